Source: an optimization exercise on an open RTL-to-GDS flow (aim: a short achievable clock period and few clock cycles). Production flows keep margins and buffers that such runs may drop.
RTL that was checked went through simulation tests only; none was proved equivalent to the original.
The runs stand in the order in which they began. Some may have run side by side, so a run need not build on the results above it, and the first need not be the original design.
Some runs may be left out. An edit can pass the tests and still lose a function that they never use.
Function not checked in runs 1 and 2: the RTL went through the layout flow alone.
Power and IR drop assume default switching activity.

==> flow/flow/run.sh <==
#!/bin/bash
set -euo pipefail
bash standard.sh SETUP_SLACK_MARGIN=7.8 finish > standard_flow.log 2>&1
==> flow/standard.sh <==
#!/bin/bash
# synth_recipe.tcl (not shown) runs the flow's synth.tcl, then flattens the netlist and writes it again
# the make line also repeats each setting of config.mk as NAME=value (left out here)
make -C /OpenROAD-flow-scripts/flow DESIGN_CONFIG=/design/flow/config.mk WORK_HOME=/design/flow/orfs CLKGATE_MAP_FILE= SYNTH_SCRIPT=/design/flow/synth_recipe.tcl "${@:-finish}"
==> flow/config.mk <==
export PLATFORM = sky130hd
export DESIGN_NAME = mips_cpu_harvard
export DESIGN_NICKNAME = mips_cpu_harvard
export VERILOG_FILES = /design/flow/design.v
export SDC_FILE = /design/flow/constraint.sdc
export NUM_CORES = 4
export LEC_CHECK = 0
export ABC_CLOCK_PERIOD_IN_PS = 3000
export CAP_MARGIN = 20
export CORE_MARGIN = 2
export CORE_UTILIZATION = 40
export SLEW_MARGIN = 20
==> flow/constraint.sdc <==
create_clock -name core_clock -period 11.0 [get_ports {clk}]
set_input_delay 2.2000 -clock core_clock [delete_from_list [all_inputs] [get_ports {clk}]]
set_output_delay 2.2000 -clock core_clock [all_outputs]
set_load 0.01 [all_outputs]
==> flow/design.v <==
package mips_pkg;
    typedef logic [31:0] word_t;
    typedef struct packed {
        logic [5:0] opcode;
        logic [4:0] rs;
        logic [4:0] rt;
        logic [4:0] rd;
        logic [4:0] shamt;
        logic [5:0] funct;
    } r_fmt_t;
    typedef struct packed {
        logic [5:0]  opcode;
        logic [4:0]  rs;
        logic [4:0]  rt;
        logic [15:0] imm16;
    } i_fmt_t;
    typedef struct packed {
        logic [5:0]  opcode;
        logic [25:0] target26;
    } j_fmt_t;
    typedef union packed {
        r_fmt_t r;
        i_fmt_t i;
        j_fmt_t j;
    } instr_t;
    typedef enum logic [3:0] {
        ALU_ADD,
        ALU_SUB,
        ALU_AND,
        ALU_OR,
        ALU_XOR,
        ALU_LUI,    
        ALU_SLT,
        ALU_SLTU,
        ALU_SLL,
        ALU_SRL,
        ALU_SRA
    } alu_op_t;
    typedef enum logic [1:0] {PC_SEQ, PC_BRANCH, PC_JUMP, PC_REG} pc_sel_t;
    typedef enum logic [1:0] {WB_ALU, WB_LOAD, WB_LINK} wb_sel_t;
    typedef enum logic {MEM_BYTE, MEM_WORD} mem_size_t;
endpackage
`timescale 1ns/1ps
module mips_cpu_harvard (
    input  logic        clk,
    input  logic        clk_enable,
    input  logic        reset,
    output logic        active,
    output logic [31:0] register_v0,
    input  logic [31:0] instr_readdata,
    output logic [31:0] instr_address,
    output logic        instr_read,
    output logic [3:0]  byte_enable,
    output logic [31:0] data_address,
    output logic        data_write,
    output logic        data_read,
    output logic [31:0] data_writedata,
    input  logic [31:0] data_readdata
);
    logic en;
    assign en = clk_enable;
    logic [31:0] pc_f;
    logic        halted_f;             
    logic [31:0] ir_d;
    logic        v_d, hm_d;            
    logic [31:0] ras;                  
    logic        v_e, hm_e;
    logic [31:0] a_e, b_e, c_e, alt_e;
    logic        fa_m_e, fa_w_e, fb_m_e, fb_w_e, fc_m_e, fc_w_e;
    logic        op_add_e, op_sub_e, op_slt_e, op_sltu_e, op_and_e, op_or_e, op_xor_e;
    logic        op_passb_e, op_sll_e, op_srl_e, op_sra_e;
    logic [4:0]  sh_e;
    logic        we_e, ld_e, st_e, sb_e, lw_e, lb_e, ctl_e, x_e, jr_e;
    logic [4:0]  dst_e;
    logic        hm_m;
    logic [31:0] res_m, wdata_m;
    logic [3:0]  be_m;
    logic        rd_m, wr_m, we_m, lw_m, lb_m;
    logic [4:0]  dst_m;
    logic        we_w;
    logic [4:0]  dst_w;
    logic [31:0] res_w;
    logic [31:0] rf [32];
    logic [31:0] rvalid;
    logic [5:0]  op, fn;
    logic [4:0]  rs, rt, rd;
    logic [15:0] imm;
    assign op  = ir_d[31:26];
    assign rs  = ir_d[25:21];
    assign rt  = ir_d[20:16];
    assign rd  = ir_d[15:11];
    assign fn  = ir_d[5:0];
    assign imm = ir_d[15:0];
    logic special, r_alu, r_shift, is_jr, is_j, is_jal, is_beq, is_bne;
    logic i_alu, is_lui, is_ld, is_st;
    logic uses_rs, uses_rt;
    logic d_we;
    logic [4:0] d_dst;
    always_comb begin
        special = (op == 6'h00);
        r_shift = special && (fn == 6'h00 || fn == 6'h02 || fn == 6'h03);
        r_alu   = special && (fn == 6'h00 || fn == 6'h02 || fn == 6'h03 ||
                              fn == 6'h21 || fn == 6'h23 || fn == 6'h24 ||
                              fn == 6'h25 || fn == 6'h26 || fn == 6'h2A || fn == 6'h2B);
        is_jr   = special && (fn == 6'h08);
        is_j    = (op == 6'h02);
        is_jal  = (op == 6'h03);
        is_beq  = (op == 6'h04);
        is_bne  = (op == 6'h05);
        is_lui  = (op == 6'h0F);
        i_alu   = (op == 6'h09 || op == 6'h0A || op == 6'h0B || op == 6'h0C ||
                   op == 6'h0D || op == 6'h0E || op == 6'h0F);
        is_ld   = (op == 6'h20 || op == 6'h24 || op == 6'h23);
        is_st   = (op == 6'h28 || op == 6'h2B);
        uses_rs = (r_alu && !r_shift) || is_jr || is_beq || is_bne || (i_alu && !is_lui) ||
                  is_ld || is_st;
        uses_rt = r_alu || is_beq || is_bne || is_st;
        d_dst   = r_alu ? rd : (is_jal ? 5'd31 : rt);
        d_we    = (r_alu || i_alu || is_ld || is_jal) && (d_dst != 5'd0);
    end
    logic [31:0] rd_a, rd_b;
    always_comb begin
        rd_a = rvalid[rs] ? rf[rs] : 32'h0;
        rd_b = rvalid[rt] ? rf[rt] : 32'h0;
        if (we_w && dst_w == rs) rd_a = res_w;
        if (we_w && dst_w == rt) rd_b = res_w;
    end
    logic stall;
    assign stall = v_d && v_e && ld_e &&
                   ((uses_rs && rs == dst_e) || (uses_rt && rt == dst_e));
    logic [31:0] pc_f4, br_tgt, j_tgt, d_tgt, jr_pred;
    logic        pred_tk, d_redir;
    assign pc_f4   = pc_f + 32'd4;
    assign br_tgt  = pc_f + {{14{imm[15]}}, imm, 2'b00};
    assign j_tgt   = {pc_f[31:28], ir_d[25:0], 2'b00};
    assign jr_pred = (rs == 5'd0) ? 32'h0 : ras;
    assign pred_tk = (is_bne && rs != rt) || (is_beq && rs == rt);
    assign d_redir = v_d && (is_j || is_jal || is_jr || ((is_beq || is_bne) && pred_tk));
    always_comb begin
        if (is_j || is_jal) d_tgt = j_tgt;
        else if (is_jr)     d_tgt = jr_pred;
        else                d_tgt = br_tgt;
    end
    logic [31:0] a, b, c, sum, diff, logic_r, shl, shr, res_e;
    logic [32:0] diff33;
    logic        slt, sltu, eq, misp;
    assign a = fa_m_e ? res_m : (fa_w_e ? res_w : a_e);
    assign b = fb_m_e ? res_m : (fb_w_e ? res_w : b_e);
    assign c = fc_m_e ? res_m : (fc_w_e ? res_w : c_e);
    assign sum    = a + b;
    assign diff33 = {1'b0, a} - {1'b0, b};
    assign diff   = diff33[31:0];
    assign sltu   = diff33[32];
    assign slt    = (a[31] != b[31]) ? a[31] : diff[31];
    assign shl    = b << sh_e;
    assign shr    = 32'($signed({op_sra_e & b[31], b}) >>> sh_e);
    always_comb begin
        res_e = 32'h0;
        if (op_add_e)   res_e = res_e | sum;
        if (op_sub_e)   res_e = res_e | diff;
        if (op_slt_e)   res_e = res_e | {31'h0, slt};
        if (op_sltu_e)  res_e = res_e | {31'h0, sltu};
        if (op_and_e)   res_e = res_e | (a & b);
        if (op_or_e)    res_e = res_e | (a | b);
        if (op_xor_e)   res_e = res_e | (a ^ b);
        if (op_passb_e) res_e = res_e | b_e;
        if (op_sll_e)   res_e = res_e | shl;
        if (op_srl_e || op_sra_e) res_e = res_e | shr;
    end
    assign eq   = (a == b);
    assign misp = v_e && ctl_e && (eq ^ x_e);
    logic [31:0] e_tgt;
    assign e_tgt = jr_e ? a : alt_e;
    logic [7:0]  lane;
    logic [31:0] ld_val;
    always_comb begin
        case (res_m[1:0])
            2'd0:    lane = data_readdata[31:24];
            2'd1:    lane = data_readdata[23:16];
            2'd2:    lane = data_readdata[15:8];
            default: lane = data_readdata[7:0];
        endcase
        ld_val = lw_m ? data_readdata : {{24{lb_m & lane[7]}}, lane};
    end
    logic adv_d;    
    assign adv_d = !stall;
    logic f_zero;
    assign f_zero = (pc_f == 32'h00000000);
    always_ff @(posedge clk) begin
        if (reset) begin
            pc_f     <= 32'hBFC00000;
            halted_f <= 1'b0;
            v_d      <= 1'b0;
            hm_d     <= 1'b0;
        end else if (en) begin
            if (misp) begin
                pc_f <= e_tgt;
                v_d  <= 1'b0;
                hm_d <= 1'b0;
            end else if (adv_d) begin
                if (halted_f || f_zero) begin
                    v_d  <= 1'b0;
                    hm_d <= !halted_f;
                    halted_f <= 1'b1;
                end else begin
                    v_d  <= 1'b1;
                    hm_d <= 1'b0;
                    pc_f <= d_redir ? d_tgt : pc_f4;
                end
            end
        end
    end
    always_ff @(posedge clk) begin
        if (en && adv_d)
            ir_d <= instr_readdata;
        if (en && adv_d && v_d && is_jal)
            ras <= pc_f4;
    end
    always_ff @(posedge clk) begin
        if (reset) begin
            v_e  <= 1'b0;
            hm_e <= 1'b0;
        end else if (en) begin
            v_e  <= v_d && adv_d;
            hm_e <= hm_d && adv_d;
        end
    end
    always_ff @(posedge clk) begin
        if (en) begin
            a_e <= rd_a;
            if (is_jal)
                b_e <= pc_f4;
            else if (is_jr)
                b_e <= jr_pred;
            else if (is_lui)
                b_e <= {imm, 16'h0};
            else if (op == 6'h0C || op == 6'h0D || op == 6'h0E)
                b_e <= {16'h0, imm};
            else if (special || is_beq || is_bne)
                b_e <= rd_b;
            else
                b_e <= {{16{imm[15]}}, imm};
            c_e   <= rd_b;
            alt_e <= pred_tk ? pc_f4 : br_tgt;
            sh_e  <= ir_d[10:6];
            fa_m_e <= uses_rs && v_e && we_e && dst_e == rs;
            fa_w_e <= uses_rs && we_m && dst_m == rs;
            fb_m_e <= (r_alu || is_beq || is_bne) && v_e && we_e && dst_e == rt;
            fb_w_e <= (r_alu || is_beq || is_bne) && we_m && dst_m == rt;
            fc_m_e <= is_st && v_e && we_e && dst_e == rt;
            fc_w_e <= is_st && we_m && dst_m == rt;
            op_add_e   <= (special && fn == 6'h21) || op == 6'h09 || is_ld || is_st;
            op_sub_e   <= special && fn == 6'h23;
            op_slt_e   <= (special && fn == 6'h2A) || op == 6'h0A;
            op_sltu_e  <= (special && fn == 6'h2B) || op == 6'h0B;
            op_and_e   <= (special && fn == 6'h24) || op == 6'h0C;
            op_or_e    <= (special && fn == 6'h25) || op == 6'h0D;
            op_xor_e   <= (special && fn == 6'h26) || op == 6'h0E;
            op_passb_e <= is_lui || is_jal;
            op_sll_e   <= special && fn == 6'h00;
            op_srl_e   <= special && fn == 6'h02;
            op_sra_e   <= special && fn == 6'h03;
            we_e  <= d_we;
            dst_e <= d_dst;
            ld_e  <= is_ld;
            st_e  <= is_st;
            sb_e  <= (op == 6'h28);
            lw_e  <= (op == 6'h23);
            lb_e  <= (op == 6'h20);
            ctl_e <= is_beq || is_bne || is_jr;
            x_e   <= is_jr || (is_bne ^ pred_tk);
            jr_e  <= is_jr;
        end
    end
    always_ff @(posedge clk) begin
        if (reset) begin
            hm_m <= 1'b0;
            rd_m <= 1'b0;
            wr_m <= 1'b0;
            we_m <= 1'b0;
        end else if (en) begin
            hm_m <= hm_e;
            rd_m <= v_e && ld_e;
            wr_m <= v_e && st_e;
            we_m <= v_e && we_e;
        end
    end
    always_ff @(posedge clk) begin
        if (en) begin
            res_m   <= res_e;
            wdata_m <= sb_e ? {4{c[7:0]}} : c;
            be_m    <= sb_e ? (4'b1000 >> sum[1:0]) : 4'b1111;
            dst_m   <= dst_e;
            lw_m    <= lw_e;
            lb_m    <= lb_e;
        end
    end
    always_ff @(posedge clk) begin
        if (reset)
            we_w <= 1'b0;
        else if (en)
            we_w <= we_m;
    end
    always_ff @(posedge clk) begin
        if (en) begin
            res_w <= rd_m ? ld_val : res_m;
            dst_w <= dst_m;
        end
    end
    always_ff @(posedge clk) begin
        if (reset)
            rvalid <= 32'h0;
        else if (we_w)
            rvalid[dst_w] <= 1'b1;
    end
    always_ff @(posedge clk) begin
        if (!reset && we_w)
            rf[dst_w] <= res_w;
    end
    always_ff @(posedge clk) begin
        if (reset)
            active <= 1'b1;
        else if (en && hm_m)
            active <= 1'b0;
    end
    assign instr_address  = pc_f;
    assign instr_read     = active;
    assign data_address   = {res_m[31:2], 2'b00};
    assign data_read      = rd_m;
    assign data_write     = wr_m;
    assign byte_enable    = be_m;
    assign data_writedata = wdata_m;
    assign register_v0    = rvalid[2] ? rf[2] : 32'h0;
endmodule
==> results of run 1 <==
-- final cells by class --
| cell class | instances | area (sq um) |
|---|---|---|
| antenna | 9 | 22.52 |
| clock buffer | 194 | 4154 |
| clock inverter | 96 | 953.4 |
| fill | 16400 | 96280 |
| inverter | 164 | 623.1 |
| multi-input combinational | 3437 | 37680 |
| sequential | 1449 | 42830 |
| tap | 2624 | 3283 |
| timing repair buffer | 856 | 9579 |
-- final timing paths --
| path | to | slack, ps | depth (start not counted) |
|---|---|---|---|
| max | pc_f[30] | 6070 | 22 |
| min | hm_e | 480 | 2 |
| max reg2reg | pc_f[30] | 6070 | 22 |
| min reg2reg | hm_e | 480 | 2 |
-- routing by layer --
layer | GRT usage, % | vias to the layer above
met5 | 0 | -
met4 | 20.12 | 4
met3 | 5.892 | 845
met2 | 49.35 | 3942
met1 | 39.67 | 29990
li1 | - | 23180
-- timing repair --
| action | 4_1_cts | 5_1_grt |
|---|---|---|
| setup buffers | 341 | 99 |
| resized for setup | 1448 | 323 |
| setup endpoints to repair | 1542 | 627 |
| cloned | 40 | 10 |
| pin swaps | 166 | 159 |
-- sequential cells by signal (all words and copies together) (netlist names), 4 cells and up, named ones only --
| signal | cells |
|---|---|
| be_m | 4 |
| a_e | 32 |
| sh_e | 5 |
| c_e | 32 |
| wdata_m | 32 |
| rvalid | 32 |
| res_m | 32 |
| rf | 1024 |
| dst_e | 5 |
| ir_d | 32 |
| ras | 32 |
| alt_e | 32 |
| dst_w | 5 |
| b_e | 32 |
| pc_f | 32 |
| dst_m | 5 |
| res_w | 32 |
-- tightest hold or removal path: stages, from the launching register on --
cell      delay (ps)
dfxtp_1          310
nand2b_1          60
a21oi_1           50
-- power by group through the flow --
stage	combinational, mW	clock [mW]	sequential [mW]
3_5_place_dp	2.29	0	6.48
3_3_place_gp	2.29	0	6.48
4_1_cts	2.84	5.40	6.29
2_1_floorplan	1.46	0	6.38
6_report	3.06	5.35	6.29
5_1_grt	3.15	5.61	6.29
-- layout by cell type, fill, tap and decap left out, types with 42 or more instances in the layout --
master and count:
xnor2_1 61, edfxtp_1 1364, nor3_1 52, ha_1 90, dfxtp_4 43, buf_6 243
o211ai_1 47, mux2i_1 216, nor2_1 336, clkdlybuf4s50_1 60, nand3_1 60, nor2_4 49
buf_12 71, nand2_1 355, buf_4 354, a21oi_1 199, a21oi_2 63, inv_1 156
xor2_1 51, mux4_2 713, o21ai_2 42, o21ai_0 180, buf_2 43, clkbuf_16 167
-- kinds of logic after synthesis --
family	count (synthesis)	share of synthesized area, %
other	1	0.004757
adders and majority gates	136	2.197
muxes	1025	24.43
and+or+nand+nor	1112	6.287
xor gates and xnor gates	119	1.322
DFF	1449	54.12
AOI/OAI and AO/OA	1033	8.406
buffers and inverters	616	3.230
-- metrics by stage --
step                      std cells  hold slack (ps)  util [%]
after floorplan                5492            400.3         -
after global routing           8820            480.3     50.72
after CTS                      8709            483.6     49.46
final                          8829            480.1     50.73
after global placement         8038            460.0     43.15
after detailed placement       8038            470.6     43.15
==> reports/qor.csv, run 1 <==
stage,metric,value,unit
global_route,Tot GR Track Use,31.27,%
global_route,first-pass GRT wire length,437600,microns
logic_synthesis,share of Yosys cell area claimed by the top area cell type,51.96,%
power,Pint,10.44,mW
clock_tree,CTS Buf Count,159,
clock_tree,H-tree lvl count,4,
routing,via count,57960,
sta,fin crit share,44.86,%
sta,worst-case clock skew,84.43,ps
logic_synthesis,"count leader, synth",edfxtp_1,
sta,min Tclk post-route,4935,ps
power,Comb pwr share,20.8,%
logic_synthesis,#FFs+latches synth,1449,
floorplan,Initial Util,40.34,%
setup_path,crit start category,register,
global_route,largest net degree at the start of global routing,81,
setup_path,"Slowest-stage cell, CP",or4_4,
sta,setup TNS,0,ps
placed_design,Setup WS pre-CTS,4575,ps
routing,wl on met1,115400,microns
floorplan,die span in x,447.9,microns
job,max capacitance violation total,0,
clock_tree,CTS root buffer,clkbuf_16,
sta,Fin. Hold Viols,0,
sta,Slew @ Worst Pin,1278,ps
hold_path,worst hold-check path type,reg -> reg,
floorplan,# rows,162,
outcome,outcome,no timing/DRC/antenna violations,
logic_synthesis,commonest cells in the netlist,"edfxtp_1, mux4_2, nor2_1, nand2_1, o21ai_0",
setup_path,worst path required time,11750,ps
global_route,gr ovfl total,0,
finish,ratio of cells with drive above 1 in the final layout,38.62,%
floorplan,io pins,203,
floorplan,Die Area,200600,sq um
setup_path,CP Buf/Inv Count,10,
setup_path,"delay-heaviest family, CP",simple AND/OR/NAND/NOR gates,
placed_design,DP Area,84310,sq um
setup_path,CP max stage delay,550,ps
sta,"Setup violations, final",0,
routing,Residual DRC,0,
routing,detail-routed net length per standard cell,36.39,microns
setup_path,Worst path most repeated cell,buf_6,
clock_tree,CTS clock-pin slew for the worst setup and hold paths,60,ps
logic_synthesis,async set-reset flop share out of synthesis,0,%
routing,final WL,321300,microns
logic_synthesis,post-synth top area cell,edfxtp_1,
routing,First-pass DRT Iterations,6,
global_route,vias in the first global route,55350,
setup_path,Critical path origin,fb_w_e,
floorplan,core region area,195400,sq um
logic_synthesis,Synth area leaders,"edfxtp_1, mux4_2, mux2i_1",
power,Pwr Density,148.3,nW/um^2
floorplan,die height,447.9,microns
power,Net Sw Frac,29.01,%
sta,fin worst setup slack,6065,ps
power,net load switching power,4.265,mW
finish,Final nets,6270,
setup_path,CP cell instances,buf_6 -> buf_12 -> mux2_4 -> mux2i_4 -> ha_4 -> or4_4 -> buf_6 -> buf_6 -> buf_6 -> buf_6 -> buf_6 -> or3_4 -> or4_4 -> a21oi_4 -> a21oi_2 -> a21boi_4 -> buf_12 -> buf_8 -> buf_16 -> and2_4 -> o21bai_1 -> a41oi_1,
logic_synthesis,Syn Inst Count,5491,
routing,DR vias/cell,6.564,
power,VDD IR max,0.1749,mV
placed_design,PortBufs,200,
clock_tree,clk sink count,1449,
routing,DR top layer,met5,
placed_design,gpl congestion,1.037,
sta,RSZ-0062 raised after global routing,true,
logic_synthesis,fraction of the yosys area taken by sequential cells,54.12,%
hold_path,worst hold start,hm_e,
logic_synthesis,"Cell Area, Synth",78830,sq um
routing,DRT antenna net count,0,
placed_design,post-DP HPWL,197000,microns
setup_path,highest net fanout along the worst path,7,
clock_tree,CTS tree,done,
logic_synthesis,Post-synth EDFFs,1364,
finish,Final Cell Area,99120,sq um
sta,pins over their slew limit,0,
sta,fmax,0.2026,GHz
power,Flop pwr share,42.8,%
setup_path,worst reg2reg startpoint,fb_w_e,
logic_synthesis,Ys Warns,1,
routing,met2 routed WL,149900,microns
clock_tree,Skew-Pair Late Insertion Delay,870,ps
power,Pwr Total,14.70,mW
finish,area delta synth->final,25.74,%
routing,met3 routed WL,31030,microns
clock_tree,"Hold-fix buffers, CTS",0,
setup_path,CP endpoint kind,register,
setup_path,Setup CP Type,reg -> reg,
clock_tree,Max Buffers Root-to-Sink,3,
logic_synthesis,unique cell type count in the Yosys netlist,88,
power,Clk pwr share,36.4,%
logic_synthesis,top_reg_cell synth,edfxtp_1,
power,Pleak,33.71,nW
sta,Relative slew margins,12.37,%
global_route,initial antenna violation count,11,
routing,initial DRC count,8775,
setup_path,CP arrival,5680,ps
logic_synthesis,Mapped Avg Cell Area,14.36,sq um
==> inputs of run 2 (changes only) <==
--- a/flow/design.v
+++ b/flow/design.v
@@ -41,6 +41,36 @@
     typedef enum logic {MEM_BYTE, MEM_WORD} mem_size_t;
 endpackage
 `timescale 1ns/1ps
+module mips_ks_add #(parameter int W = 32) (
+    input  logic [W-1:0] a,
+    input  logic [W-1:0] b,
+    input  logic         cin,
+    output logic [W-1:0] sum,
+    output logic         cout
+);
+    localparam int L = $clog2(W);
+    logic [W-1:0] p0;
+    logic [W-1:0] g [L+1];
+    logic [W-1:0] p [L+1];
+    assign p0   = a ^ b;
+    assign g[0] = (a & b) | {{(W-1){1'b0}}, p0[0] & cin};
+    assign p[0] = p0;
+    for (genvar l = 0; l < L; l++) begin : lvl
+        localparam int D = 1 << l;
+        for (genvar i = 0; i < W; i++) begin : bit_
+            if (i >= D) begin : comb
+                assign g[l+1][i] = g[l][i] | (p[l][i] & g[l][i-D]);
+                assign p[l+1][i] = p[l][i] & p[l][i-D];
+            end else begin : pass
+                assign g[l+1][i] = g[l][i];
+                assign p[l+1][i] = p[l][i];
+            end
+        end
+    end
+    assign sum  = p0 ^ {g[L][W-2:0], cin};
+    assign cout = g[L][W-1];
+endmodule
+`timescale 1ns/1ps
 module mips_cpu_harvard (
     input  logic        clk,
     input  logic        clk_enable,
@@ -65,8 +95,7 @@
     logic        v_d, hm_d;            
     logic [31:0] ras;                  
     logic        v_e, hm_e;
-    logic [31:0] a_e, b_e, c_e, alt_e;
-    logic        fa_m_e, fa_w_e, fb_m_e, fb_w_e, fc_m_e, fc_w_e;
+    logic [31:0] a_e, b_e, bn_e, bs_e, c_e, alt_e;
     logic        op_add_e, op_sub_e, op_slt_e, op_sltu_e, op_and_e, op_or_e, op_xor_e;
     logic        op_passb_e, op_sll_e, op_srl_e, op_sra_e;
     logic [4:0]  sh_e;
@@ -82,6 +111,7 @@
     logic [31:0] res_w;
     logic [31:0] rf [32];
     logic [31:0] rvalid;
+    logic [31:0] v0_q;
     logic [5:0]  op, fn;
     logic [4:0]  rs, rt, rd;
     logic [15:0] imm;
@@ -92,7 +122,7 @@
     assign fn  = ir_d[5:0];
     assign imm = ir_d[15:0];
     logic special, r_alu, r_shift, is_jr, is_j, is_jal, is_beq, is_bne;
-    logic i_alu, is_lui, is_ld, is_st;
+    logic i_alu, is_lui, is_ld, is_st, reg_b;
     logic uses_rs, uses_rt;
     logic d_we;
     logic [4:0] d_dst;
@@ -112,26 +142,22 @@
                    op == 6'h0D || op == 6'h0E || op == 6'h0F);
         is_ld   = (op == 6'h20 || op == 6'h24 || op == 6'h23);
         is_st   = (op == 6'h28 || op == 6'h2B);
+        reg_b   = r_alu || is_beq || is_bne;    
         uses_rs = (r_alu && !r_shift) || is_jr || is_beq || is_bne || (i_alu && !is_lui) ||
                   is_ld || is_st;
         uses_rt = r_alu || is_beq || is_bne || is_st;
         d_dst   = r_alu ? rd : (is_jal ? 5'd31 : rt);
         d_we    = (r_alu || i_alu || is_ld || is_jal) && (d_dst != 5'd0);
     end
-    logic [31:0] rd_a, rd_b;
-    always_comb begin
-        rd_a = rvalid[rs] ? rf[rs] : 32'h0;
-        rd_b = rvalid[rt] ? rf[rt] : 32'h0;
-        if (we_w && dst_w == rs) rd_a = res_w;
-        if (we_w && dst_w == rt) rd_b = res_w;
-    end
     logic stall;
     assign stall = v_d && v_e && ld_e &&
                    ((uses_rs && rs == dst_e) || (uses_rt && rt == dst_e));
     logic [31:0] pc_f4, br_tgt, j_tgt, d_tgt, jr_pred;
-    logic        pred_tk, d_redir;
+    logic        pred_tk, d_redir, br_co;
     assign pc_f4   = pc_f + 32'd4;
-    assign br_tgt  = pc_f + {{14{imm[15]}}, imm, 2'b00};
+    mips_ks_add #(30) tgt_1 (.a(pc_f[31:2]), .b({{14{imm[15]}}, imm}), .cin(1'b0),
+                             .sum(br_tgt[31:2]), .cout(br_co));
+    assign br_tgt[1:0] = 2'b00;
     assign j_tgt   = {pc_f[31:28], ir_d[25:0], 2'b00};
     assign jr_pred = (rs == 5'd0) ? 32'h0 : ras;
     assign pred_tk = (is_bne && rs != rt) || (is_beq && rs == rt);
@@ -141,38 +167,47 @@
         else if (is_jr)     d_tgt = jr_pred;
         else                d_tgt = br_tgt;
     end
-    logic [31:0] a, b, c, sum, diff, logic_r, shl, shr, res_e;
-    logic [32:0] diff33;
-    logic        slt, sltu, eq, misp;
-    assign a = fa_m_e ? res_m : (fa_w_e ? res_w : a_e);
-    assign b = fb_m_e ? res_m : (fb_w_e ? res_w : b_e);
-    assign c = fc_m_e ? res_m : (fc_w_e ? res_w : c_e);
-    assign sum    = a + b;
-    assign diff33 = {1'b0, a} - {1'b0, b};
-    assign diff   = diff33[31:0];
-    assign sltu   = diff33[32];
-    assign slt    = (a[31] != b[31]) ? a[31] : diff[31];
-    assign shl    = b << sh_e;
-    assign shr    = 32'($signed({op_sra_e & b[31], b}) >>> sh_e);
+    logic [31:0] imm_b;
+    always_comb begin
+        if (is_jal)
+            imm_b = pc_f4;
+        else if (is_jr)
+            imm_b = jr_pred;
+        else if (is_lui)
+            imm_b = {imm, 16'h0};
+        else if (op == 6'h0C || op == 6'h0D || op == 6'h0E)
+            imm_b = {16'h0, imm};
+        else
+            imm_b = {{16{imm[15]}}, imm};
+    end
+    logic [31:0] a, b, sum, diff, shl, shr, res_e;
+    logic        slt, sltu, eq, misp, add_co, sub_co;
+    assign a = a_e;
+    assign b = b_e;
+    mips_ks_add #(32) add_1 (.a(a), .b(b), .cin(1'b0), .sum(sum), .cout(add_co));
+    mips_ks_add #(32) sub_1 (.a(a), .b(bn_e), .cin(1'b1), .sum(diff), .cout(sub_co));
+    assign sltu = !sub_co;
+    assign slt  = (a[31] == bn_e[31]) ? a[31] : diff[31];
+    assign shl  = bs_e << sh_e;
+    assign shr  = 32'($signed({op_sra_e & bs_e[31], bs_e}) >>> sh_e);
+    logic [31:0] res_o;
     always_comb begin
-        res_e = 32'h0;
-        if (op_add_e)   res_e = res_e | sum;
-        if (op_sub_e)   res_e = res_e | diff;
-        if (op_slt_e)   res_e = res_e | {31'h0, slt};
-        if (op_sltu_e)  res_e = res_e | {31'h0, sltu};
-        if (op_and_e)   res_e = res_e | (a & b);
-        if (op_or_e)    res_e = res_e | (a | b);
-        if (op_xor_e)   res_e = res_e | (a ^ b);
-        if (op_passb_e) res_e = res_e | b_e;
-        if (op_sll_e)   res_e = res_e | shl;
-        if (op_srl_e || op_sra_e) res_e = res_e | shr;
+        res_o = 32'h0;
+        if (op_and_e)   res_o = res_o | (a & b);
+        if (op_or_e)    res_o = res_o | (a | b);
+        if (op_xor_e)   res_o = res_o | (a ^ b);
+        if (op_passb_e) res_o = res_o | bs_e;
+        if (op_sll_e)   res_o = res_o | shl;
+        if (op_srl_e || op_sra_e) res_o = res_o | shr;
+        res_e = ({32{op_add_e}} & sum) | ({32{op_sub_e}} & diff) | res_o |
+                {31'h0, (op_slt_e & slt) | (op_sltu_e & sltu)};
     end
     assign eq   = (a == b);
     assign misp = v_e && ctl_e && (eq ^ x_e);
     logic [31:0] e_tgt;
     assign e_tgt = jr_e ? a : alt_e;
     logic [7:0]  lane;
-    logic [31:0] ld_val;
+    logic [31:0] ld_val, m_val;
     always_comb begin
         case (res_m[1:0])
             2'd0:    lane = data_readdata[31:24];
@@ -181,6 +216,28 @@
             default: lane = data_readdata[7:0];
         endcase
         ld_val = lw_m ? data_readdata : {{24{lb_m & lane[7]}}, lane};
+        m_val  = rd_m ? ld_val : res_m;
+    end
+    logic fe_a, fm_a, fw_a, fe_b, fm_b, fw_b;
+    assign fe_a = v_e && we_e && dst_e == rs;
+    assign fm_a = we_m && dst_m == rs;
+    assign fw_a = we_w && dst_w == rs;
+    assign fe_b = v_e && we_e && dst_e == rt;
+    assign fm_b = we_m && dst_m == rt;
+    assign fw_b = we_w && dst_w == rt;
+    logic [31:0] rf_a, rf_b, op_a, op_b, early_a, early_b, early_bi;
+    always_comb begin
+        rf_a = rvalid[rs] ? rf[rs] : 32'h0;
+        rf_b = rvalid[rt] ? rf[rt] : 32'h0;
+        if (fm_a)      early_a = m_val;
+        else if (fw_a) early_a = res_w;
+        else           early_a = rf_a;
+        if (fm_b)      early_b = m_val;
+        else if (fw_b) early_b = res_w;
+        else           early_b = rf_b;
+        early_bi = reg_b ? early_b : imm_b;
+        op_a = fe_a ? res_e : early_a;
+        op_b = fe_b ? res_e : early_b;
     end
     logic adv_d;    
     assign adv_d = !stall;
@@ -227,28 +284,13 @@
     end
     always_ff @(posedge clk) begin
         if (en) begin
-            a_e <= rd_a;
-            if (is_jal)
-                b_e <= pc_f4;
-            else if (is_jr)
-                b_e <= jr_pred;
-            else if (is_lui)
-                b_e <= {imm, 16'h0};
-            else if (op == 6'h0C || op == 6'h0D || op == 6'h0E)
-                b_e <= {16'h0, imm};
-            else if (special || is_beq || is_bne)
-                b_e <= rd_b;
-            else
-                b_e <= {{16{imm[15]}}, imm};
-            c_e   <= rd_b;
+            a_e   <= op_a;
+            b_e   <= (reg_b && fe_b) ? res_e : early_bi;
+            bn_e  <= ~((reg_b && fe_b) ? res_e : early_bi);
+            bs_e  <= (r_shift || is_lui || is_jal) ? ((r_shift && fe_b) ? res_e : early_bi) : 32'h0;
+            c_e   <= op_b;
             alt_e <= pred_tk ? pc_f4 : br_tgt;
             sh_e  <= ir_d[10:6];
-            fa_m_e <= uses_rs && v_e && we_e && dst_e == rs;
-            fa_w_e <= uses_rs && we_m && dst_m == rs;
-            fb_m_e <= (r_alu || is_beq || is_bne) && v_e && we_e && dst_e == rt;
-            fb_w_e <= (r_alu || is_beq || is_bne) && we_m && dst_m == rt;
-            fc_m_e <= is_st && v_e && we_e && dst_e == rt;
-            fc_w_e <= is_st && we_m && dst_m == rt;
             op_add_e   <= (special && fn == 6'h21) || op == 6'h09 || is_ld || is_st;
             op_sub_e   <= special && fn == 6'h23;
             op_slt_e   <= (special && fn == 6'h2A) || op == 6'h0A;
@@ -288,7 +330,7 @@
     always_ff @(posedge clk) begin
         if (en) begin
             res_m   <= res_e;
-            wdata_m <= sb_e ? {4{c[7:0]}} : c;
+            wdata_m <= sb_e ? {4{c_e[7:0]}} : c_e;
             be_m    <= sb_e ? (4'b1000 >> sum[1:0]) : 4'b1111;
             dst_m   <= dst_e;
             lw_m    <= lw_e;
@@ -303,7 +345,7 @@
     end
     always_ff @(posedge clk) begin
         if (en) begin
-            res_w <= rd_m ? ld_val : res_m;
+            res_w <= m_val;
             dst_w <= dst_m;
         end
     end
@@ -314,11 +356,17 @@
             rvalid[dst_w] <= 1'b1;
     end
     always_ff @(posedge clk) begin
-        if (!reset && we_w)
+        if (we_w)
             rf[dst_w] <= res_w;
     end
     always_ff @(posedge clk) begin
         if (reset)
+            v0_q <= 32'h0;
+        else if (we_w && dst_w == 5'd2)
+            v0_q <= res_w;
+    end
+    always_ff @(posedge clk) begin
+        if (reset)
             active <= 1'b1;
         else if (en && hm_m)
             active <= 1'b0;
@@ -330,5 +378,5 @@
     assign data_write     = wr_m;
     assign byte_enable    = be_m;
     assign data_writedata = wdata_m;
-    assign register_v0    = rvalid[2] ? rf[2] : 32'h0;
+    assign register_v0    = v0_q;
 endmodule
==> flow/flow/run.sh (replaced) <==
#!/bin/bash
set -euo pipefail
bash standard.sh SETUP_SLACK_MARGIN=7.6 finish > standard_flow.log 2>&1
==> run 2 against run 1 <==
Net effect:
- first-iteration DRC count fell by 2.6%
- utilization decreased by 1.5 points
- via count rose by 1.6%
- sequential cell count rose by 90
- critical path type is now reg -> out
- largest power group unchanged
==> reports/qor.csv, run 2 <==
stage,metric,value,unit,change
sta,fin worst setup slack,7130,ps,+1065 ps
sta,fin crit share,35.18,%,-9.7 points
sta,setup TNS,0,ps,unchanged
setup_path,Setup crit end,data_address[5],,
setup_path,CP Buf/Inv Count,1,,-9
logic_synthesis,XOR/XNOR share of the synthesized area,1.375,%,+0.053 points
finish,max FFs per register,1024,,unchanged
routing,initial DRC count,8548,,-2.6%
floorplan,core region area,204400,sq um,+4.6%
setup_path,CP arrival,1670,ps,-4010 ps
routing,DRT antenna net count,0,,unchanged
floorplan,die height,457.2,microns,+2.1%
setup_path,"delay-heaviest family, CP",flip-flops,,
logic_synthesis,unique cell type count in the Yosys netlist,94,,+6.8%
logic_synthesis,"Cell Area, Synth",82140,sq um,+4.2%
finish,"most common cell after layout, fill and taps aside",edfxtp_1,,
sta,Slew @ Worst Pin,1112,ps,-165.9 ps
sta,RSZ-0062 raised after global routing,true,,
clock_tree,CTS root buffer,clkbuf_16,,
setup_path,"Slowest-stage cell, CP",edfxtp_1,,
logic_synthesis,post-synthesis adder-cell area fraction,2.069,%,-0.13 points
logic_synthesis,Mapped Avg Cell Area,14.32,sq um,-0.28%
hold_path,worst hold-check path type,reg -> reg,,
routing,DR vias/cell,6.545,,-0.30%
setup_path,worst reg2reg startpoint,a_e[0],,
global_route,first-pass GRT wire length,436600,microns,-0.22%
logic_synthesis,commonest cells in the netlist,"edfxtp_1, mux4_2, nor2_1, nand2_1, a21oi_1",,
sta,min Tclk post-route,3870,ps,-1065 ps
global_route,initial antenna violation count,14,,+3
logic_synthesis,compound-cell area share of the yosys netlist,9.310,%,+0.90 points
setup_path,r2r setup slk,7370,ps,+1300 ps
logic_synthesis,simple-gate share of the synthesized area,6.046,%,-0.24 points
placed_design,gpl congestion,0.9932,,-4.2%
routing,met2 routed WL,147300,microns,-1.7%
job,max capacitance violation total,0,,unchanged
sta,fmax,0.2584,GHz,+28%
floorplan,# rows,166,,+2.5%
clock_tree,Skew-Pair Late Insertion Delay,870,ps,about the same
setup_path,CP Depth,1,,-95%
power,Pleak,33.84,nW,+0.38%
logic_synthesis,fraction of the yosys area taken by sequential cells,54.84,%,+0.72 points
finish,area delta synth->final,22.40,%,
logic_synthesis,Synth area leaders,"edfxtp_1, mux4_2, dfxtp_1",,
routing,First-pass DRT Iterations,8,,+2
setup_path,CP endpoint kind,output pin,,
global_route,largest net degree at the start of global routing,91,,+12%
finish,Final nets,6366,,+1.5%
placed_design,DP Area,87450,sq um,+3.7%
logic_synthesis,Ys Warns,7,,+6
finish,largest reg by FF count,rf,,
clock_tree,CTS Buf Count,168,,+5.7%
global_route,vias in the first global route,56430,,+2.0%
setup_path,Setup CP Type,reg -> out,,
clock_tree,H-tree lvl count,4,,unchanged
clock_tree,CTS clock-pin slew for the worst setup and hold paths,60,ps,about the same
routing,DR top layer,met5,,
setup_path,highest net fanout along the worst path,2,,-5
clock_tree,Max Buffers Root-to-Sink,3,,unchanged
floorplan,Initial Util,40.19,%,-0.15 points
logic_synthesis,Post-synth EDFFs,1422,,+4.3%
finish,Layout Utilization,49.19,%,-1.5 points
logic_synthesis,#FFs+latches synth,1539,,+6.2%
routing,final WL,318300,microns,-0.94%
sta,worst-case clock skew,48.11,ps,-36.32 ps
sta,"Setup violations, final",0,,unchanged
global_route,gr ovfl total,0,,unchanged
routing,met3 routed WL,29340,microns,-5.4%
routing,wl on met1,114100,microns,-1.1%
finish,most frequent cells in the layout,"edfxtp_1, mux4_2, buf_4",,
logic_synthesis,post-synthesis mux area share,23.00,%,-1.4 points
placed_design,post-DP HPWL,197900,microns,+0.45%
routing,detail-routed net length per standard cell,35.36,microns,-2.8%
floorplan,io pins,203,,unchanged
outcome,outcome,no timing/DRC/antenna violations,,
finish,Final Cell Area,100500,sq um,+1.4%
power,VDD IR max,0.1635,mV,-6.5%
logic_synthesis,post-synth top area cell,edfxtp_1,,
setup_path,worst reg2reg path depth,13,,-41%
finish,ratio of cells with drive above 1 in the final layout,36.12,%,-2.5 points
sta,Relative slew margins,23.74,%,+11 points
logic_synthesis,"count leader, synth",edfxtp_1,,
logic_synthesis,Syn Inst Count,5738,,+4.5%
clock_tree,CTS tree,done,,
setup_path,Critical path origin,res_m[5],,
floorplan,Die Area,209000,sq um,+4.2%
setup_path,worst path required time,8800,ps,-2950 ps
setup_path,CP cell instances,buf_2,,
placed_design,Setup WS pre-CTS,5912,ps,+1337 ps
routing,via count,58900,,+1.6%
clock_tree,clk sink count,1539,,+6.2%
setup_path,crit start category,register,,
setup_path,worst reg2reg path endpoint,a_e[30],,
logic_synthesis,async set-reset flop share out of synthesis,0,%,unchanged
floorplan,die span in x,457.2,microns,+2.1%
logic_synthesis,top_reg_cell synth,edfxtp_1,,
power,Pwr Density,146.7,nW/um^2,-1.1%
logic_synthesis,share of Yosys cell area claimed by the top area cell type,51.99,%,about the same
sta,Fin. Hold Viols,0,,unchanged
logic_synthesis,main combinational cell family by area after synthesis,multiplexers,,
routing,Residual DRC,0,,unchanged
setup_path,CP max stage delay,600,ps,+50 ps
sta,pins over their slew limit,0,,unchanged
placed_design,PortBufs,200,,unchanged
global_route,Tot GR Track Use,29.42,%,-1.8 points
run 2: worst min-delay path by stage:
stage | cells past startpoint | slack, ps | to | startpoint
2_1_floorplan | 0 | 400 | lb_m | lb_e
3_3_place_gp | 2 | 450 | v0_q[30] | v0_q[30]
3_5_place_dp | 2 | 450 | v0_q[25] | v0_q[25]
4_1_cts | 2 | 460 | v0_q[25] | v0_q[25]
5_1_grt | 2 | 480 | v0_q[30] | v0_q[30]
6_report | 2 | 460 | v0_q[25] | v0_q[25]
run 2: cells by family (layout without fill, tap and decap cells):
family | Yosys count | after routing
buffers and inverters | 660 | 1220
muxes | 977 | 977
other | 1 | 8
xor gates and xnor gates | 129 | 129
AOI/OAI and AO/OA | 1207 | 1207
adders and majority gates | 134 | 134
DFF | 1539 | 1539
and+or+nand+nor | 1091 | 1098
run 2: final cells by class:
| cell class | count | area, sq um |
|---|---|---|
| Fill cell | 17340 | 103800 |
| Sequential cell | 1539 | 45250 |
| Multi-Input combinational cell | 3547 | 38090 |
| Timing Repair Buffer | 721 | 7520 |
| Clock buffer | 205 | 4446 |
| Tap cell | 2688 | 3363 |
| Clock inverter | 106 | 1139 |
| Inverter | 188 | 721.9 |
| Antenna cell | 6 | 15.01 |
run 2: through the flow:
stage	hold WS [ps]	total power [mW]	std cells
2_1_floorplan	400.3	7.938	5739
3_3_place_gp	445.1	8.667	8299
3_5_place_dp	446.9	8.673	8301
4_1_cts	460.9	14.60	8852
5_1_grt	478.8	15.12	8995
6_report	461.0	14.75	9000
run 2: repair_timing:
item | CTS | global route
pin swaps | 89 | 137
resized for setup | 1199 | 291
gates cloned | 15 | 12
setup endpoints to repair | 693 | 439
setup buffers | 225 | 114
hold buffers | 0 | 0
run 2: per-layer routing:
layer / vias to the layer above / track usage [%]
li1: 23900 / -
met1: 30430 / 37.02
met2: 3752 / 46.00
met3: 819 / 5.504
met4: 4 / 20.72
met5: - / 0
run 2: report_power, final:
part / total [mW] / internal [mW] / switching [mW] / leakage [nW]
Combinational: 2.33 / 1.01 / 1.32 / 17.1
Clock: 5.74 / 3.22 / 2.52 / 2.71
Sequential: 6.68 / 6.51 / 0.162 / 14.0
Total: 14.7 / 10.7 / 4.00 / 33.8
run 2: tightest hold or removal path, cell delays in order, from the launching register on:
cell and delay [ps]:
dfxtp_2 320, nand2_1 50, a21oi_1 50
==> inputs of run 3 (changes only) <==
==> flow/design.v (replaced) <==
package mips_pkg;
    typedef logic [31:0] word_t;
    typedef struct packed {
        logic [5:0] opcode;
        logic [4:0] rs;
        logic [4:0] rt;
        logic [4:0] rd;
        logic [4:0] shamt;
        logic [5:0] funct;
    } r_fmt_t;
    typedef struct packed {
        logic [5:0]  opcode;
        logic [4:0]  rs;
        logic [4:0]  rt;
        logic [15:0] imm16;
    } i_fmt_t;
    typedef struct packed {
        logic [5:0]  opcode;
        logic [25:0] target26;
    } j_fmt_t;
    typedef union packed {
        r_fmt_t r;
        i_fmt_t i;
        j_fmt_t j;
    } instr_t;
    typedef enum logic [3:0] {
        ALU_ADD,
        ALU_SUB,
        ALU_AND,
        ALU_OR,
        ALU_XOR,
        ALU_LUI,    
        ALU_SLT,
        ALU_SLTU,
        ALU_SLL,
        ALU_SRL,
        ALU_SRA
    } alu_op_t;
    typedef enum logic [1:0] {PC_SEQ, PC_BRANCH, PC_JUMP, PC_REG} pc_sel_t;
    typedef enum logic [1:0] {WB_ALU, WB_LOAD, WB_LINK} wb_sel_t;
    typedef enum logic {MEM_BYTE, MEM_WORD} mem_size_t;
endpackage
`timescale 1ns/1ps
module mips_ks_add #(parameter int W = 32, parameter int L = 5) (
    input  logic [W-1:0] a,
    input  logic [W-1:0] b,
    input  logic         cin,
    output logic [W-1:0] sum,
    output logic         cout
);
    logic [W-1:0] p0;
    logic [W-1:0] g [L+1];
    logic [W-1:0] p [L+1];
    assign p0   = a ^ b;
    assign g[0] = (a & b) | {{(W-1){1'b0}}, p0[0] & cin};
    assign p[0] = p0;
    for (genvar l = 0; l < L; l++) begin : lvl
        localparam int D = 1 << l;
        for (genvar i = 0; i < W; i++) begin : bit_
            if (i >= D) begin : comb
                assign g[l+1][i] = g[l][i] | (p[l][i] & g[l][i-D]);
                assign p[l+1][i] = p[l][i] & p[l][i-D];
            end else begin : pass
                assign g[l+1][i] = g[l][i];
                assign p[l+1][i] = p[l][i];
            end
        end
    end
    assign sum  = p0 ^ {g[L][W-2:0], cin};
    assign cout = g[L][W-1];
endmodule
`timescale 1ns/1ps
module mips_cpu_harvard (
    input  logic        clk,
    input  logic        clk_enable,
    input  logic        reset,
    output logic        active,
    output logic [31:0] register_v0,
    input  logic [31:0] instr_readdata,
    output logic [31:0] instr_address,
    output logic        instr_read,
    output logic [3:0]  byte_enable,
    output logic [31:0] data_address,
    output logic        data_write,
    output logic        data_read,
    output logic [31:0] data_writedata,
    input  logic [31:0] data_readdata
);
    logic en;
    assign en = clk_enable;
    logic [31:0] pc_f;
    logic        halted_f;             
    logic [31:0] ir_d;
    logic        v_d, hm_d;            
    logic [31:0] rs_oh, rt_oh;         
    logic        rs0_d, rt0_d, rseqrt_d;
    logic        fe_a, fm_a, fw_a, fe_b, fm_b, fw_b;    
    logic [31:0] ras;                  
    logic        v_e, hm_e;
    logic [31:0] a_e, b_e, bn_e, bs_e, c_e, alt_e;
    logic [31:0] ac_e, bc_e;           
    logic        op_add_e, op_sub_e, op_slt_e, op_sltu_e, op_and_e, op_or_e, op_xor_e;
    logic        op_passb_e, op_sll_e, op_srl_e, op_sra_e;
    logic [4:0]  sh_e;
    logic        we_e, ld_e, st_e, sb_e, lw_e, lb_e, ctl_e, x_e, jr_e, zok_e;
    logic [4:0]  dst_e;
    logic        hm_m;
    logic [31:0] res_m, wdata_m, addr_m;
    logic [3:0]  be_m;
    logic        rd_m, wr_m, we_m, lw_m, ldsel_m;
    logic [3:0]  ls_m, lss_m;          
    logic [4:0]  dst_m;
    logic        we_w;
    logic [4:0]  dst_w;
    logic [31:0] res_w;
    logic [31:0] rf [32];
    logic [31:0] rvalid;
    logic [31:0] zb;                   
    logic [31:0] v0_q;
    logic [5:0]  op, fn;
    logic [4:0]  rs, rt, rd;
    logic [15:0] imm;
    assign op  = ir_d[31:26];
    assign rs  = ir_d[25:21];
    assign rt  = ir_d[20:16];
    assign rd  = ir_d[15:11];
    assign fn  = ir_d[5:0];
    assign imm = ir_d[15:0];
    logic special, r_alu, r_shift, is_jr, is_j, is_jal, is_beq, is_bne, is_br;
    logic i_alu, is_lui, is_ld, is_st, reg_b;
    logic uses_rs, uses_rt;
    logic d_we;
    logic [4:0] d_dst;
    always_comb begin
        special = (op == 6'h00);
        r_shift = special && (fn == 6'h00 || fn == 6'h02 || fn == 6'h03);
        r_alu   = special && (fn == 6'h00 || fn == 6'h02 || fn == 6'h03 ||
                              fn == 6'h21 || fn == 6'h23 || fn == 6'h24 ||
                              fn == 6'h25 || fn == 6'h26 || fn == 6'h2A || fn == 6'h2B);
        is_jr   = special && (fn == 6'h08);
        is_j    = (op == 6'h02);
        is_jal  = (op == 6'h03);
        is_beq  = (op == 6'h04);
        is_bne  = (op == 6'h05);
        is_br   = is_beq || is_bne;
        is_lui  = (op == 6'h0F);
        i_alu   = (op == 6'h09 || op == 6'h0A || op == 6'h0B || op == 6'h0C ||
                   op == 6'h0D || op == 6'h0E || op == 6'h0F);
        is_ld   = (op == 6'h20 || op == 6'h24 || op == 6'h23);
        is_st   = (op == 6'h28 || op == 6'h2B);
        reg_b   = r_alu || is_br;    
        uses_rs = (r_alu && !r_shift) || is_jr || is_br || (i_alu && !is_lui) || is_ld || is_st;
        uses_rt = r_alu || is_br || is_st;
        d_dst   = r_alu ? rd : (is_jal ? 5'd31 : rt);
        d_we    = (r_alu || i_alu || is_ld || is_jal) && (d_dst != 5'd0);
    end
    logic stall;
    assign stall = v_d && ld_e && ((uses_rs && fe_a) || (uses_rt && fe_b));
    logic [31:0] a, b, sum, diff, shl, shr, res_e, res_o;
    logic        slt, sltu, eq, misp, add_co, sub_co;
    assign a = a_e;
    assign b = b_e;
    mips_ks_add #(32) add_1 (.a(a), .b(b), .cin(1'b0), .sum(sum), .cout(add_co));
    mips_ks_add #(32) sub_1 (.a(a), .b(bn_e), .cin(1'b1), .sum(diff), .cout(sub_co));
    assign sltu = !sub_co;
    assign slt  = (a[31] == bn_e[31]) ? a[31] : diff[31];
    assign shl  = bs_e << sh_e;
    assign shr  = 32'($signed({op_sra_e & bs_e[31], bs_e}) >>> sh_e);
    always_comb begin
        res_o = 32'h0;
        if (op_and_e)   res_o = res_o | (a & b);
        if (op_or_e)    res_o = res_o | (a | b);
        if (op_xor_e)   res_o = res_o | (a ^ b);
        if (op_passb_e) res_o = res_o | bs_e;
        if (op_sll_e)   res_o = res_o | shl;
        if (op_srl_e || op_sra_e) res_o = res_o | shr;
        res_o = res_o | {31'h0, (op_slt_e & slt) | (op_sltu_e & sltu)};
        res_e = ({32{op_add_e}} & sum) | ({32{op_sub_e}} & diff) | res_o;
    end
    assign eq   = (ac_e == bc_e);
    assign misp = v_e && ctl_e && (eq ^ x_e);
    logic [31:0] e_tgt;
    assign e_tgt = jr_e ? ac_e : alt_e;
    logic [31:0] zk, zmaj;
    logic        z_add;
    assign zk    = ac_e ^ bc_e;
    assign zmaj  = (ac_e & bc_e) | (ac_e & zk) | (bc_e & zk);
    assign z_add = !zk[0] && (zk[31:1] == zmaj[30:0]);
    logic [31:0] ld_val, m_val;
    logic        sbit;
    always_comb begin
        ld_val[7:0]  = ({8{ls_m[0]}} & data_readdata[31:24]) | ({8{ls_m[1]}} & data_readdata[23:16]) |
                       ({8{ls_m[2]}} & data_readdata[15:8])  | ({8{ls_m[3]}} & data_readdata[7:0]);
        sbit         = (lss_m[0] & data_readdata[31]) | (lss_m[1] & data_readdata[23]) |
                       (lss_m[2] & data_readdata[15]) | (lss_m[3] & data_readdata[7]);
        ld_val[31:8] = ({24{lw_m}} & data_readdata[31:8]) | {24{sbit}};
        m_val  = ldsel_m ? ld_val : res_m;
    end
    logic [31:0] imm_b;
    logic [31:0] pc_f4, br_tgt, j_tgt, d_tgt, jr_pred;
    logic        br_co;
    assign pc_f4   = pc_f + 32'd4;
    mips_ks_add #(30) tgt_1 (.a(pc_f[31:2]), .b({{14{imm[15]}}, imm}), .cin(1'b0),
                             .sum(br_tgt[31:2]), .cout(br_co));
    assign br_tgt[1:0] = 2'b00;
    assign j_tgt   = {pc_f[31:28], ir_d[25:0], 2'b00};
    assign jr_pred = rs0_d ? 32'h0 : ras;
    always_comb begin
        if (is_jal)
            imm_b = pc_f4;
        else if (is_jr)
            imm_b = jr_pred;
        else if (is_lui)
            imm_b = {imm, 16'h0};
        else if (op == 6'h0C || op == 6'h0D || op == 6'h0E)
            imm_b = {16'h0, imm};
        else
            imm_b = {{16{imm[15]}}, imm};
    end
    logic [31:0] rf_a, rf_b, op_a, early_a, early_b, early_bi, b_next, c_next;
    logic        fb_r;
    assign fb_r = reg_b && fe_b;
    always_comb begin
        rf_a = 32'h0;
        rf_b = 32'h0;
        for (int i = 1; i < 32; i++) begin
            rf_a = rf_a | ({32{rs_oh[i] & rvalid[i]}} & rf[i]);
            rf_b = rf_b | ({32{rt_oh[i] & rvalid[i]}} & rf[i]);
        end
        if (fm_a)      early_a = m_val;
        else if (fw_a) early_a = res_w;
        else           early_a = rf_a;
        if (fm_b)      early_b = m_val;
        else if (fw_b) early_b = res_w;
        else           early_b = rf_b;
        early_bi = reg_b ? early_b : imm_b;
        op_a   = ({32{fe_a && op_add_e}} & sum) | ({32{fe_a && op_sub_e}} & diff) |
                 ({32{fe_a}} & res_o) | ({32{!fe_a}} & early_a);
        b_next = ({32{fb_r && op_add_e}} & sum) | ({32{fb_r && op_sub_e}} & diff) |
                 ({32{fb_r}} & res_o) | ({32{!fb_r}} & early_bi);
        c_next = ({32{fe_b && op_add_e}} & sum) | ({32{fe_b && op_sub_e}} & diff) |
                 ({32{fe_b}} & res_o) | ({32{!fe_b}} & early_b);
    end
    logic pred_eq, pred_tk, res_z, d_jump;
    assign pred_eq = rseqrt_d || ((|(rs_oh & zb)) && (|(rt_oh & zb)));
    assign pred_tk = pred_eq ^ is_bne;
    assign res_z   = is_br && zok_e && ((rs0_d && fe_b) || (rt0_d && fe_a));
    assign d_jump  = is_j || is_jal || is_jr || (is_br && !res_z && pred_tk);
    always_comb begin
        if (is_j || is_jal) d_tgt = j_tgt;
        else if (is_jr)     d_tgt = jr_pred;
        else                d_tgt = br_tgt;
    end
    logic f_zero, halt_now;
    assign f_zero   = (pc_f == 32'h00000000);
    assign halt_now = halted_f || f_zero;
    logic [31:0] pc_other, pc_z1, pc_z0;
    logic        zcase;
    assign zcase = v_d && res_z && !stall && !halt_now;
    always_comb begin
        if (stall || halt_now)  pc_other = pc_f;
        else if (v_d && d_jump) pc_other = d_tgt;
        else                    pc_other = pc_f4;
        pc_z1 = zcase ? (is_bne ? pc_f4 : br_tgt) : pc_other;
        pc_z0 = zcase ? (is_bne ? br_tgt : pc_f4) : pc_other;
    end
    always_ff @(posedge clk) begin
        if (reset) begin
            pc_f     <= 32'hBFC00000;
            halted_f <= 1'b0;
            v_d      <= 1'b0;
            hm_d     <= 1'b0;
        end else if (en) begin
            if (misp) begin
                pc_f <= e_tgt;
                v_d  <= 1'b0;
                hm_d <= 1'b0;
            end else begin
                pc_f <= z_add ? pc_z1 : pc_z0;
                if (!stall) begin
                    v_d  <= !halt_now;
                    hm_d <= !halted_f && f_zero;
                    if (f_zero)
                        halted_f <= 1'b1;
                end
            end
        end
    end
    logic [4:0] nrs, nrt;
    assign nrs = instr_readdata[25:21];
    assign nrt = instr_readdata[20:16];
    always_ff @(posedge clk) begin
        if (reset) begin
            rs_oh    <= 32'h0;
            rt_oh    <= 32'h0;
        end else if (en && !stall) begin
            rs_oh    <= 32'h1 << nrs;
            rt_oh    <= 32'h1 << nrt;
        end
        if (en && !stall) begin
            ir_d     <= instr_readdata;
            rs0_d    <= (nrs == 5'd0);
            rt0_d    <= (nrt == 5'd0);
            rseqrt_d <= (nrs == nrt);
        end
        if (en && !stall && v_d && is_jal)
            ras <= pc_f4;
    end
    always_ff @(posedge clk) begin
        if (reset) begin
            fe_a <= 1'b0; fm_a <= 1'b0; fw_a <= 1'b0;
            fe_b <= 1'b0; fm_b <= 1'b0; fw_b <= 1'b0;
        end else if (en) begin
            if (stall) begin
                fe_a <= 1'b0; fm_a <= fe_a; fw_a <= fm_a;
                fe_b <= 1'b0; fm_b <= fe_b; fw_b <= fm_b;
            end else begin
                fe_a <= v_d && d_we && d_dst == nrs;
                fm_a <= v_e && we_e && dst_e == nrs;
                fw_a <= we_m && dst_m == nrs;
                fe_b <= v_d && d_we && d_dst == nrt;
                fm_b <= v_e && we_e && dst_e == nrt;
                fw_b <= we_m && dst_m == nrt;
            end
        end
    end
    always_ff @(posedge clk) begin
        if (reset) begin
            v_e  <= 1'b0;
            hm_e <= 1'b0;
        end else if (en) begin
            v_e  <= v_d && !stall;
            hm_e <= hm_d && !stall;
        end
    end
    logic is_subu, zok_d;
    assign is_subu = special && fn == 6'h23;
    assign zok_d   = (special && fn == 6'h21) || op == 6'h09;
    always_ff @(posedge clk) begin
        if (reset) begin
            a_e  <= 32'h0;
            b_e  <= 32'h0;
            bn_e <= 32'h0;
            ac_e <= 32'h0;
            bc_e <= 32'h0;
            bs_e <= 32'h0;
            c_e  <= 32'h0;
        end else if (en) begin
            a_e   <= op_a;
            b_e   <= b_next;
            ac_e  <= (is_br || is_jr || zok_d) ? op_a : 32'h0;
            bc_e  <= (is_br || is_jr || zok_d) ? b_next : 32'h0;
            bn_e  <= ~b_next;
            bs_e  <= (r_shift || is_lui || is_jal) ? b_next : 32'h0;
            c_e   <= c_next;
        end
    end
    always_ff @(posedge clk) begin
        if (en) begin
            alt_e <= pred_tk ? pc_f4 : br_tgt;
            sh_e  <= ir_d[10:6];
            op_add_e   <= (special && fn == 6'h21) || op == 6'h09 || is_ld || is_st;
            op_sub_e   <= is_subu;
            op_slt_e   <= (special && fn == 6'h2A) || op == 6'h0A;
            op_sltu_e  <= (special && fn == 6'h2B) || op == 6'h0B;
            op_and_e   <= (special && fn == 6'h24) || op == 6'h0C;
            op_or_e    <= (special && fn == 6'h25) || op == 6'h0D;
            op_xor_e   <= (special && fn == 6'h26) || op == 6'h0E;
            op_passb_e <= is_lui || is_jal;
            op_sll_e   <= special && fn == 6'h00;
            op_srl_e   <= special && fn == 6'h02;
            op_sra_e   <= special && fn == 6'h03;
            zok_e <= zok_d;
            we_e  <= d_we;
            dst_e <= d_dst;
            ld_e  <= is_ld;
            st_e  <= is_st;
            sb_e  <= (op == 6'h28);
            lw_e  <= (op == 6'h23);
            lb_e  <= (op == 6'h20);
            ctl_e <= (is_br && !res_z) || is_jr;
            x_e   <= is_jr || (is_bne ^ pred_tk);
            jr_e  <= is_jr;
        end
    end
    always_ff @(posedge clk) begin
        if (reset) begin
            hm_m <= 1'b0;
            rd_m <= 1'b0;
            wr_m <= 1'b0;
            we_m <= 1'b0;
        end else if (en) begin
            hm_m <= hm_e;
            rd_m <= v_e && ld_e;
            wr_m <= v_e && st_e;
            we_m <= v_e && we_e;
        end
    end
    always_ff @(posedge clk) begin
        if (en) begin
            res_m   <= res_e;
            ldsel_m <= ld_e;
            dst_m   <= dst_e;
            lw_m    <= lw_e;
            ls_m    <= lw_e ? 4'b1000 : (4'b0001 << sum[1:0]);
            lss_m   <= lb_e ? (4'b0001 << sum[1:0]) : 4'b0000;
        end
    end
    always_ff @(posedge clk) begin
        if (reset) begin
            addr_m  <= 32'h0;
            wdata_m <= 32'h0;
            be_m    <= 4'h0;
        end else if (en) begin
            if (v_e && (ld_e || st_e))
                addr_m <= sum;
            wdata_m <= sb_e ? {4{c_e[7:0]}} : c_e;
            be_m    <= sb_e ? (4'b1000 >> sum[1:0]) : 4'b1111;
        end
    end
    always_ff @(posedge clk) begin
        if (reset)
            we_w <= 1'b0;
        else if (en)
            we_w <= we_m;
    end
    always_ff @(posedge clk) begin
        if (en) begin
            res_w <= m_val;
            dst_w <= dst_m;
        end
    end
    always_ff @(posedge clk) begin
        if (reset)
            rvalid <= 32'h0;
        else if (we_w)
            rvalid[dst_w] <= 1'b1;
    end
    always_ff @(posedge clk) begin
        if (reset)
            zb <= 32'hFFFFFFFF;
        else if (we_w)
            zb[dst_w] <= (res_w == 32'h0);
    end
    always_ff @(posedge clk) begin
        if (we_w)
            rf[dst_w] <= res_w;
    end
    logic done_e;
    assign done_e = hm_d && v_e && !ld_e && !st_e;
    always_ff @(posedge clk) begin
        if (reset)
            v0_q <= 32'h0;
        else if (en) begin
            if (done_e && we_e && dst_e == 5'd2)
                v0_q <= res_e;
            else if (we_m && dst_m == 5'd2)
                v0_q <= m_val;
        end
    end
    always_ff @(posedge clk) begin
        if (reset)
            active <= 1'b1;
        else if (en && (hm_e || done_e))
            active <= 1'b0;
    end
    assign instr_address  = pc_f;
    assign instr_read     = active;
    assign data_address   = {addr_m[31:2], 2'b00};
    assign data_read      = rd_m;
    assign data_write     = wr_m;
    assign byte_enable    = be_m;
    assign data_writedata = wdata_m;
    assign register_v0    = v0_q;
endmodule
==> flow/flow/run.sh (replaced) <==
#!/bin/bash
# The standard layout (standard.sh, unchanged synthesis) with two changes:
# - timing repair aims at a period of about 3.4 ns instead of the 2 ns margin
#   under the 11 ns clock (the constraints in constraint.sdc are not touched);
# - every port still gets its buffer, but a buf_4 rather than the smallest
#   delay-cell buffer that buffer_ports picks by default.
set -euo pipefail
bash standard.sh SETUP_SLACK_MARGIN=7.6 "BUFFER_PORTS_ARGS=-buffer_cell sky130_fd_sc_hd__buf_4" finish > standard_flow.log 2>&1
--- a/flow/config.mk
+++ b/flow/config.mk
@@ -8,5 +8,5 @@
 export ABC_CLOCK_PERIOD_IN_PS = 3000
 export CAP_MARGIN = 20
 export CORE_MARGIN = 2
-export CORE_UTILIZATION = 40
+export CORE_UTILIZATION = 45
 export SLEW_MARGIN = 20
==> run 3 against run 2 <==
Net effect:
- still clean on timing, DRC and antenna
- hold slack got worse by 0.56 ps
- final area increased by 4.1%
- utilization increased by 6.7 points
- clock power increased by 11%
- wire length increased by 42%
- first-iteration DRC count increased by 96%
- clock skew increased by 48 ps
- critical path type is now reg -> reg
- critical endpoint is now b_e[20]
==> reports/qor.csv, run 3 <==
stage,metric,value,unit,change
job,max capacitance violation total,0,,unchanged
sta,fin crit share,33.37,%,-1.8 points
sta,worst-case clock skew,96.06,ps,+47.95 ps
sta,pins over their slew limit,0,,unchanged
sta,Slew @ Worst Pin,1201,ps,+88.65 ps
clock_tree,Skew-Pair Late Insertion Delay,910,ps,+40 ps
sta,"Setup violations, final",0,,unchanged
sta,min Tclk post-route,3671,ps,-199.1 ps
global_route,vias in the first global route,74620,,+32%
finish,area delta synth->final,23.45,%,
setup_path,worst reg2reg path endpoint,b_e[20],,
sta,setup TNS,0,ps,unchanged
logic_synthesis,Post-synth EDFFs,1206,,-15%
hold_path,worst hold start,addr_m[25],,
routing,initial DRC count,16770,,+96%
finish,fin cells,10760,,+20%
logic_synthesis,share of Yosys cell area claimed by the top area cell type,42.71,%,-9.3 points
global_route,initial antenna violation count,21,,+7
logic_synthesis,fraction of the yosys area taken by sequential cells,54.45,%,-0.39 points
sta,fmax,0.2724,GHz,+5.4%
setup_path,worst reg2reg startpoint,rt_oh[3],,
routing,final WL,451200,microns,+42%
floorplan,die height,438.1,microns,-4.2%
logic_synthesis,"count leader, synth",edfxtp_1,,
floorplan,core region area,187400,sq um,-8.3%
setup_path,"Slowest-stage cell, CP",o32ai_4,,
setup_path,CP arrival,4410,ps,+2740 ps
setup_path,worst reg2reg path depth,12,,-1
clock_tree,clk sink count,1703,,+11%
routing,detail-routed net length per standard cell,41.94,microns,+19%
setup_path,CP endpoint kind,register,,
logic_synthesis,post-synth top area cell,edfxtp_1,,
placed_design,Inst Count DP,10020,,+21%
setup_path,r2r setup slk,7330,ps,-40 ps
logic_synthesis,Ys Warns,7,,unchanged
finish,most frequent cells in the layout,"edfxtp_1, nor2_1, buf_4",,
power,VDD IR max,0.1287,mV,-21%
clock_tree,"Hold-fix buffers, CTS",0,,unchanged
floorplan,io pins,203,,unchanged
logic_synthesis,Synth area leaders,"edfxtp_1, dfxtp_1, a221oi_1",,
placed_design,PortBufs,200,,unchanged
logic_synthesis,commonest cells in the netlist,"edfxtp_1, nor2_1, clkbuf_1, dfxtp_1, a21oi_1",,
clock_tree,CTS clock-pin slew for the worst setup and hold paths,70,ps,about the same
floorplan,Die Area,191900,sq um,-8.2%
sta,Fin. Hold Viols,0,,unchanged
global_route,gr ovfl total,0,,unchanged
setup_path,CP max stage delay,540,ps,-60 ps
finish,ratio of cells with drive above 1 in the final layout,25.42,%,-11 points
routing,via count,81750,,+39%
outcome,outcome,no timing/DRC/antenna violations,,
setup_path,crit start category,register,,
routing,Residual DRC,0,,unchanged
power,Pwr Total,15.45,mW,+4.7%
power,Pwr Density,147.6,nW/um^2,+0.62%
logic_synthesis,unique cell type count in the Yosys netlist,103,,+9.6%
clock_tree,CTS root buffer,clkbuf_16,,
routing,DR vias/cell,7.598,,+16%
setup_path,worst path required time,11740,ps,+2940 ps
global_route,largest net degree at the start of global routing,177,,+95%
sta,Relative slew margins,19.95,%,-3.8 points
floorplan,# rows,159,,-4.2%
logic_synthesis,Mapped Avg Cell Area,10.96,sq um,-23%
clock_tree,CTS tree,done,,
logic_synthesis,async set-reset flop share out of synthesis,0,%,unchanged
setup_path,Worst path most repeated cell,a21oi_4,,
hold_path,hold depth,2,,unchanged
placed_design,post-DP HPWL,268500,microns,+36%
logic_synthesis,Syn Inst Count,7736,,+35%
hold_path,worst hold-check path type,reg -> reg,,
global_route,first-pass GRT wire length,598300,microns,+37%
clock_tree,CTS Buf Count,180,,+7.1%
placed_design,gpl congestion,1.093,,+10%
floorplan,die span in x,438.1,microns,-4.2%
floorplan,Initial Util,45.24,%,+5.1 points
logic_synthesis,top_reg_cell synth,edfxtp_1,,
power,Pleak,36.01,nW,+6.4%
finish,max FFs per register,992,,-3.1%
logic_synthesis,"Cell Area, Synth",84790,sq um,+3.2%
routing,DRT antenna net count,0,,unchanged
setup_path,highest net fanout along the worst path,24,,+22
setup_path,CP cell instances,and2_4 -> buf_8 -> a22o_1 -> a221oi_1 -> nand4_1 -> o32ai_4 -> nor2_1 -> a211oi_4 -> a21oi_4 -> buf_12 -> a21oi_4 -> a211oi_2,,
finish,largest reg by FF count,rf,,
hold_path,Hold EP,addr_m[25],,
clock_tree,Max Buffers Root-to-Sink,3,,unchanged
logic_synthesis,#FFs+latches synth,1703,,+11%
finish,"most common cell after layout, fill and taps aside",edfxtp_1,,
setup_path,Setup CP Type,reg -> reg,,
routing,First-pass DRT Iterations,14,,+6
global_route,Tot GR Track Use,44.43,%,+15 points
sta,RSZ-0062 raised after global routing,true,,
finish,Final nets,8324,,+31%
clock_tree,H-tree lvl count,4,,unchanged
run 3: cell count changes in the layout (fill, tap and decap cells not counted), sizes merged, moves of 157 or more:
| cell | change |
|---|---|
| mux4 | -656 |
| dfxtp | +380 |
| a22oi | +374 |
| a22o | +353 |
| nor2 | +325 |
| a221oi | +320 |
| edfxtp | -216 |
| nand4 | +157 |
run 3: cells by family (layout without fill, tap and decap cells):
kind of cell | after synthesis | count (layout) | share of synthesized area, %
compound gates | 2586 | 2589 | 22.28
xor+xnor | 163 | 163 | 1.684
fa+ha+maj | 165 | 165 | 2.462
buf+inv | 884 | 1385 | 4.055
flops | 1703 | 1703 | 54.45
mux | 269 | 269 | 4.234
other cells | 1 | 20 | 0.004423
simple gates | 1965 | 1970 | 10.83
run 3: power breakdown:
part           switching, mW  total (mW)  internal (mW)
combinational           1.24        1.92          0.675
sequential             0.152        7.17           7.02
clock                   2.84        6.36           3.51
run 3: metrics by stage:
stage                     worst slack [ps]  hold WS, ps  utilization (%)  cell area, sq um
after floorplan                       7107        424.4                -             85370
after global placement                5640        442.7            47.79             89560
after detailed placement              5558        448.0            47.82             89610
after CTS                             7385        457.4            53.98            101200
after global routing                  7321        477.2            55.83            104600
final                                 7329        460.5            55.85            104700
run 3: what timing repair did:
| action | in CTS | in global routing |
|---|---|---|
| setup endpoints to repair | 677 | 551 |
| setup buffers | 205 | 145 |
| gates resized for setup | 903 | 445 |
| pin swaps | 110 | 159 |
| hold endpoints to repair | 0 | 0 |
| gates cloned | 13 | 12 |
run 3: area by class of cell:
cell class / count / area, sq um
timing repair buffer: 809 / 7876
multi-input combinational: 5158 / 40040
clock inverter: 101 / 1221
sequential: 1703 / 46570
antenna: 18 / 45.04
inverter: 238 / 914.6
tap: 2495 / 3122
timing repair inverter: 2 / 15.01
fill: 15750 / 82740
clock buffer: 235 / 4862
run 3: metal layers:
metal	vias to the layer above	GRT usage, %	part of all wire (%)
met4	17	36.35	11
met5	-	0.2481	0.039
met1	39210	52.11	32
met3	2741	18.57	16
li1	31020	-	-
met2	8766	63.43	41
run 3: worst max path at each step:
stage / end / slack [ps] / start / cells past startpoint
2_1_floorplan: ras[0] / 7110 / clk_enable / 5
3_3_place_gp: bs_e[26] / 5640 / clk_enable / 6
3_5_place_dp: bs_e[12] / 5560 / clk_enable / 6
4_1_cts: register_v0[21] / 7390 / v0_q[21] / 1
5_1_grt: bs_e[10] / 7320 / data_readdata[23] / 13
6_report: b_e[20] / 7330 / rt_oh[3] / 12
run 3: critical path, delay by kind of cell, from the launching register on:
kind | cells | cell delay (ps)
AND/OR/NAND/NOR | 3 | 690
buffers and inverters | 2 | 430
flip-flops | 1 | 380
AO/OA/AOI/OAI | 7 | 1950
Testbench counts for the RTL of run 3, summed over its fixed seeds: cycles 32,836.
==> inputs of run 4 (changes only) <==
--- a/flow/config.mk
+++ b/flow/config.mk
@@ -8,5 +8,5 @@
 export ABC_CLOCK_PERIOD_IN_PS = 3000
 export CAP_MARGIN = 20
 export CORE_MARGIN = 2
-export CORE_UTILIZATION = 45
+export CORE_UTILIZATION = 38
 export SLEW_MARGIN = 20
==> run 4 against run 3 <==
Net effect:
- sequential power barely moved
- die area rose by 18%
- sequential share of layout area fell by 0.35 points
- hold slack barely moved
- combinational power barely moved
- utilization fell by 8.3 points
- via count fell by 0.41%
- maximum frequency fell by 0.64%
- first-iteration DRC count rose by 0.14%
- global-route usage fell by 6.0 points
- area after synthesis did not move
==> reports/qor.csv, run 4 <==
stage,metric,value,unit,change
outcome,outcome,no timing/DRC/antenna violations,,
sta,fmax,0.2707,GHz,-0.64%
placed_design,Setup WS pre-CTS,5486,ps,-72.52 ps
routing,via count,81420,,-0.41%
routing,Residual DRC,0,,unchanged
finish,register area,46580,sq um,about the same
global_route,Tot GR Track Use,38.48,%,-6.0 points
setup_path,CP endpoint kind,output pin,,
setup_path,CP arrival,1490,ps,-2920 ps
sta,pins over their slew limit,0,,unchanged
setup_path,"delay-heaviest family, CP",flip-flops,,
logic_synthesis,async set-reset flop share out of synthesis,0,%,unchanged
setup_path,worst reg2reg path endpoint,ac_e[0],,
finish,Fillers,19950,,+27%
setup_path,highest net fanout along the worst path,2,,-92%
hold_path,hold depth,2,,unchanged
logic_synthesis,"Cell Area, Synth",84790,sq um,unchanged
placed_design,gpl congestion,1.040,,-4.8%
power,Pleak,36.17,nW,+0.46%
logic_synthesis,"count leader, synth",edfxtp_1,,
finish,most frequent cells in the layout,"edfxtp_1, nor2_1, buf_4",,
clock_tree,CTS clock-pin slew for the worst setup and hold paths,60,ps,about the same
setup_path,"Slowest-stage cell, CP",dfxtp_4,,
setup_path,crit start category,register,,
sta,Slew @ Worst Pin,1195,ps,-5.501 ps
clock_tree,clk sink count,1703,,unchanged
clock_tree,Skew-Pair Late Insertion Delay,930,ps,+20 ps
power,Pwr Total,15.65,mW,+1.3%
logic_synthesis,Syn Inst Count,7736,,unchanged
power,Pwr Density,148.3,nW/um^2,+0.50%
logic_synthesis,Post-synth EDFFs,1206,,unchanged
setup_path,r2r setup slk,7350,ps,+20 ps
setup_path,Setup CP Type,reg -> out,,
sta,Fin. Hold Viols,0,,unchanged
finish,multi-input logic area,39860,sq um,-0.45%
logic_synthesis,commonest cells in the netlist,"edfxtp_1, nor2_1, clkbuf_1, dfxtp_1, a21oi_1",,
finish,Final nets,8328,,+0.048%
sta,setup TNS,0,ps,unchanged
floorplan,Die Area,226900,sq um,+18%
sta,worst-case clock skew,89.27,ps,-6.787 ps
power,VDD IR max,0.1274,mV,-1.0%
finish,Final Cell Area,105500,sq um,+0.81%
clock_tree,"Hold-fix buffers, CTS",0,,unchanged
logic_synthesis,unique cell type count in the Yosys netlist,103,,unchanged
logic_synthesis,Ys Warns,7,,unchanged
sta,Relative slew margins,19.84,%,-0.11 points
routing,First-pass DRT Iterations,10,,-4
setup_path,worst path required time,8800,ps,-2940 ps
routing,detail-routed net length per standard cell,41.09,microns,-2.0%
logic_synthesis,fraction of the yosys area taken by sequential cells,54.45,%,unchanged
global_route,largest net degree at the start of global routing,116,,-34%
global_route,initial antenna violation count,17,,-19%
placed_design,DP Area,90300,sq um,+0.77%
floorplan,# rows,173,,+8.8%
setup_path,CP cell instances,buf_6,,
logic_synthesis,Mapped Avg Cell Area,10.96,sq um,unchanged
finish,area delta synth->final,24.46,%,
hold_path,worst hold-check path type,reg -> reg,,
finish,ratio of cells with drive above 1 in the final layout,25.57,%,+0.15 points
routing,initial DRC count,16800,,+0.14%
finish,largest reg by FF count,rf,,
floorplan,io pins,203,,unchanged
placed_design,Inst Count DP,10510,,+4.9%
logic_synthesis,share of Yosys cell area claimed by the top area cell type,42.71,%,unchanged
clock_tree,H-tree lvl count,4,,unchanged
logic_synthesis,top_reg_cell synth,edfxtp_1,,
clock_tree,CTS root buffer,clkbuf_16,,
finish,"most common cell after layout, fill and taps aside",edfxtp_1,,
setup_path,CP Buf/Inv Count,1,,-1
sta,fin crit share,33.58,%,+0.22 points
floorplan,core region area,222100,sq um,+19%
hold_path,worst hold start,addr_m[3],,
sta,RSZ-0062 raised after global routing,true,,
finish,fin cells,11240,,+4.5%
floorplan,Initial Util,38.18,%,-7.1 points
floorplan,die height,476.4,microns,+8.7%
global_route,gr ovfl total,0,,unchanged
job,max capacitance violation total,0,,unchanged
placed_design,PortBufs,200,,unchanged
global_route,first-pass GRT wire length,614900,microns,+2.8%
routing,final WL,461800,microns,+2.4%
logic_synthesis,post-synth top area cell,edfxtp_1,,
placed_design,post-DP HPWL,278000,microns,+3.5%
sta,fin worst setup slack,7306,ps,-23.69 ps
routing,DR vias/cell,7.244,,-4.7%
logic_synthesis,#FFs+latches synth,1703,,unchanged
hold_path,Hold EP,addr_m[3],,
floorplan,die span in x,476.4,microns,+8.7%
clock_tree,CTS Buf Count,181,,+0.56%
sta,"Setup violations, final",0,,unchanged
logic_synthesis,Synth area leaders,"edfxtp_1, dfxtp_1, a221oi_1",,
clock_tree,CTS tree,done,,
finish,max FFs per register,992,,unchanged
setup_path,worst reg2reg path depth,12,,unchanged
global_route,vias in the first global route,74420,,-0.26%
sta,min Tclk post-route,3694,ps,+23.69 ps
clock_tree,Max Buffers Root-to-Sink,3,,unchanged
setup_path,CP max stage delay,440,ps,-100 ps
routing,DRT antenna net count,0,,unchanged
setup_path,worst reg2reg startpoint,rs_oh[29],,
-- run 4: where the power goes --
group	internal [mW]	switching, mW
sequential	7.02	0.147
clock	3.70	2.87
combinational	0.681	1.24
total	11.4	4.25
-- run 4: stage by stage --
stage / utilization [%] / hold slack [ps]
floorplan: - / 424.4
global placement: 40.65 / 441.5
detailed placement: 40.66 / 448.4
CTS: 45.94 / 458.9
global route: 47.50 / 474.7
finish: 47.51 / 460.0
-- run 4: cells by family (layout without fill, tap and decap cells) --
| logic type | after synthesis | count (layout) | share of synthesized area (%) |
|---|---|---|---|
| mux | 269 | 269 | 4.234 |
| flops | 1703 | 1703 | 54.45 |
| simple gates | 1965 | 1970 | 10.83 |
| fa+ha+maj | 165 | 165 | 2.462 |
| buf+inv | 884 | 1395 | 4.055 |
| compound gates | 2586 | 2586 | 22.28 |
| xor+xnor | 163 | 163 | 1.684 |
| other cells | 1 | 13 | 0.004423 |
-- run 4: repair_timing --
item	4_1_cts	5_1_grt
gates resized for setup	863	488
pin swaps	99	191
cloned	14	7
endpoints found under the setup margin	649	477
setup buffers	202	145
-- run 4: worst max path at each step --
stage	cells past startpoint	from	endpoint	slack, ps
floorplan	5	clk_enable	ras[0]	7110
global placement	9	sh_e[0]	bc_e[5]	5550
detailed placement	9	sh_e[0]	b_e[5]	5490
CTS	1	be_m[2]	byte_enable[2]	7340
global route	1	v0_q[11]	register_v0[11]	7280
finish	1	v0_q[24]	register_v0[24]	7310
-- run 4: layer usage --
layer | vias to the layer above | share of wire (%) | track usage, %
li1 | 31050 | - | -
met1 | 39260 | 32 | 44.61
met2 | 8426 | 41 | 55.04
met3 | 2664 | 16 | 15.87
met4 | 14 | 11 | 32.48
met5 | - | 0.044 | 0.8193
-- run 4: layout make-up --
type | count | share of cell area (%)
Clock buffer | 228 | 4.624
Sequential cell | 1703 | 44.15
Antenna cell | 11 | 0.02609
Tap cell | 2975 | 3.528
Timing Repair Buffer | 815 | 7.681
Timing Repair inverter | 2 | 0.01423
Multi-Input combinational cell | 5155 | 37.77
Clock inverter | 112 | 1.316
Inverter | 238 | 0.8917
==> inputs of run 5 (changes only) <==
--- a/flow/design.v
+++ b/flow/design.v
@@ -93,6 +93,7 @@
     logic [31:0] ir_d;
     logic        v_d, hm_d;            
     logic [31:0] rs_oh, rt_oh;         
+    logic [31:0] rs_ohv, rt_ohv;       
     logic        rs0_d, rt0_d, rseqrt_d;
     logic        fe_a, fm_a, fw_a, fe_b, fm_b, fw_b;    
     logic [31:0] ras;                  
@@ -224,8 +225,8 @@
         rf_a = 32'h0;
         rf_b = 32'h0;
         for (int i = 1; i < 32; i++) begin
-            rf_a = rf_a | ({32{rs_oh[i] & rvalid[i]}} & rf[i]);
-            rf_b = rf_b | ({32{rt_oh[i] & rvalid[i]}} & rf[i]);
+            rf_a = rf_a | ({32{rs_ohv[i]}} & rf[i]);
+            rf_b = rf_b | ({32{rt_ohv[i]}} & rf[i]);
         end
         if (fm_a)      early_a = m_val;
         else if (fw_a) early_a = res_w;
@@ -286,17 +287,25 @@
             end
         end
     end
-    logic [4:0] nrs, nrt;
+    logic [4:0]  nrs, nrt;
+    logic [31:0] rvalid_nx;
+    assign rvalid_nx = rvalid | (we_w ? (32'h1 << dst_w) : 32'h0);
     assign nrs = instr_readdata[25:21];
     assign nrt = instr_readdata[20:16];
     always_ff @(posedge clk) begin
         if (reset) begin
             rs_oh    <= 32'h0;
             rt_oh    <= 32'h0;
+            rs_ohv   <= 32'h0;
+            rt_ohv   <= 32'h0;
         end else if (en && !stall) begin
             rs_oh    <= 32'h1 << nrs;
             rt_oh    <= 32'h1 << nrt;
         end
+        if (!reset && en) begin
+            rs_ohv <= (stall ? rs_oh : (32'h1 << nrs)) & rvalid_nx;
+            rt_ohv <= (stall ? rt_oh : (32'h1 << nrt)) & rvalid_nx;
+        end
         if (en && !stall) begin
             ir_d     <= instr_readdata;
             rs0_d    <= (nrs == 5'd0);
--- a/flow/config.mk
+++ b/flow/config.mk
@@ -8,5 +8,5 @@
 export ABC_CLOCK_PERIOD_IN_PS = 3000
 export CAP_MARGIN = 20
 export CORE_MARGIN = 2
-export CORE_UTILIZATION = 38
+export CORE_UTILIZATION = 40
 export SLEW_MARGIN = 20
==> run 5 against run 4 <==
Net effect:
- non-clock buffer count is 45 higher
- hold slack got worse by 8.5 ps
- first-iteration DRC count up 2.6%
- area after synthesis rose by 3.2%
- clock skew shrank 9.7 ps
- still clean
- register-to-register slack got worse by 50 ps
- synthesized cell count increased by 2.7%
- clock-buffer cell count rose by 19
- sequential cell count rose by 62
- die area shrank 1.9%
- via count rose by 2.7%
- final area increased by 2.4%
==> reports/qor.csv, run 5 <==
stage,metric,value,unit,change
sta,pins over their slew limit,0,,unchanged
sta,fin worst setup slack,7299,ps,-6.420 ps
sta,fin crit share,33.64,%,+0.058 points
placed_design,gpl congestion,1.046,,+0.52%
finish,most frequent cells in the layout,"edfxtp_1, nor2_1, buf_4",,
setup_path,CP endpoint kind,register,,
finish,ratio of cells with drive above 1 in the final layout,23.64,%,-1.9 points
finish,largest reg by FF count,rf,,
logic_synthesis,top_reg_cell synth,edfxtp_1,,
clock_tree,CTS Buf Count,184,,+1.7%
hold_path,worst hold-check path type,reg -> reg,,
clock_tree,clk sink count,1765,,+3.6%
floorplan,Initial Util,40.27,%,+2.1 points
power,Pleak,36.94,nW,+2.1%
floorplan,die height,471.8,microns,-0.95%
routing,First-pass DRT Iterations,12,,+2
power,Pwr Density,153.3,nW/um^2,+3.4%
placed_design,Inst Count DP,10670,,+1.5%
clock_tree,Skew-Pair Late Insertion Delay,880,ps,-50 ps
routing,via count,83590,,+2.7%
logic_synthesis,Post-synth EDFFs,1268,,+5.1%
sta,Relative slew margins,19.32,%,-0.52 points
routing,detail-routed net length per standard cell,40.50,microns,-1.4%
routing,initial DRC count,17230,,+2.6%
global_route,gr ovfl total,0,,unchanged
sta,final hold slack,451.5,ps,-8.509 ps
logic_synthesis,Ys Warns,7,,unchanged
clock_tree,CTS clock-pin slew for the worst setup and hold paths,70,ps,about the same
sta,"Setup violations, final",0,,unchanged
logic_synthesis,async set-reset flop share out of synthesis,0,%,unchanged
finish,area delta synth->final,23.44,%,
clock_tree,H-tree lvl count,4,,unchanged
floorplan,core region area,217400,sq um,-2.1%
floorplan,io pins,203,,unchanged
logic_synthesis,unique cell type count in the Yosys netlist,102,,-0.97%
clock_tree,CTS tree,done,,
finish,register area,48470,sq um,+4.1%
clock_tree,CTS root buffer,clkbuf_16,,
power,Pwr Total,16.57,mW,+5.9%
floorplan,Die Area,222600,sq um,-1.9%
global_route,initial antenna violation count,27,,+10
routing,DRT antenna net count,0,,unchanged
logic_synthesis,"Cell Area, Synth",87540,sq um,+3.2%
setup_path,worst path required time,11700,ps,+2900 ps
setup_path,crit start category,register,,
logic_synthesis,Mapped Avg Cell Area,11.02,sq um,+0.53%
sta,Fin. Hold Viols,0,,unchanged
logic_synthesis,fraction of the yosys area taken by sequential cells,54.86,%,+0.41 points
sta,min Tclk post-route,3701,ps,+6.420 ps
clock_tree,"Hold-fix buffers, CTS",0,,unchanged
sta,fmax,0.2702,GHz,-0.17%
hold_path,hold depth,2,,unchanged
logic_synthesis,Syn Inst Count,7945,,+2.7%
placed_design,DP Area,93050,sq um,+3.0%
setup_path,CP arrival,4400,ps,+2910 ps
finish,"most common cell after layout, fill and taps aside",edfxtp_1,,
sta,RSZ-0062 raised after global routing,true,,
finish,max FFs per register,992,,unchanged
logic_synthesis,Synth area leaders,"edfxtp_1, dfxtp_1, a22o_1",,
logic_synthesis,post-synth top area cell,edfxtp_1,,
placed_design,PortBufs,200,,unchanged
global_route,vias in the first global route,76850,,+3.3%
finish,Final Cell Area,108100,sq um,+2.4%
sta,worst-case clock skew,79.56,ps,-9.714 ps
finish,Final nets,8610,,+3.4%
job,max capacitance violation total,0,,unchanged
finish,Fillers,19120,,-4.2%
placed_design,post-DP HPWL,281600,microns,+1.3%
logic_synthesis,#FFs+latches synth,1765,,+3.6%
logic_synthesis,commonest cells in the netlist,"edfxtp_1, nor2_1, a21oi_1, clkbuf_1, nand2_1",,
placed_design,Setup WS pre-CTS,5511,ps,+25.12 ps
floorplan,# rows,171,,-1.2%
routing,DR vias/cell,7.336,,+1.3%
floorplan,die span in x,471.8,microns,-0.95%
routing,final WL,461500,microns,about the same
power,VDD IR max,0.1347,mV,+5.7%
setup_path,highest net fanout along the worst path,18,,+16
global_route,first-pass GRT wire length,615900,microns,+0.17%
finish,multi-input logic area,40280,sq um,+1.1%
logic_synthesis,share of Yosys cell area claimed by the top area cell type,43.50,%,+0.78 points
clock_tree,Max Buffers Root-to-Sink,3,,unchanged
sta,setup TNS,0,ps,unchanged
setup_path,Setup CP Type,reg -> reg,,
sta,Slew @ Worst Pin,1210,ps,+15.07 ps
finish,Layout Utilization,49.71,%,+2.2 points
finish,fin cells,11400,,+1.4%
outcome,outcome,no timing/DRC/antenna violations,,
global_route,Tot GR Track Use,39.29,%,+0.81 points
routing,Residual DRC,0,,unchanged
logic_synthesis,"count leader, synth",edfxtp_1,,
setup_path,worst reg2reg path depth,11,,-1
global_route,largest net degree at the start of global routing,104,,-10%
## run 5: changes by cell type after synthesis, sizes merged, moves of 22 or more
cell    change
buf        -23
nand2      +33
a21oi      +83
nand3      +26
and2       -47
o21ai      +78
edfxtp     +62
nor3       +43
a221oi     -22
nor2       -58
## run 5: kinds of logic after synthesis
kind of cell,Yosys count,share of synthesized area [%]
buf+inv,877,3.888
simple gates,1962,10.48
compound gates,2749,22.57
other cells,1,0.004284
mux,271,4.258
xor+xnor,153,1.531
fa+ha+maj,167,2.413
flops,1765,54.86
## run 5: where the power goes
| group | switching, mW | internal, mW | leakage, nW |
|---|---|---|---|
| combinational | 1.73 | 0.874 | 18.1 |
| sequential | 0.161 | 7.30 | 15.8 |
| clock | 2.87 | 3.63 | 3.02 |
| total | 4.76 | 11.8 | 36.9 |
## run 5: worst paths after layout
kind / from / to / slack, ps
setup / recovery: rt_ohv[22] / b_e[12] / 7300
hold / removal: rvalid[18] / rvalid[18] / 450
setup reg to reg: rt_ohv[22] / b_e[12] / 7300
hold reg to reg: rvalid[18] / rvalid[18] / 450
## run 5: timing repair
item / CTS / global route
pin swaps: 103 / 165
setup buffers: 211 / 132
endpoints found under the setup margin: 861 / 517
gates resized for setup: 870 / 435
cloned: 17 / 11
## run 5: cell type report
cell class                 instances  area share (%)
clock buffer                     247           4.785
inverter                         255          0.9147
clock inverter                    96          0.9587
timing repair buffer             860           7.880
timing repair inverter             1        0.004631
antenna                            8         0.01853
multi-input combinational       5309           37.28
tap                             2854           3.305
sequential                      1765           44.86
## run 5: worst max-delay path: stages, from the launching register on
cell	delay (ps)
edfxtp_1	360
buf_4	290
buf_4	400
a22o_1	290
a221oi_1	250
nand3_1	170
o32ai_1	720
o211ai_1	200
o21a_4	250
mux2_4	330
nor2_4	140
a211oi_1	60
## run 5: metal layers
layer  track usage (%)  up-vias  wire length [microns]
met2             56.17     8558                 185700
met5                 0        -                    284
li1                  -    32090                      -
met1             47.85    40350                 154600
met3             16.09     2570                  75860
met4             27.86       30                  45010
Testbench counts for the RTL of run 5, summed over its fixed seeds: cycles 32,836.

## port drivers added, routing unchanged
In the flow no input, the clock included, has a driving cell. The finished layouts below were timed again as built, in two steps. Step 1 assumes that a clkbuf_16 drives the clock port and a buf_2 every other input. Step 2 times the ports against the registers' clock, not the clock port: input delays grow and output delays shrink by t, the midpoint of the rising clock arrivals with the driver on. Three values: ideal, step 1, step 2; two values: the first two.
run	t (ns)	setup slack, ns	worst setup path after step 2	clock arrival spread, ns
run 1	0.915	6.065 / 6.065 / 6.065	register to register	0.085 / 0.084
run 2	0.929	7.130 / 7.045 / 6.588	input to register	0.052 / 0.052
run 3	0.952	7.329 / 7.217 / 6.266	input to register	0.107 / 0.107
run 4	0.979	7.306 / 7.211 / 6.459	input to register	0.092 / 0.091
run 5	0.945	7.299 / 7.263 / 6.459	input to register	0.084 / 0.084
After both steps every run listed still meets setup and hold. The setup slack of run 3, which loses most, moves by -0.112 ns with the drivers and by -1.063 ns with both steps.
